From an optimization exercise on the open Yosys and OpenROAD flow, aimed at small area; shortcuts taken in it are not production practice. At most, simulation tests tie the RTL to the original design; equivalence was not proved. Order is by start time. A run may have started before the one above it ended, and the first run may already hold edits. Some runs may be left out. An edit can pass the tests and still lose a function that they never use. The RTL of runs 1, 2 and 5 was laid out without a check of its function. No driver is modelled on the clock port, so clocking that relies on it looks cheaper here than on a real chip.

==> flow/design.v <==
`timescale 1ns/100ps
module usb_mon_top (
    input  logic        clk,
    input  logic        rst_n,
    input  logic [7:0]  host_rx_data,
    input  logic        host_rx_valid,
    input  logic        host_rx_sop,
    input  logic        host_rx_eop,
    input  logic [3:0]  host_rx_pid,
    input  logic        host_rx_crc_ok,
    input  logic [7:0]  dev_rx_data,
    input  logic        dev_rx_valid,
    input  logic        dev_rx_sop,
    input  logic        dev_rx_eop,
    input  logic [3:0]  dev_rx_pid,
    input  logic        dev_rx_crc_ok,
    output logic [7:0]  dev_tx_data,
    output logic        dev_tx_valid,
    output logic        dev_tx_sop,
    output logic        dev_tx_eop,
    output logic [3:0]  dev_tx_pid,
    output logic [7:0]  host_tx_data,
    output logic        host_tx_valid,
    output logic        host_tx_sop,
    output logic        host_tx_eop,
    output logic [3:0]  host_tx_pid,
    output logic [7:0]  cap_data,
    output logic        cap_modified,
    output logic [3:0]  cap_pid,
    output logic        cap_dir,
    output logic [63:0] cap_ts,
    output logic        cap_valid,
    input  logic        cap_ready,
    input  logic [63:0] timestamp,
    input  logic        event_valid,
    input  logic [7:0]  event_type,
    input  logic [7:0]  paddr,
    input  logic        psel,
    input  logic        penable,
    input  logic        pwrite,
    input  logic [31:0] pwdata,
    output logic [31:0] prdata,
    output logic        pready,
    output logic        pslverr
);
    localparam logic [2:0] ST_IDLE   = 3'd0;
    localparam logic [2:0] ST_PASS   = 3'd1;
    localparam logic [2:0] ST_STORE  = 3'd2;
    localparam logic [2:0] ST_XLATE  = 3'd3;
    localparam logic [2:0] ST_REPLAY = 3'd4;
    localparam logic [2:0] ST_DRAIN  = 3'd5;
    localparam logic [3:0] PID_SOF = 4'b0101;
    logic [2:0]   state_q;
    logic         dir_q;         
    logic [3:0]   pid_q;
    logic [63:0]  ts_q;          
    logic [6:0]   cnt_q;         
    logic [5:0]   len_q;         
    logic         mod_q;         
    logic [7:0]   mem_q [64];    
    logic         vld_q;         
    logic         sop_q;
    logic         eop_q;
    logic [7:0]   dat_q;
    logic         proxy_en_q;
    logic         store_en_q;
    logic         xlate_en_q;
    logic [6:0]   xlate_from_q;
    logic [6:0]   xlate_to_q;
    logic         crc_sticky_q;
    logic [1:0]   speed_q;
    logic [15:0]  err_cnt_q;
    logic [15:0]  frame_q;
    logic [15:0]  cap_drop_q;
    logic       in_idle, in_pass, in_store, in_xlate, in_replay, in_drain;
    logic       host_go, dev_go, start, dir_cur;
    logic [7:0] rx_data;
    logic       rx_valid, rx_sop, rx_eop;
    logic [3:0] rx_pid;
    logic       pass_pkt;
    logic       cnt_full;
    logic       is_token;
    logic       match;
    logic       we_first;    
    logic       we_store;    
    logic       crc_err;
    logic       overflow;
    logic       frame_lo_we, frame_hi_we;
    assign in_idle   = (state_q == ST_IDLE);
    assign in_pass   = (state_q == ST_PASS);
    assign in_store  = (state_q == ST_STORE);
    assign in_xlate  = (state_q == ST_XLATE);
    assign in_replay = (state_q == ST_REPLAY);
    assign in_drain  = (state_q == ST_DRAIN);
    assign host_go  = proxy_en_q && host_rx_valid && host_rx_sop;      
    assign dev_go   = proxy_en_q && dev_rx_valid && dev_rx_sop && !host_go;
    assign start    = host_go || dev_go;
    assign dir_cur  = in_idle ? dev_go : dir_q;
    assign rx_data  = dir_cur ? dev_rx_data  : host_rx_data;
    assign rx_valid = dir_cur ? dev_rx_valid : host_rx_valid;
    assign rx_sop   = dir_cur ? dev_rx_sop   : host_rx_sop;
    assign rx_eop   = dir_cur ? dev_rx_eop   : host_rx_eop;
    assign rx_pid   = dir_cur ? dev_rx_pid   : host_rx_pid;
    assign pass_pkt = (rx_pid == PID_SOF) || !store_en_q;
    assign cnt_full = cnt_q[6];          
    assign we_first = in_idle && start && !pass_pkt;
    assign we_store = in_store && rx_valid && !cnt_full;
    assign is_token = (pid_q[1:0] == 2'b01) && (pid_q[3:2] != 2'b01);
    assign match    = xlate_en_q && is_token && (len_q != '0) &&
                      (mem_q[1][6:0] == xlate_from_q);
    assign crc_err     = (host_rx_valid && host_rx_eop && !host_rx_crc_ok) ||
                         (dev_rx_valid && dev_rx_eop && !dev_rx_crc_ok);
    assign overflow    = in_store && rx_valid && cnt_full;
    assign frame_lo_we = in_pass && rx_valid && (pid_q == PID_SOF) && (cnt_q == 7'd1);
    assign frame_hi_we = in_pass && rx_valid && (pid_q == PID_SOF) && (cnt_q == 7'd2);
    always_ff @(posedge clk or negedge rst_n) begin
        if (!rst_n) begin
            state_q <= ST_IDLE;
        end else begin
            case (state_q)
                ST_IDLE: begin
                    if (start) begin
                        if (!rx_eop)        state_q <= pass_pkt ? ST_PASS : ST_STORE;
                        else if (!pass_pkt) state_q <= ST_XLATE;      
                    end
                end
                ST_PASS: begin
                    if (rx_valid && rx_eop) state_q <= ST_IDLE;
                end
                ST_STORE: begin
                    if (rx_valid && cnt_full) state_q <= rx_eop ? ST_IDLE : ST_DRAIN;
                    else if (rx_valid && rx_eop) state_q <= ST_XLATE;
                end
                ST_XLATE:  state_q <= ST_REPLAY;
                ST_REPLAY: begin
                    if (cnt_q[5:0] == len_q) state_q <= ST_IDLE;
                end
                ST_DRAIN: begin
                    if (rx_valid && rx_eop) state_q <= ST_IDLE;      
                end
                default: state_q <= ST_IDLE;
            endcase
        end
    end
    always_ff @(posedge clk) begin
        if (in_idle) begin
            dir_q <= dev_go;
            pid_q <= rx_pid;
            ts_q  <= timestamp;
        end
        if (in_idle)       cnt_q <= 7'd1;
        else if (in_xlate) cnt_q <= '0;
        else if (in_replay || rx_valid) cnt_q <= cnt_q + 1'b1;
        if (in_idle)       len_q <= '0;
        else if (we_store) len_q <= cnt_q[5:0];
        if (in_idle)       mod_q <= 1'b0;
        else if (in_xlate) mod_q <= match;
    end
    always_ff @(posedge clk) begin
        if (we_first) mem_q[0] <= rx_data;
        if (we_store && cnt_q[5:0] == 6'd1) mem_q[1][7] <= rx_data[7];
        if ((we_store && cnt_q[5:0] == 6'd1) || (in_xlate && match)) begin
            mem_q[1][6:0] <= in_xlate ? xlate_to_q : rx_data[6:0];
        end
    end
    for (genvar i = 2; i < 64; i++) begin : g_mem
        always_ff @(posedge clk) begin
            if (we_store && cnt_q[5:0] == 6'(i)) mem_q[i] <= rx_data;
        end
    end
    always_ff @(posedge clk or negedge rst_n) begin
        if (!rst_n) begin
            vld_q <= 1'b0;
        end else begin
            vld_q <= (in_idle && start && pass_pkt) || (in_pass && rx_valid) || in_replay;
        end
    end
    always_ff @(posedge clk) begin
        sop_q <= in_replay ? (cnt_q[5:0] == '0)   : rx_sop;
        eop_q <= in_replay ? (cnt_q[5:0] == len_q) : rx_eop;
        dat_q <= in_replay ? mem_q[cnt_q[5:0]]    : rx_data;
    end
    assign dev_tx_data   = dat_q;
    assign dev_tx_valid  = vld_q && !dir_q;
    assign dev_tx_sop    = vld_q && !dir_q && sop_q;
    assign dev_tx_eop    = vld_q && !dir_q && eop_q;
    assign dev_tx_pid    = pid_q;
    assign host_tx_data  = dat_q;
    assign host_tx_valid = vld_q && dir_q;
    assign host_tx_sop   = vld_q && dir_q && sop_q;
    assign host_tx_eop   = vld_q && dir_q && eop_q;
    assign host_tx_pid   = pid_q;
    assign cap_valid     = vld_q;
    assign cap_data      = dat_q;
    assign cap_modified  = mod_q;
    assign cap_pid       = pid_q;
    assign cap_dir       = dir_q;
    assign cap_ts        = ts_q;
    always_ff @(posedge clk or negedge rst_n) begin
        if (!rst_n) begin
            cap_drop_q <= '0;
        end else if (vld_q && !cap_ready) begin
            cap_drop_q <= cap_drop_q + 1'b1;     
        end
    end
    logic wr_en;
    logic addr_ok;
    assign pready = 1'b1;
    assign wr_en  = psel && penable && pwrite;
    always_ff @(posedge clk or negedge rst_n) begin
        if (!rst_n) begin
            proxy_en_q   <= 1'b0;
            store_en_q   <= 1'b0;
            xlate_en_q   <= 1'b0;
            xlate_from_q <= '0;
            xlate_to_q   <= '0;
            crc_sticky_q <= 1'b0;
            speed_q      <= 2'b00;
            err_cnt_q    <= '0;
            frame_q      <= '0;
        end else begin
            if (wr_en && paddr == 8'h00) begin
                proxy_en_q <= pwdata[0];
                store_en_q <= pwdata[1];
                xlate_en_q <= pwdata[2];
            end
            if (wr_en && paddr == 8'h04) begin
                xlate_from_q <= pwdata[6:0];
                xlate_to_q   <= pwdata[14:8];
            end
            if (crc_err) crc_sticky_q <= 1'b1;
            err_cnt_q <= err_cnt_q + 16'(crc_err) + 16'(overflow);
            if (frame_lo_we) frame_q[7:0]  <= rx_data;
            if (frame_hi_we) frame_q[15:8] <= rx_data;
            if (event_valid) begin
                case (event_type)
                    8'h01:   speed_q <= 2'b01;   
                    8'h02:   speed_q <= 2'b10;   
                    8'h03:   speed_q <= 2'b00;   
                    default: ;
                endcase
            end
        end
    end
    always_comb begin
        prdata  = '0;
        addr_ok = 1'b1;
        case (paddr)
            8'h00:   prdata = {29'd0, xlate_en_q, store_en_q, proxy_en_q};
            8'h04:   prdata = {17'd0, xlate_to_q, 1'b0, xlate_from_q};
            8'h08:   prdata = {29'd0, speed_q, crc_sticky_q};
            8'h0C:   prdata = {16'd0, err_cnt_q};
            8'h10:   prdata = {16'd0, frame_q};
            8'h14:   prdata = {16'd0, cap_drop_q};
            default: addr_ok = 1'b0;
        endcase
    end
    assign pslverr = psel && penable && !pwrite && !addr_ok;
endmodule
==> flow/run.sh <==
#!/bin/bash
# synth_recipe.tcl (not shown) runs the flow's synth.tcl, then flattens the netlist and writes it again
# the make line also repeats each setting of config.mk as NAME=value (left out here)
make -C /OpenROAD-flow-scripts/flow DESIGN_CONFIG=/design/flow/config.mk WORK_HOME=/design/flow/orfs CLKGATE_MAP_FILE= SYNTH_SCRIPT=/design/flow/synth_recipe.tcl finish
==> flow/config.mk <==
export PLATFORM = sky130hd
export DESIGN_NAME = usb_mon_top
export DESIGN_NICKNAME = usb_mon_top
export VERILOG_FILES = /design/flow/design.v
export SDC_FILE = /design/flow/constraint.sdc
export NUM_CORES = 4
export LEC_CHECK = 0
export CAP_MARGIN = 20
export CORE_MARGIN = 2
export CORE_UTILIZATION = 40
export SLEW_MARGIN = 20
==> flow/constraint.sdc <==
create_clock -name core_clock -period 10.0 [get_ports {clk}]
set_input_delay 2.0000 -clock core_clock [delete_from_list [all_inputs] [get_ports {clk}]]
set_output_delay 2.0000 -clock core_clock [all_outputs]
set_load 0.01 [all_outputs]
==> qor.yml, run 1 <==
outcome: "finished clean"
grt_pass1_wl_um: 139000
slew_headroom_pct: 11.6
critPathSlowestCell: "nor2_1"
gr-total-overflow: 0
timing.setup.tns_ns: 0
grt.total_usage_pct: 26.5
fmax_ghz: 0.137
synth_edf_count: 580
initial_core_util_pct: 40.3
ys_warn_count: 2
crit_top_cell: "clkdlybuf4s50_1"
synthDistinctLibCells: 86
clockBufferDepth: 3
dpl.hpwl_um: 63300
synth-seq-cells: 677
final-instance-count-excl-fill: 3229
grt_pass1_vias: 18700
vias: 19600
synth_area_leaders: "edfxtp_1 62%, dfrtp_1 6.4%, and3_1 6.1%"
yosysTopAreaCell: "edfxtp_1"
path_class: "in2out"
ant_nets: 0
hold_class: "reg2reg"
num_io_pins: 294
crit_chain: "clkdlybuf4s50_1 > or4_1 > nor3_1 > nand2_1 > nor2_1 > a22oi_1 > o21ai_0 > clkdlybuf4s50_1"
hold_buffers: 0
cp.required_ns: 8.00
synth_area_per_cell_um2: 14.4
synth.cell_area_um2: 28200
drc: 0
grt_max_degree: 78
finalHoldViolCount: 0
slowest_delay_ns: 0.59
final_common_cell: "edfxtp_1"
syn-instance-count: 1959
gp_congestion: 0.980
finalMaxSlewViolations: 0
final_nets: 2389
ys.flop_type: "edfxtp_1"
rsz0062_at_grt: "no"
dieArea_um2: 72600
crit_path_end_kind: "primary output"
maxCapViolCount: 0
crit_fanout: 11
io_buffers: 258
ys_seq_area_share_pct: 70.0
first_pass_iters: 6
htreeDepth: 3
numCtsBuffers: 74
rows: 97
startpoint_type: "input port"
first_iter_violations: 3206
cts_tree: "done"
n_fill_cell: 6044
clkSinkCount: 677
dieWidth_um: 269
syn2layout_area_growth_pct: 20.9
wire_per_inst_um: 30.4
async_flop_share_pct: 10.6
cts_setup_buffers: 0
critPathArrivalTime_ns: 5.29
worst-slew-pin-transition_ns: 1.32
cts.clk_slew.worst_paths_ns: 0.06
core-area_um2: 69900
min_period_ns: 7.29
wirelength_um: 98200
cts-root-buf: "clkbuf_16"
via_per_inst: 6.07
skew_ns: 0.0364
post_cts_resized: 0
setup_viol: 0
final_cell_mix: "580 x edfxtp_1, 271 x and3_1, 257 x clkdlybuf4s50_1"
synth_top_cell_area_share_pct: 61.8
dp_cells: 3095
fin_crit_sh_pct: 72.9
grt_antenna_before_repair: 2
die_y_um: 269
drive_above_1_share_pct: 13.1
insertion_delay_ns: 0.65
## sequential cells by signal, indices dropped and copies added, names as in the netlist, 8 cells and up
register    flops
ts_q           64
mem_q         512
cap_drop_q     16
frame_q        16
err_cnt_q      16
dat_q           8
## cell families after synthesis
logic type / synth area share, %
AO/OA/AOI/OAI: 7.15
other: 0.0267
multiplexers: 2.46
adder cells (fa/ha/maj): 0.338
XOR/XNOR: 1.52
buffers and inverters: 3.95
AND/OR/NAND/NOR: 14.6
flip-flops: 70.0
## final timing paths
kind                       slack (ns)  cells past startpoint  startpoint       endpoint
max                              2.71                      8    paddr[0]      prdata[3]
min                              0.46                      2       mod_q          mod_q
max reg2reg                      4.76                      8  state_q[1]   mem_q[35][7]
min reg2reg                      0.46                      2       mod_q          mod_q
max in group asynchronous        7.89                      1       rst_n  err_cnt_q[15]
min in group asynchronous        1.51                      1       rst_n  cap_drop_q[4]
## cells in the mapped netlist, types with 17 or more instances
cell and n:
a221oi_1 23, clkbuf_1 57, buf_2 35, buf_6 25
xnor2_1 25, edfxtp_1 580, o21ai_0 42, nand3_1 68
and3_1 273, xor2_1 24, a32o_1 17, dfrtp_1 72
buf_4 47, or4_1 19, inv_1 17, a2111oi_0 73
mux2_2 25, nand2_1 78, nor3_1 20, mux2i_1 33
nor2_1 119, a21oi_1 28, dfxtp_1 25, nand4_1 39
## routing by layer
layer	track usage [%]	vias to the layer above	wire, µm
li1	-	8162	-
met1	34.9	9743	36500
met2	40.9	1441	44300
met3	7.35	260	12500
met4	12.1	2	4980
met5	0	-	13
## layout make-up
type | instances | area, µm² | share of cell area (%)
sequential | 677 | 19700 | 57.9
multi-input combinational | 1110 | 7520 | 22.1
timing repair buffer | 350 | 3270 | 9.61
clock buffer | 94 | 1990 | 5.83
tap | 940 | 1180 | 3.45
clock inverter | 39 | 323 | 0.947
inverter | 18 | 68.8 | 0.202
antenna | 1 | 2.50 | 0.00734
## worst max-delay path: cells and delay by family
family | cells | cell delay (ns)
and+or+nand+nor | 4 | 1.93
buffers and inverters | 2 | 0.98
AOI/OAI and AO/OA | 2 | 0.40
## per-stage QoR
| step | cell area [µm²] | worst slack, ns | hold WS, ns | utilization, % |
|---|---|---|---|---|
| final | 34100 | 2.71 | 0.460 | 48.7 |
| after global routing | 34100 | 2.39 | 0.496 | 48.7 |
| after CTS | 34100 | 2.79 | 0.462 | 48.7 |
| after detailed placement | 31700 | 2.79 | 0.452 | 45.4 |
| after global placement | 31700 | 2.87 | 0.453 | 45.4 |
| after floorplan | 28200 | 4.20 | 0.434 | - |
Power of run 1 is not shown: the default activity estimate is doubtful for this run.
==> run 2, diff against run 1 <==
--- a/flow/config.mk
+++ b/flow/config.mk
@@ -7,2 +7,3 @@
 export LEC_CHECK = 0
+export ABC_AREA = 1
 export CAP_MARGIN = 20
==> qor.yml, run 2 <==
outcome: "finished clean"  # unchanged
grt_max_degree: 77  # was 78
synth_xor_area_share_pct: 1.09  # was 1.52%
cp.required_ns: 8.00  # about the same
grt_pass1_vias: 18900  # was 18.7k
synth_compound_area_share_pct: 1.92  # was 7.15%
diodes: 0  # was 1
synthDistinctLibCells: 50  # was 86
n_fill_cell: 6256  # was 6,044
r2r-end: "err_cnt_q[13]"  # was mem_q[35][7]
hp-start: "err_cnt_q[15]"  # was mod_q
cts_tree: "done"  # unchanged
numCtsBuffers: 73  # was 74
gp_congestion: 0.873  # was 0.980
grt_pass1_wl_um: 111000  # was 139,000 µm
synth.cell_area_um2: 28000  # was 28,200 µm²
synth_edf_count: 580  # unchanged
via_per_inst: 4.92  # was 6.07
synth_top_cell_area_share_pct: 62.2  # was 61.8%
crit_top_cell: "clkdlybuf4s50_1"  # unchanged
dpl.hpwl_um: 48200  # was 63,300 µm
first_pass_iters: 5  # was 6
critPathArrivalTime_ns: 4.69  # was 5.29 ns
min_period_ns: 6.69  # was 7.29 ns
finalHoldViolCount: 0  # unchanged
worst-slew-pin-transition_ns: 1.09  # was 1.32 ns
slowest_delay_ns: 0.59  # about the same
path_class: "in2out"  # unchanged
final-instance-count-excl-fill: 3869  # was 3,229
rr_worst_depth: 15  # was 8
initial_core_util_pct: 40.2  # was 40.3%
ys_warn_count: 2  # unchanged
ys.flop_type: "edfxtp_1"  # unchanged
r2r_start: "state_q[2]"  # was state_q[1]
insertion_delay_ns: 0.60  # was 0.65 ns
num_io_pins: 294  # unchanged
drive_above_1_share_pct: 7.65  # was 13.1%
drc: 0  # unchanged
final_common_cell: "nand2_1"  # was edfxtp_1
crit_chain: "clkdlybuf4s50_1 > nor2_1 > inv_1 > nor3_2 > nand2_1 > o22ai_1 > a31oi_1 > o21ai_0 > clkdlybuf4s50_1"  # was clkdlybuf4s50_1 > or4_1 > nor3_1 > nand2_1 > nor2_1 > a22oi_1 > o21ai_0 > clkdlybuf4s50_1
fmax_ghz: 0.149  # was 0.137 GHz
synth_comb_area_leader: "simple AND/OR/NAND/NOR gates"  # unchanged
critPathBufInv: 3  # was 2
crit_fanout: 13  # was 11
hold_buffers: 0  # unchanged
seqCellArea_um2: 19700  # about the same
core-area_um2: 69700  # was 69,900 µm²
r2r_slack_ns: 5.95  # was 4.76 ns
finalMaxSlewViolations: 0  # unchanged
die_y_um: 269  # about the same
rows: 97  # unchanged
syn2layout_area_growth_pct: 21.2  # was 20.9%
slew_headroom_pct: 26.8  # was 11.6%
critPathSlowestCell: "clkdlybuf4s50_1"  # was nor2_1
synth_area_per_cell_um2: 10.8  # was 14.4 µm²
hold_path_depth: 1  # was 2
async_flop_share_pct: 10.6  # unchanged
dp_cells: 3737  # was 3,095
post_cts_resized: 0  # unchanged
io_buffers: 258  # unchanged
cts_setup_buffers: 0  # unchanged
clockBufferDepth: 3  # unchanged
fin_crit_sh_pct: 66.9  # was 72.9%
synth_mux_area_share_pct: 0.241  # was 2.46%
timing.setup.tns_ns: 0  # unchanged
first_iter_violations: 1517  # was 3,206
gr-total-overflow: 0  # unchanged
synth-seq-cells: 677  # unchanged
synthSimpleGateAreaFrac_pct: 22.4  # was 14.6%
maxCapViolCount: 0  # unchanged
critical-path-top-delay-family: "buffers and inverters"  # was simple AND/OR/NAND/NOR gates
rsz0062_at_grt: "no"  # unchanged
htreeDepth: 3  # unchanged
wirelength_um: 73000  # was 98,200 µm
skew_ns: 0.0220  # was 0.0364 ns
cts-root-buf: "clkbuf_16"  # unchanged
grt_antenna_before_repair: 0  # was 2
ys_seq_area_share_pct: 70.4  # was 70.0%
dieArea_um2: 72200  # was 72,600 µm²
syn-instance-count: 2587  # was 1,959
grt.total_usage_pct: 20.3  # was 26.5%
dieWidth_um: 269  # about the same
multi_input_area_um2: 7420  # was 7520 µm²
synth_area_leaders: "edfxtp_1 62%, nand2_1 14%, dfrtp_1 6.4%"  # was edfxtp_1 62%, dfrtp_1 6.4%, and3_1 6.1%
startpoint_type: "input port"  # unchanged
setup_viol: 0  # unchanged
synth_commonest_cells: "1,042 x nand2_1, 580 x edfxtp_1, 310 x nor2_1, 100 x inv_1, 93 x nand3_1"  # was 580 x edfxtp_1, 273 x and3_1, 119 x nor2_1, 78 x nand2_1, 73 x a2111oi_0
hold_class: "reg2reg"  # unchanged
yosysTopAreaCell: "edfxtp_1"  # unchanged
crit_path_end_kind: "primary output"  # unchanged
reg_top3: "mem_q: 512 flops, ts_q: 64 flops"  # unchanged
ant_nets: 0  # unchanged
regMostFlops: "mem_q"  # unchanged
largest_reg_flops: 512  # unchanged
synthAdderAreaFrac_pct: 0.339  # was 0.338%
final_cell_mix: "1,033 x nand2_1, 580 x edfxtp_1, 310 x nor2_1"  # was 580 x edfxtp_1, 271 x and3_1, 257 x clkdlybuf4s50_1
cts.clk_slew.worst_paths_ns: 0.05  # was 0.06 ns
synth.most_common_cell: "nand2_1"  # was edfxtp_1
clkSinkCount: 677  # unchanged
holdPathEnd: "err_cnt_q[15]"  # was mod_q
vias: 19000  # was 19.6k
final_nets: 3031  # was 2,389
wire_per_inst_um: 18.9  # was 30.4 µm
run 2: cell types whose count changed after synthesis, moves of 21 or more:
cell / delta
a2111oi_0: -72
a221oi_1: -23
and3_1: -273
buf_2: -22
buf_6: -23
clkbuf_1: -39
inv_1: +83
inv_2: +35
mux2_2: -21
mux2i_1: -33
nand2_1: +964
nand3_1: +25
nor2_1: +191
xnor2_1: -24
run 2: stage by stage:
step	setup WS, ns	utilization, %	instance area [µm²]	hold WS, ns
after floorplan	4.78	-	28100	0.441
after global placement	3.35	45.2	31500	0.448
after detailed placement	3.31	45.2	31500	0.467
after CTS	3.31	48.7	33900	0.474
after global routing	3.13	48.7	34000	0.500
final	3.31	48.7	34000	0.476
run 2: worst max path at each step:
stage                  start         end  slack, ns  cells past startpoint
floorplan           paddr[1]   prdata[8]       4.78                      8
finish              paddr[1]  prdata[13]       3.31                      9
global placement    paddr[1]   prdata[1]       3.35                     10
detailed placement  paddr[1]   prdata[1]       3.31                     10
global route        paddr[1]  prdata[13]       3.13                      9
CTS                 paddr[1]   prdata[1]       3.31                     10
run 2: final cells by class:
| cell class | instances | area share, % |
|---|---|---|
| multi-input combinational | 1710 | 21.9 |
| inverter | 139 | 1.55 |
| tap | 940 | 3.46 |
| clock inverter | 36 | 1.07 |
| sequential | 677 | 58.1 |
| timing repair buffer | 272 | 7.90 |
| clock buffer | 95 | 6.08 |
run 2: kinds of logic after synthesis:
family                     Yosys count
AOI/OAI and AO/OA                   92
xor gates and xnor gates            35
adders and majority gates            7
buffers and inverters              215
DFF                                677
muxes                                6
other                                2
and+or+nand+nor                   1553
run 2: metal layers:
metal / vias up / routed length [µm] / GRT usage (%)
met2: 554 / 37100 / 35.5
li1: 9171 / - / -
met5: - / 0 / 0
met4: 0 / 1530 / 6.16
met3: 106 / 3660 / 2.86
met1: 9216 / 30700 / 26.3
Power of run 2 is not shown: the default activity estimate is doubtful for this run.
==> run 3, diff against run 2 <==
--- a/flow/design.v
+++ b/flow/design.v
@@ -170,2 +170,11 @@
     end
+    logic [63:0] sel;
+    logic [7:0]  rd_data;
+    always_comb begin
+        rd_data = '0;
+        for (int i = 0; i < 64; i++) begin
+            sel[i]  = (cnt_q[5:0] == 6'(i));
+            rd_data = rd_data | ({8{sel[i]}} & mem_q[i]);
+        end
+    end
     always_ff @(posedge clk or negedge rst_n) begin
@@ -180,3 +189,3 @@
         eop_q <= in_replay ? (cnt_q[5:0] == len_q) : rx_eop;
-        dat_q <= in_replay ? mem_q[cnt_q[5:0]]    : rx_data;
+        dat_q <= in_replay ? rd_data : rx_data;
     end
--- a/flow/config.mk
+++ b/flow/config.mk
@@ -7,3 +7,2 @@
 export LEC_CHECK = 0
-export ABC_AREA = 1
 export CAP_MARGIN = 20
@@ -11,2 +10,3 @@
 export CORE_UTILIZATION = 40
+export CTS_BUF_LIST = sky130_fd_sc_hd__clkbuf_8
 export SLEW_MARGIN = 20
==> qor.yml, run 3 <==
ant_nets: 0  # unchanged
grtUsageMet2_pct: 41.8  # was 35.5%
crit_path_end_kind: "primary output"  # unchanged
final_cell_mix: "580 x edfxtp_1, 257 x clkdlybuf4s50_1, 164 x a22oi_1"  # was 1,033 x nand2_1, 580 x edfxtp_1, 310 x nor2_1
dp_slack_ns: 2.95  # was 3.31 ns
crit_chain: "clkdlybuf4s50_1 > or4_1 > nor3_2 > nand2_1 > nor2_1 > a22oi_1 > nand2_1 > clkdlybuf4s50_1"  # was clkdlybuf4s50_1 > nor2_1 > inv_1 > nor3_2 > nand2_1 > o22ai_1 > a31oi_1 > o21ai_0 > clkdlybuf4s50_1
vias: 18800  # was 19.0k
ys_warn_count: 2  # unchanged
core-area_um2: 66000  # was 69,700 µm²
synth_area_per_cell_um2: 14.9  # was 10.8 µm²
regMostFlops: "mem_q"  # unchanged
hp-start: "crc_sticky_q"  # was err_cnt_q[15]
synth.cell_area_um2: 26800  # was 28,000 µm²
crit_fanout: 12  # was 13
finalMaxSlewViolations: 0  # unchanged
setup_slack_ns: 2.86  # was 3.31 ns
num_io_pins: 294  # unchanged
grt_pass1_wl_um: 134000  # was 111,000 µm
final_common_cell: "edfxtp_1"  # was nand2_1
r2r_slack_ns: 5.68  # was 5.95 ns
via_per_inst: 6.07  # was 4.92
first_iter_violations: 2929  # was 1,517
min_period_ns: 7.14  # was 6.69 ns
insertion_delay_ns: 0.74  # was 0.60 ns
setup_viol: 0  # unchanged
seqCellArea_um2: 19700  # unchanged
hold_buffers: 0  # unchanged
rows: 94  # was 97
synth_commonest_cells: "580 x edfxtp_1, 164 x a22oi_1, 114 x nand2_1, 99 x nor2_1, 79 x nor3_1"  # was 1,042 x nand2_1, 580 x edfxtp_1, 310 x nor2_1, 100 x inv_1, 93 x nand3_1
gp_congestion: 0.956  # was 0.873
ys.flop_type: "edfxtp_1"  # unchanged
die_y_um: 263  # was 269 µm
fin_crit_sh_pct: 71.4  # was 66.9%
r2r_start: "state_q[1]"  # was state_q[2]
clockBufferDepth: 3  # unchanged
holdPathEnd: "crc_sticky_q"  # was err_cnt_q[15]
path_class: "in2out"  # unchanged
hold_path_depth: 1  # unchanged
r2r-end: "mem_q[23][4]"  # was err_cnt_q[13]
async_flop_share_pct: 10.6  # unchanged
multi_input_area_um2: 6580  # was 7420 µm²
io_buffers: 258  # unchanged
cts_setup_buffers: 0  # unchanged
synth_top_cell_area_share_pct: 65.0  # was 62.2%
dpl.hpwl_um: 63600  # was 48,200 µm
global_route.usage.met3_pct: 7.45  # was 2.86%
ys_seq_area_share_pct: 73.6  # was 70.4%
syn-instance-count: 1795  # was 2,587
startpoint_type: "input port"  # unchanged
cts_tree: "done"  # unchanged
first_pass_iters: 6  # was 5
finalHoldViolCount: 0  # unchanged
gr-total-overflow: 0  # unchanged
cp.required_ns: 8.00  # about the same
syn2layout_area_growth_pct: 22.6  # was 21.2%
critPathSlowestCell: "nor2_1"  # was clkdlybuf4s50_1
grt_pass1_vias: 18200  # was 18.9k
post_cts_resized: 0  # unchanged
rr_worst_depth: 5  # was 15
n_fill_cell: 5653  # was 6,256
yosysTopAreaCell: "edfxtp_1"  # unchanged
grt_busiest_layer: "met2"  # unchanged
synth.most_common_cell: "edfxtp_1"  # was nand2_1
timing.setup.tns_ns: 0  # unchanged
final_nets: 2297  # was 3,031
maxCapViolCount: 0  # unchanged
rsz0062_at_grt: "no"  # unchanged
drc: 0  # unchanged
skew_ns: 0.0564  # was 0.0220 ns
dieWidth_um: 263  # was 269 µm
clkSinkCount: 677  # unchanged
outcome: "finished clean"  # unchanged
largest_reg_flops: 512  # unchanged
grt_antenna_before_repair: 2  # was 0
grt.total_usage_pct: 27.1  # was 20.3%
worst-slew-pin-transition_ns: 1.22  # was 1.09 ns
numCtsBuffers: 110  # was 73
dieArea_um2: 69000  # was 72,200 µm²
path_depth: 8  # was 9
synth-seq-cells: 677  # unchanged
drive_above_1_share_pct: 13.7  # was 7.65%
fmax_ghz: 0.140  # was 0.149 GHz
synth_edf_count: 580  # unchanged
synthDistinctLibCells: 63  # was 50
synth_area_leaders: "edfxtp_1 65%, dfrtp_1 6.7%, a22oi_1 4.6%"  # was edfxtp_1 62%, nand2_1 14%, dfrtp_1 6.4%
wire_per_inst_um: 30.8  # was 18.9 µm
critical-path-top-delay-family: "simple AND/OR/NAND/NOR gates"  # was buffers and inverters
cts-root-buf: "clkbuf_8"  # was clkbuf_16
slowest_delay_ns: 0.70  # was 0.59 ns
slew_headroom_pct: 17.7  # was 26.8%
hold_class: "reg2reg"  # unchanged
initial_core_util_pct: 40.6  # was 40.2%
use_met1_pct: 35.3  # was 26.3%
wirelength_um: 95300  # was 73,000 µm
reg_top3: "mem_q: 512 flops, ts_q: 64 flops"  # unchanged
critPathArrivalTime_ns: 5.14  # was 4.69 ns
htreeDepth: 3  # unchanged
cts.clk_slew.worst_paths_ns: 0.06  # was 0.05 ns
critPathBufInv: 2  # was 3
grt_max_degree: 73  # was 77
-- run 3: changes by cell type in the layout (fill, tap and decap cells not counted), moves of 53 or more --
cell | before | now
clkbuf_16 | 78 | 0
nand2_1 | 1033 | 114
inv_1 | 100 | 46
buf_4 | 14 | 87
clkbuf_8 | 5 | 114
and3_1 | 0 | 53
a22oi_1 | 2 | 164
nor2_1 | 310 | 97
a32oi_1 | 0 | 60
-- run 3: cell families after synthesis --
logic type,share of synthesized area [%]
mux,2.32
simple gates,10.1
other cells,0.0280
xor+xnor,1.57
flops,73.6
compound gates,9.28
buf+inv,2.73
fa+ha+maj,0.355
-- run 3: stage by stage --
stage / utilization, % / instance area [µm²] / hold slack (ns) / instances
3_5_place_dp: 46.5 / 30700 / 0.457 / 2890
3_3_place_gp: 46.4 / 30600 / 0.454 / 2888
4_1_cts: 49.7 / 32800 / 0.468 / 3089
5_1_grt: 49.7 / 32800 / 0.478 / 3091
6_report: 49.7 / 32800 / 0.465 / 3091
2_1_floorplan: - / 26800 / 0.434 / 1810
-- run 3: worst max path at each step --
stage               startpoint          to  slack, ns
global placement      paddr[0]  prdata[11]       3.04
CTS                   paddr[0]   prdata[5]       2.92
floorplan             paddr[1]  prdata[10]       4.21
detailed placement    paddr[0]   prdata[5]       2.95
finish                paddr[0]   prdata[5]       2.86
global route          paddr[0]   prdata[5]       2.74
-- run 3: worst reg2reg max path, delay by kind of cell (launching register included) --
family / cells / cell delay, ns
flip-flops: 1 / 0.50
AO/OA/AOI/OAI: 1 / 0.44
AND/OR/NAND/NOR: 1 / 0.54
buffers and inverters: 2 / 1.36
multiplexers: 1 / 0.83
-- run 3: routing by layer --
| metal | up-vias | routed length (µm) |
|---|---|---|
| met5 | - | 0 |
| met4 | 0 | 5240 |
| met3 | 273 | 12300 |
| met2 | 1537 | 42700 |
| met1 | 9204 | 35000 |
| li1 | 7755 | - |
-- run 3: final cells by class --
type	instances	share of cell area, %
diodes	1	0.00762
well taps	864	3.29
multi-input cells	986	20.1
inverters	17	0.217
flip-flops and latches	677	60.1
clock buffers	114	4.78
clock inverters	85	1.59
repair buffers	347	9.97
Power of run 3 is not shown: the default activity estimate is doubtful for this run.
==> run 4, diff against run 3 <==
==> flow/flow/run.sh (new file) <==
#!/bin/bash
# Standard layout with smaller port buffers and a lighter clock tree
set -euo pipefail
cat >> config.mk <<'MK'
export BUFFER_PORTS_ARGS = -buffer_cell sky130_fd_sc_hd__buf_1
export CTS_ARGS = -sink_clustering_enable -repair_clock_nets -dont_use_dummy_load -buf_list {sky130_fd_sc_hd__clkbuf_8}
MK
bash standard.sh > standard.log 2>&1
==> flow/standard.sh (new file) <==
#!/bin/bash
# synth_recipe.tcl (not shown) runs the flow's synth.tcl, then flattens the netlist and writes it again
# the make line also repeats each setting of config.mk as NAME=value (left out here)
make -C /OpenROAD-flow-scripts/flow DESIGN_CONFIG=/design/flow/config.mk WORK_HOME=/design/flow/orfs CLKGATE_MAP_FILE= SYNTH_SCRIPT=/design/flow/synth_recipe.tcl "${@:-finish}"
--- a/flow/config.mk
+++ b/flow/config.mk
@@ -10,3 +10,4 @@
 export CORE_UTILIZATION = 40
-export CTS_BUF_LIST = sky130_fd_sc_hd__clkbuf_8
 export SLEW_MARGIN = 20
+export BUFFER_PORTS_ARGS = -buffer_cell sky130_fd_sc_hd__buf_1
+export CTS_ARGS = -sink_clustering_enable -repair_clock_nets -dont_use_dummy_load -buf_list {sky130_fd_sc_hd__clkbuf_8}
removed: flow/run.sh
==> qor.yml, run 4 <==
outcome: "finished clean"  # unchanged
first_pass_iters: 6  # unchanged
finalMaxSlewViolations: 0  # unchanged
dieWidth_um: 263  # unchanged
insertion_delay_ns: 0.73  # was 0.74 ns
synthDistinctLibCells: 63  # unchanged
hold_buffers: 0  # unchanged
io_buffers: 258  # unchanged
final_cell_mix: "580 x edfxtp_1, 257 x buf_1, 164 x a22oi_1"  # was 580 x edfxtp_1, 257 x clkdlybuf4s50_1, 164 x a22oi_1
worst-slew-pin-transition_ns: 1.28  # was 1.22 ns
wirelength_um: 93900  # was 95,300 µm
cts_setup_buffers: 0  # unchanged
timing.setup.tns_ns: 0  # unchanged
fmax_ghz: 0.158  # was 0.140 GHz
grt_max_degree: 73  # unchanged
syn-instance-count: 1795  # unchanged
core-area_um2: 66000  # unchanged
gr-total-overflow: 0  # unchanged
htreeDepth: 3  # unchanged
cts-root-buf: "clkbuf_8"  # unchanged
numCtsBuffers: 108  # was 110
synth.most_common_cell: "edfxtp_1"  # unchanged
setup_viol: 0  # unchanged
ys_seq_area_share_pct: 73.6  # unchanged
vias: 18600  # was 18.8k
hold_path_depth: 2  # was 1
dpl.hpwl_um: 62800  # was 63,600 µm
largest_reg_flops: 512  # unchanged
final_nets: 2294  # was 2,297
n_fill_cell: 5808  # was 5,653
syn2layout_area_growth_pct: 14.2  # was 22.6%
cts_tree: "done"  # unchanged
skew_ns: 0.0861  # was 0.0564 ns
crit_path_end_kind: "primary output"  # unchanged
min_period_ns: 6.34  # was 7.14 ns
synth_area_leaders: "edfxtp_1 65%, dfrtp_1 6.7%, a22oi_1 4.6%"  # unchanged
ys_warn_count: 2  # unchanged
ys.flop_type: "edfxtp_1"  # unchanged
rows: 94  # unchanged
grt_pass1_wl_um: 132000  # was 134,000 µm
cp.required_ns: 8.00  # about the same
hold_class: "reg2reg"  # unchanged
drc: 0  # unchanged
gp_congestion: 0.960  # was 0.956
via_per_inst: 6.19  # was 6.07
post_cts_resized: 0  # unchanged
die_y_um: 263  # unchanged
synth_top_cell_area_share_pct: 65.0  # unchanged
ant_nets: 0  # unchanged
yosysTopAreaCell: "edfxtp_1"  # unchanged
regMostFlops: "mem_q"  # unchanged
multi_input_area_um2: 6590  # was 6580 µm²
startpoint_type: "input port"  # unchanged
synth.cell_area_um2: 26800  # unchanged
synth-seq-cells: 677  # unchanged
synth_area_per_cell_um2: 14.9  # unchanged
dieArea_um2: 69000  # unchanged
rr_worst_depth: 7  # was 5
drive_above_1_share_pct: 13.0  # was 13.7%
initial_core_util_pct: 40.6  # unchanged
grt.total_usage_pct: 26.7  # was 27.1%
final_common_cell: "edfxtp_1"  # unchanged
wire_per_inst_um: 31.3  # was 30.8 µm
num_io_pins: 294  # unchanged
async_flop_share_pct: 10.6  # unchanged
finalHoldViolCount: 0  # unchanged
critPathArrivalTime_ns: 4.34  # was 5.14 ns
seqCellArea_um2: 19700  # unchanged
reg_top3: "mem_q: 512 flops, ts_q: 64 flops"  # unchanged
synth_commonest_cells: "580 x edfxtp_1, 164 x a22oi_1, 114 x nand2_1, 99 x nor2_1, 79 x nor3_1"  # unchanged
rsz0062_at_grt: "no"  # unchanged
grt_pass1_vias: 18000  # was 18.2k
path_class: "in2out"  # unchanged
crit_fanout: 16  # was 12
first_iter_violations: 2746  # was 2,929
cts.clk_slew.worst_paths_ns: 0.05  # was 0.06 ns
maxCapViolCount: 0  # unchanged
fin_crit_sh_pct: 63.4  # was 71.4%
synth_edf_count: 580  # unchanged
grt_antenna_before_repair: 3  # was 2
clockBufferDepth: 3  # unchanged
clkSinkCount: 677  # unchanged
slew_headroom_pct: 13.9  # was 17.7%
[run 4: cells by family after synthesis]
kind of cell	share of synthesized area, %
flip-flops	73.6
AND/OR/NAND/NOR	10.1
AO/OA/AOI/OAI	9.28
buffers and inverters	2.73
multiplexers	2.32
XOR/XNOR	1.57
adder cells (fa/ha/maj)	0.355
other	0.0280
[run 4: through the flow]
stage / util [%] / hold slack [ns] / instances / setup slack, ns / cell area (µm²)
after floorplan: - / 0.434 / 1810 / 4.21 / 26800
after global placement: 44.0 / 0.454 / 2889 / 3.76 / 29000
after detailed placement: 44.1 / 0.460 / 2890 / 3.72 / 29100
after CTS: 46.3 / 0.470 / 2998 / 3.71 / 30600
after global routing: 46.4 / 0.484 / 2999 / 3.46 / 30600
final: 46.4 / 0.467 / 2999 / 3.66 / 30600
[run 4: path summary, 6_finish.rpt]
path                                 start             to  slack [ns]
worst max-delay path              paddr[0]      prdata[2]        3.66
worst min-delay path                 mod_q          mod_q        0.47
worst max register to register  state_q[1]   mem_q[28][4]        5.01
worst min register to register       mod_q          mod_q        0.47
max in group asynchronous            rst_n          vld_q        7.84
min in group asynchronous            rst_n  err_cnt_q[12]        1.49
[run 4: final cells by class]
type | instances | area share [%]
Sequential cell | 677 | 64.5
Multi-Input combinational cell | 986 | 21.5
Timing Repair Buffer | 346 | 5.38
Clock buffer | 108 | 4.86
Tap cell | 864 | 3.53
Inverter | 17 | 0.213
Antenna cell | 1 | 0.00818
[run 4: metal layers]
| layer | global-route usage, % | wire (µm) | vias up |
|---|---|---|---|
| met2 | 40.4 | 41400 | 1457 |
| met5 | 0 | 22 | - |
| met4 | 13.8 | 5400 | 4 |
| met3 | 9.35 | 13000 | 289 |
| li1 | - | - | 7669 |
| met1 | 34.0 | 34100 | 9136 |
[run 4: worst max-delay path, stage by stage]
cell and delay (ns):
buf_1 0.09, or4_1 0.54, nor2_1 0.15, nand2_1 0.11, nor3b_2 0.86, a22oi_1 0.28, nand2_1 0.13, buf_1 0.16
Power of run 4 is not shown: the default activity estimate is doubtful for this run.
==> run 5, diff against run 4 <==
--- a/flow/design.v
+++ b/flow/design.v
@@ -83,4 +83,2 @@
     logic       match;
-    logic       we_first;    
-    logic       we_store;    
     logic       crc_err;
@@ -105,4 +103,2 @@
     assign cnt_full = cnt_q[6];          
-    assign we_first = in_idle && start && !pass_pkt;
-    assign we_store = in_store && rx_valid && !cnt_full;
     assign is_token = (pid_q[1:0] == 2'b01) && (pid_q[3:2] != 2'b01);
@@ -154,3 +150,3 @@
         if (in_idle)       len_q <= '0;
-        else if (we_store) len_q <= cnt_q[5:0];
+        else if (in_store) len_q <= cnt_q[5:0];   
         if (in_idle)       mod_q <= 1'b0;
@@ -158,15 +154,3 @@
     end
-    always_ff @(posedge clk) begin
-        if (we_first) mem_q[0] <= rx_data;
-        if (we_store && cnt_q[5:0] == 6'd1) mem_q[1][7] <= rx_data[7];
-        if ((we_store && cnt_q[5:0] == 6'd1) || (in_xlate && match)) begin
-            mem_q[1][6:0] <= in_xlate ? xlate_to_q : rx_data[6:0];
-        end
-    end
-    for (genvar i = 2; i < 64; i++) begin : g_mem
-        always_ff @(posedge clk) begin
-            if (we_store && cnt_q[5:0] == 6'(i)) mem_q[i] <= rx_data;
-        end
-    end
-    logic [63:0] sel;
+    logic [63:0] sel;            
     logic [7:0]  rd_data;
@@ -175,4 +159,16 @@
         for (int i = 0; i < 64; i++) begin
-            sel[i]  = (cnt_q[5:0] == 6'(i));
+            sel[i]  = (cnt_q == 7'(i));
             rd_data = rd_data | ({8{sel[i]}} & mem_q[i]);
+        end
+    end
+    always_ff @(posedge clk) begin
+        if (sel[0] || in_idle) mem_q[0] <= rx_data;
+        if (sel[1]) mem_q[1][7] <= rx_data[7];
+        if (sel[1] || (in_xlate && match)) begin
+            mem_q[1][6:0] <= in_xlate ? xlate_to_q : rx_data[6:0];
+        end
+    end
+    for (genvar i = 2; i < 64; i++) begin : g_mem
+        always_ff @(posedge clk) begin
+            if (sel[i]) mem_q[i] <= rx_data;
         end
==> flow/flow/run.sh (replaced) <==
#!/bin/bash
# Standard layout with the ORFS settings in flow/extra.mk added to config.mk
set -euo pipefail
cat flow/extra.mk >> config.mk
bash standard.sh > standard.log 2>&1
==> flow/flow/extra.mk (new file) <==
# Smallest buffer on every port
export BUFFER_PORTS_ARGS = -buffer_cell sky130_fd_sc_hd__buf_1
# Fewer, larger clock tree leaf clusters and no dummy loads
export CTS_ARGS = -sink_clustering_enable -repair_clock_nets -dont_use_dummy_load -buf_list {sky130_fd_sc_hd__clkbuf_16} -sink_clustering_size 30 -sink_clustering_max_diameter 80
--- a/flow/config.mk
+++ b/flow/config.mk
@@ -11,3 +11,5 @@
 export SLEW_MARGIN = 20
+# Smallest buffer on every port
 export BUFFER_PORTS_ARGS = -buffer_cell sky130_fd_sc_hd__buf_1
-export CTS_ARGS = -sink_clustering_enable -repair_clock_nets -dont_use_dummy_load -buf_list {sky130_fd_sc_hd__clkbuf_8}
+# Fewer, larger clock tree leaf clusters and no dummy loads
+export CTS_ARGS = -sink_clustering_enable -repair_clock_nets -dont_use_dummy_load -buf_list {sky130_fd_sc_hd__clkbuf_16} -sink_clustering_size 30 -sink_clustering_max_diameter 80
==> qor.yml, run 5 <==
outcome: "finished clean"  # unchanged
synth_commonest_cells: "580 x edfxtp_1, 172 x a22oi_1, 84 x nand2_1, 75 x nor2_1, 72 x dfrtp_1"  # was 580 x edfxtp_1, 164 x a22oi_1, 114 x nand2_1, 99 x nor2_1, 79 x nor3_1
htreeDepth: 2  # was 3
cts_setup_buffers: 0  # unchanged
syn-instance-count: 1682  # was 1,795
die_y_um: 261  # was 263 µm
yosysTopAreaCell: "edfxtp_1"  # unchanged
maxCapViolCount: 0  # unchanged
postPlaceCellArea_um2: 28800  # was 29,100 µm²
min_period_ns: 6.21  # was 6.34 ns
fin_crit_sh_pct: 62.1  # was 63.4%
async_flop_share_pct: 10.6  # unchanged
synthSimpleGateAreaFrac_pct: 8.49  # was 10.1%
crit_fanout: 10  # was 16
rows: 94  # unchanged
synthDistinctLibCells: 75  # was 63
critPathLaunch: "paddr[0]"  # unchanged
synth_top_cell_area_share_pct: 65.8  # was 65.0%
synthAdderAreaFrac_pct: 0.359  # was 0.355%
final_common_cell: "edfxtp_1"  # unchanged
setup_viol: 0  # unchanged
synth.most_common_cell: "edfxtp_1"  # unchanged
hold_class: "reg2reg"  # unchanged
final_cell_mix: "580 x edfxtp_1, 257 x buf_1, 172 x a22oi_1"  # was 580 x edfxtp_1, 257 x buf_1, 164 x a22oi_1
gp_congestion: 0.892  # was 0.960
clkSinkCount: 677  # unchanged
grt_pass1_vias: 15700  # was 18.0k
largest_reg_flops: 512  # unchanged
r2r_start: "cnt_q[2]"  # was state_q[1]
reg_top3: "mem_q: 512 flops, ts_q: 64 flops"  # unchanged
gr-total-overflow: 0  # unchanged
wire_per_inst_um: 26.9  # was 31.3 µm
synth.cell_area_um2: 26500  # was 26,800 µm²
path_class: "in2out"  # unchanged
ant_nets: 0  # unchanged
finalHoldViolCount: 0  # unchanged
finalMaxSlewViolations: 0  # unchanged
dpl.hpwl_um: 51000  # was 62,800 µm
insertion_delay_ns: 0.61  # was 0.73 ns
fin_area_um2: 29700  # was 30,600 µm²
first_iter_violations: 1986  # was 2,746
startpoint_type: "input port"  # unchanged
ys_warn_count: 2  # unchanged
numCtsBuffers: 35  # was 108
final_util_pct: 45.3  # was 46.4%
hp-start: "cap_drop_q[15]"  # was mod_q
grt_antenna_before_repair: 2  # was 3
syn2layout_area_growth_pct: 12.3  # was 14.2%
fmax_ghz: 0.161  # was 0.158 GHz
synth_area_leaders: "edfxtp_1 66%, dfrtp_1 6.8%, a22oi_1 4.9%"  # was edfxtp_1 65%, dfrtp_1 6.7%, a22oi_1 4.6%
vias: 16600  # was 18.6k
regMostFlops: "mem_q"  # unchanged
synth_compound_area_share_pct: 9.72  # was 9.28%
num_io_pins: 294  # unchanged
ys.flop_type: "edfxtp_1"  # unchanged
grt_max_degree: 73  # unchanged
cp.required_ns: 8.00  # about the same
synth-seq-cells: 677  # unchanged
final_nets: 2133  # was 2,294
ys_seq_area_share_pct: 74.5  # was 73.6%
cts-root-buf: "clkbuf_16"  # was clkbuf_8
critPathArrivalTime_ns: 4.21  # was 4.34 ns
via_per_inst: 5.85  # was 6.19
cts.clk_slew.worst_paths_ns: 0.06  # was 0.05 ns
first_pass_iters: 5  # was 6
synth_area_per_cell_um2: 15.7  # was 14.9 µm²
core-area_um2: 65600  # was 66,000 µm²
hold_buffers: 0  # unchanged
dp_cells: 2801  # was 2,890
dieArea_um2: 68200  # was 69,000 µm²
io_buffers: 258  # unchanged
post_cts_resized: 0  # unchanged
wirelength_um: 76200  # was 93,900 µm
drc: 0  # unchanged
dieWidth_um: 261  # was 263 µm
synth_comb_area_leader: "compound AO/OA/AOI/OAI gates"  # was simple AND/OR/NAND/NOR gates
drive_above_1_share_pct: 10.7  # was 13.0%
clockBufferDepth: 3  # unchanged
crit_path_end_kind: "primary output"  # unchanged
synth_xor_area_share_pct: 1.59  # was 1.57%
initial_core_util_pct: 40.3  # was 40.6%
slew_headroom_pct: 25.0  # was 13.9%
cts_tree: "done"  # unchanged
synth_mux_area_share_pct: 2.72  # was 2.32%
timing.setup.tns_ns: 0  # unchanged
final-instance-count-excl-fill: 2838  # was 2,999
synth_edf_count: 580  # unchanged
grt_pass1_wl_um: 108000  # was 132,000 µm
skew_ns: 0.105  # was 0.0861 ns
rsz0062_at_grt: "no"  # unchanged
worst-slew-pin-transition_ns: 1.11  # was 1.28 ns
grt.total_usage_pct: 21.9  # was 26.7%
==> run 5: layer usage <==
metal | wire length, µm | track usage [%] | vias to the layer above
li1 | - | - | 7172
met1 | 31000 | 29.6 | 8442
met2 | 34700 | 34.3 | 853
met3 | 7440 | 5.49 | 141
met4 | 3030 | 8.10 | 2
met5 | 13 | 0 | -
==> run 5: per-stage QoR <==
stage                     setup WS [ns]  hold slack, ns
after global placement             3.85           0.462
after floorplan                    4.16           0.434
final                              3.79           0.471
after CTS                          3.78           0.473
after global routing               3.55           0.492
after detailed placement           3.78           0.461
==> run 5: worst paths after layout <==
path | end | slack, ns | cells past startpoint
worst max-delay path | prdata[10] | 3.79 | 8
worst min-delay path | cap_drop_q[15] | 0.47 | 1
worst max register to register | dat_q[6] | 5.92 | 8
worst min register to register | cap_drop_q[15] | 0.47 | 1
max in group asynchronous | cap_drop_q[15] | 7.77 | 2
min in group asynchronous | xlate_to_q[0] | 1.60 | 2
==> run 5: layout make-up <==
cell class | count | area, µm²
flip-flops and latches | 677 | 19700
fillers | 5797 | 35900
diodes | 1 | 2.50
well taps | 864 | 1080
repair buffers | 345 | 1640
inverters | 23 | 88.8
multi-input cells | 893 | 6290
clock buffers | 35 | 876
==> run 5: worst max-delay path, cell delays in order <==
cell and delay (ns):
buf_1 0.07, or4_1 0.57, nor3_2 0.32, nand2_1 0.14, nor2_1 0.56, a22oi_1 0.20, o21ai_0 0.13, buf_1 0.20
==> run 5: cell families after synthesis <==
| logic type | after synthesis |
|---|---|
| DFF | 677 |
| and+or+nand+nor | 411 |
| AOI/OAI and AO/OA | 345 |
| buffers and inverters | 127 |
| muxes | 65 |
| xor gates and xnor gates | 48 |
| adders and majority gates | 7 |
| other | 2 |
Power of run 5 is not shown: the default activity estimate is doubtful for this run.
==> run 6, diff against run 5 <==
--- a/flow/design.v
+++ b/flow/design.v
@@ -86,2 +86,4 @@
     logic       frame_lo_we, frame_hi_we;
+    logic [63:0] sel;            
+    logic [7:0]  rd_data;
     assign in_idle   = (state_q == ST_IDLE);
@@ -109,4 +111,4 @@
     assign overflow    = in_store && rx_valid && cnt_full;
-    assign frame_lo_we = in_pass && rx_valid && (pid_q == PID_SOF) && (cnt_q == 7'd1);
-    assign frame_hi_we = in_pass && rx_valid && (pid_q == PID_SOF) && (cnt_q == 7'd2);
+    assign frame_lo_we = in_pass && rx_valid && (pid_q == PID_SOF) && sel[1];
+    assign frame_hi_we = in_pass && rx_valid && (pid_q == PID_SOF) && sel[2];
     always_ff @(posedge clk or negedge rst_n) begin
@@ -154,4 +156,2 @@
     end
-    logic [63:0] sel;            
-    logic [7:0]  rd_data;
     always_comb begin
@@ -183,3 +183,3 @@
     always_ff @(posedge clk) begin
-        sop_q <= in_replay ? (cnt_q[5:0] == '0)   : rx_sop;
+        sop_q <= in_replay ? sel[0] : rx_sop;
         eop_q <= in_replay ? (cnt_q[5:0] == len_q) : rx_eop;
@@ -236,3 +236,3 @@
             if (crc_err) crc_sticky_q <= 1'b1;
-            err_cnt_q <= err_cnt_q + 16'(crc_err) + 16'(overflow);
+            err_cnt_q <= err_cnt_q + {14'd0, crc_err && overflow, crc_err != overflow};
             if (frame_lo_we) frame_q[7:0]  <= rx_data;
==> flow/flow/extra.mk (replaced) <==
# Smallest buffer on every port
export BUFFER_PORTS_ARGS = -buffer_cell sky130_fd_sc_hd__buf_1
# Small clock tree leaf clusters of small buffers, no dummy loads
export CTS_ARGS = -sink_clustering_enable -repair_clock_nets -dont_use_dummy_load -buf_list {sky130_fd_sc_hd__clkbuf_4} -sink_clustering_size 9 -sink_clustering_max_diameter 35
--- a/flow/config.mk
+++ b/flow/config.mk
@@ -13,3 +13,3 @@
 export BUFFER_PORTS_ARGS = -buffer_cell sky130_fd_sc_hd__buf_1
-# Fewer, larger clock tree leaf clusters and no dummy loads
-export CTS_ARGS = -sink_clustering_enable -repair_clock_nets -dont_use_dummy_load -buf_list {sky130_fd_sc_hd__clkbuf_16} -sink_clustering_size 30 -sink_clustering_max_diameter 80
+# Small clock tree leaf clusters of small buffers, no dummy loads
+export CTS_ARGS = -sink_clustering_enable -repair_clock_nets -dont_use_dummy_load -buf_list {sky130_fd_sc_hd__clkbuf_4} -sink_clustering_size 9 -sink_clustering_max_diameter 35
==> qor.yml, run 6 <==
outcome: "finished clean"  # unchanged
path_class: "in2out"  # unchanged
htreeDepth: 3  # was 2
ys_warn_count: 2  # unchanged
grt_pass1_wl_um: 110000  # was 108,000 µm
syn-instance-count: 1664  # was 1,682
numCtsBuffers: 113  # was 35
synth.most_common_cell: "edfxtp_1"  # unchanged
hold_class: "reg2reg"  # unchanged
synth-seq-cells: 677  # unchanged
final_nets: 2208  # was 2,133
final_cell_mix: "580 x edfxtp_1, 257 x buf_1, 192 x a22oi_1"  # was 580 x edfxtp_1, 257 x buf_1, 172 x a22oi_1
final_common_cell: "edfxtp_1"  # unchanged
grt_pass1_vias: 16300  # was 15.7k
post_cts_resized: 0  # unchanged
drive_above_1_share_pct: 13.1  # was 10.7%
synthDistinctLibCells: 67  # was 75
largest_reg_flops: 512  # unchanged
grt_antenna_before_repair: 3  # was 2
async_flop_share_pct: 10.6  # unchanged
r2r-end: "err_cnt_q[14]"  # was dat_q[6]
startpoint_type: "input port"  # unchanged
routed.top_layer: "met4"  # was met5
hp-start: "crc_sticky_q"  # was cap_drop_q[15]
fmax_ghz: 0.165  # was 0.161 GHz
io_buffers: 258  # unchanged
synth_area_leaders: "edfxtp_1 67%, dfrtp_1 6.9%, a22oi_1 5.5%"  # was edfxtp_1 66%, dfrtp_1 6.8%, a22oi_1 4.9%
wl_met2_um: 37000  # was 34,700 µm
ys.flop_type: "edfxtp_1"  # unchanged
finalMaxSlewViolations: 0  # unchanged
n_fill_cell: 5793  # was 5,797
grt.total_usage_pct: 22.3  # was 21.9%
syn2layout_area_growth_pct: 12.1  # was 12.3%
synth_area_per_cell_um2: 15.7  # about the same
r2r_start: "state_q[1]"  # was cnt_q[2]
die_y_um: 259  # was 261 µm
clkSinkCount: 677  # unchanged
synth.cell_area_um2: 26100  # was 26,500 µm²
wirelength_um: 76500  # was 76,200 µm
slew_headroom_pct: 24.4  # was 25.0%
gp_congestion: 0.880  # was 0.892
num_io_pins: 294  # unchanged
cp.required_ns: 8.00  # about the same
met1_length_um: 30900  # was 31,000 µm
grt_max_degree: 73  # unchanged
insertion_delay_ns: 0.92  # was 0.61 ns
worst-slew-pin-transition_ns: 1.11  # about the same
min_period_ns: 6.04  # was 6.21 ns
timing.setup.tns_ns: 0  # unchanged
skew_ns: 0.115  # was 0.105 ns
synth_edf_count: 580  # unchanged
setup_viol: 0  # unchanged
r2r_slack_ns: 5.37  # was 5.92 ns
crit_path_end_kind: "primary output"  # unchanged
critPathArrivalTime_ns: 4.04  # was 4.21 ns
holdWs_ns: 0.467  # was 0.471 ns
cts.clk_slew.worst_paths_ns: 0.04  # was 0.06 ns
dieWidth_um: 259  # was 261 µm
drc: 0  # unchanged
yosysTopAreaCell: "edfxtp_1"  # unchanged
fin_crit_sh_pct: 60.4  # was 62.1%
cts-root-buf: "clkbuf_4"  # was clkbuf_16
dpl.hpwl_um: 50400  # was 51,000 µm
initial_core_util_pct: 40.5  # was 40.3%
holdPathEnd: "crc_sticky_q"  # was cap_drop_q[15]
cts_setup_buffers: 0  # unchanged
core-area_um2: 64500  # was 65,600 µm²
vias: 16800  # was 16.6k
reg_top3: "mem_q: 512 flops, ts_q: 64 flops"  # unchanged
hold_buffers: 0  # unchanged
first_iter_violations: 1930  # was 1,986
cts_tree: "done"  # unchanged
synth_top_cell_area_share_pct: 66.7  # was 65.8%
rr_worst_depth: 15  # was 8
dr_wl_met3_um: 6390  # was 7440 µm
finalHoldViolCount: 0  # unchanged
ys_seq_area_share_pct: 75.6  # was 74.5%
rsz0062_at_grt: "no"  # unchanged
first_pass_iters: 6  # was 5
maxCapViolCount: 0  # unchanged
synth_commonest_cells: "580 x edfxtp_1, 192 x a22oi_1, 133 x nand2_1, 93 x nor2_1, 72 x dfrtp_1"  # was 580 x edfxtp_1, 172 x a22oi_1, 84 x nand2_1, 75 x nor2_1, 72 x dfrtp_1
clockBufferDepth: 3  # unchanged
gr-total-overflow: 0  # unchanged
dieArea_um2: 67300  # was 68,200 µm²
regMostFlops: "mem_q"  # unchanged
via_per_inst: 5.80  # was 5.85
rows: 93  # was 94
crit_fanout: 13  # was 10
wire_per_inst_um: 26.3  # was 26.9 µm
hold_path_depth: 1  # unchanged
ant_nets: 0  # unchanged
==> run 6: changes by cell type after synthesis, sizes merged, moves of 17 or more <==
cell,change
a22o,-23
a22oi,+20
and3,+37
buf,-23
mux2i,-29
nand2,+49
nor2,+17
nor3,-31
o21ai,-23
==> run 6: worst max path at each step <==
stage / startpoint / endpoint / slack, ns / cells past startpoint
after floorplan: paddr[5] / prdata[9] / 4.74 / 6
after detailed placement: paddr[4] / prdata[7] / 4.04 / 7
final: paddr[4] / prdata[7] / 3.96 / 7
after global placement: paddr[4] / prdata[7] / 4.11 / 7
after global routing: paddr[4] / prdata[7] / 3.73 / 7
after CTS: paddr[4] / prdata[7] / 4.04 / 7
==> run 6: metrics by stage <==
stage | instances | util, % | instance area [µm²] | setup WS, ns
4_1_cts | 2900 | 45.3 | 29200 | 4.04
5_1_grt | 2902 | 45.4 | 29200 | 3.73
6_report | 2903 | 45.4 | 29300 | 3.96
3_3_place_gp | 2787 | 44.0 | 28400 | 4.11
3_5_place_dp | 2787 | 44.0 | 28400 | 4.04
2_1_floorplan | 1679 | - | 26200 | 4.74
==> run 6: cell families after synthesis <==
group           synth area share (%)
flops                           75.6
mux                             1.87
other cells                   0.0288
buf+inv                         2.19
fa+ha+maj                      0.460
compound gates                  9.03
simple gates                    9.25
xor+xnor                        1.61
==> run 6: critical path, stage by stage <==
cell	delay [ns]
buf_1	0.12
nor4_1	0.47
nand3_1	0.25
nor2_1	0.72
a222oi_1	0.20
inv_1	0.11
buf_1	0.16
==> run 6: metal layers <==
layer / GRT usage (%) / up-vias
li1: - / 7315
met1: 30.3 / 8583
met2: 35.9 / 805
met3: 4.10 / 139
met4: 8.21 / 0
met5: 0 / -
==> run 6: cell type report <==
cell class | count | area [µm²] | area share (%)
Sequential cell | 677 | 19700 | 67.4
Multi-Input combinational cell | 895 | 5920 | 20.2
Timing Repair Buffer | 345 | 1630 | 5.56
Tap cell | 855 | 1070 | 3.66
Clock buffer | 113 | 848 | 2.90
Inverter | 16 | 65.1 | 0.222
Antenna cell | 2 | 5.00 | 0.0171
Power of run 6 is not shown: the default activity estimate is doubtful for this run.
==> run 7, diff against run 6 <==
--- a/flow/config.mk
+++ b/flow/config.mk
@@ -9,3 +9,3 @@
 export CORE_MARGIN = 2
-export CORE_UTILIZATION = 40
+export CORE_UTILIZATION = 60
 export SLEW_MARGIN = 20
==> qor.yml, run 7 <==
dpl.hpwl_um: 46800  # was 50,400 µm
finalMaxSlewViolations: 0  # unchanged
htreeDepth: 3  # unchanged
hold_path_depth: 2  # was 1
hold_class: "reg2reg"  # unchanged
min_period_ns: 5.98  # was 6.04 ns
gp_congestion: 0.899  # was 0.880
first_iter_violations: 1966  # was 1,930
grt_antenna_before_repair: 2  # was 3
synth_edf_count: 580  # unchanged
synth_top_cell_area_share_pct: 66.7  # unchanged
core-area_um2: 43000  # was 64,500 µm²
setup_viol: 0  # unchanged
post_cts_resized: 0  # unchanged
slew_headroom_pct: 15.7  # was 24.4%
yosysTopAreaCell: "edfxtp_1"  # unchanged
rows: 76  # was 93
clockBufferDepth: 3  # unchanged
critPathArrivalTime_ns: 3.98  # was 4.04 ns
fmax_ghz: 0.167  # was 0.165 GHz
rsz0062_at_grt: "no"  # unchanged
vias: 16800  # about the same
largest_reg_flops: 512  # unchanged
drive_above_1_share_pct: 12.5  # was 13.1%
synth-seq-cells: 677  # unchanged
grt.total_usage_pct: 32.0  # was 22.3%
timing.setup.tns_ns: 0  # unchanged
ys_seq_area_share_pct: 75.6  # unchanged
syn2layout_area_growth_pct: 10.4  # was 12.1%
startpoint_type: "input port"  # unchanged
final_common_cell: "edfxtp_1"  # unchanged
final_nets: 2197  # was 2,208
dieWidth_um: 213  # was 259 µm
synth_area_leaders: "edfxtp_1 67%, dfrtp_1 6.9%, a22oi_1 5.5%"  # unchanged
ys.flop_type: "edfxtp_1"  # unchanged
gr-total-overflow: 0  # unchanged
ant_nets: 0  # unchanged
worst-slew-pin-transition_ns: 1.23  # was 1.11 ns
num_io_pins: 294  # unchanged
insertion_delay_ns: 0.86  # was 0.92 ns
cp.required_ns: 8.00  # about the same
dieArea_um2: 45200  # was 67,300 µm²
initial_core_util_pct: 60.7  # was 40.5%
syn-instance-count: 1664  # unchanged
wirelength_um: 72000  # was 76,500 µm
synth.most_common_cell: "edfxtp_1"  # unchanged
ys_warn_count: 2  # unchanged
final_cell_mix: "580 x edfxtp_1, 257 x buf_1, 192 x a22oi_1"  # unchanged
path_class: "in2out"  # unchanged
synth_area_per_cell_um2: 15.7  # unchanged
crit_fanout: 13  # unchanged
first_pass_iters: 6  # unchanged
wire_per_inst_um: 27.5  # was 26.3 µm
grt_pass1_wl_um: 102000  # was 110,000 µm
cts_tree: "done"  # unchanged
cts-root-buf: "clkbuf_4"  # unchanged
drc: 0  # unchanged
clkSinkCount: 677  # unchanged
reg_top3: "mem_q: 512 flops, ts_q: 64 flops"  # unchanged
maxCapViolCount: 0  # unchanged
outcome: "finished clean"  # unchanged
finalHoldViolCount: 0  # unchanged
synth.cell_area_um2: 26100  # unchanged
async_flop_share_pct: 10.6  # unchanged
grt_max_degree: 73  # unchanged
rr_worst_depth: 15  # unchanged
io_buffers: 258  # unchanged
fin_crit_sh_pct: 59.8  # was 60.4%
hold_buffers: 0  # unchanged
die_y_um: 213  # was 259 µm
r2r_slack_ns: 5.42  # was 5.37 ns
grt_pass1_vias: 15700  # was 16.3k
regMostFlops: "mem_q"  # unchanged
synth_commonest_cells: "580 x edfxtp_1, 192 x a22oi_1, 133 x nand2_1, 93 x nor2_1, 72 x dfrtp_1"  # unchanged
via_per_inst: 6.39  # was 5.80
numCtsBuffers: 104  # was 113
cts.clk_slew.worst_paths_ns: 0.09  # was 0.04 ns
crit_path_end_kind: "primary output"  # unchanged
synthDistinctLibCells: 67  # unchanged
skew_ns: 0.115  # about the same
cts_setup_buffers: 0  # unchanged
-- run 7: cell count changes in the layout (fill, tap and decap cells not counted), moves of 2 or more --
cell and delta:
clkbuf_4 -9, a2111oi_0 -2, a2111oi_1 +2, buf_4 -2
nor4_1 +2, nor4_2 -2
-- run 7: path summary, 6_finish.rpt --
path                             from              end
setup / recovery             paddr[4]        prdata[7]
hold / removal                  mod_q            mod_q
setup reg to reg           state_q[1]    err_cnt_q[14]
hold reg to reg                 mod_q            mod_q
max in group asynchronous       rst_n    err_cnt_q[14]
min in group asynchronous       rst_n  xlate_from_q[2]
-- run 7: cell type report --
| type | instances | area [µm²] |
|---|---|---|
| repair buffers | 343 | 1610 |
| clock buffers | 104 | 781 |
| fillers | 3104 | 14200 |
| flip-flops and latches | 677 | 19700 |
| multi-input cells | 895 | 5900 |
| diodes | 1 | 2.50 |
| well taps | 585 | 732 |
| inverters | 16 | 65.1 |
-- run 7: critical path, stage by stage --
cell and delay (ns):
buf_1 0.12, nor4_1 0.44, nand3_1 0.23, nor2_1 0.72, a222oi_1 0.16, inv_1 0.14
buf_1 0.17
-- run 7: kinds of logic after synthesis --
family                   Yosys count  share of synthesized area, %
flip-flops                       677                          75.6
AND/OR/NAND/NOR                  467                          9.25
AO/OA/AOI/OAI                    310                          9.03
buffers and inverters            107                          2.19
XOR/XNOR                          48                          1.61
multiplexers                      44                          1.87
adder cells (fa/ha/maj)            9                         0.460
other                              2                        0.0288
-- run 7: metal layers --
layer | GRT usage (%) | wire (µm) | up-vias
met2 | 48.2 | 33100 | 958
met1 | 45.7 | 28700 | 8382
met4 | 12.3 | 2530 | 0
met5 | 0 | 0 | -
met3 | 7.52 | 7740 | 142
li1 | - | - | 7270
-- run 7: through the flow --
stage / worst slack (ns) / hold WS, ns / cells / util (%) / instance area (µm²)
2_1_floorplan: 4.74 / 0.439 / 1679 / - / 26200
3_3_place_gp: 4.16 / 0.448 / 2516 / 65.2 / 28000
3_5_place_dp: 4.10 / 0.454 / 2516 / 65.2 / 28000
4_1_cts: 4.10 / 0.470 / 2620 / 67.0 / 28800
5_1_grt: 3.82 / 0.506 / 2621 / 67.0 / 28800
6_report: 4.02 / 0.473 / 2621 / 67.0 / 28800
Power of run 7 is not shown: the default activity estimate is doubtful for this run.
==> run 8, diff against run 7 <==
--- a/flow/config.mk
+++ b/flow/config.mk
@@ -10,2 +10,3 @@
 export CORE_UTILIZATION = 60
+export GPL_TIMING_DRIVEN = 0
 export SLEW_MARGIN = 20
==> qor.yml, run 8 <==
outcome: "finished clean"  # unchanged
dpl.hpwl_um: 49400  # was 46,800 µm
cts_setup_buffers: 0  # unchanged
cts.clk_slew.worst_paths_ns: 0.07  # was 0.09 ns
critPathArrivalTime_ns: 4.06  # was 3.98 ns
reg_top3: "mem_q: 512 flops, ts_q: 64 flops"  # unchanged
grt_pass1_vias: 16000  # was 15.7k
async_flop_share_pct: 10.6  # unchanged
setup_viol: 0  # unchanged
synth_top_cell_area_share_pct: 66.7  # unchanged
syn2layout_area_growth_pct: 13.4  # was 10.4%
final_common_cell: "edfxtp_1"  # unchanged
gp_congestion: 0.966  # was 0.899
largest_reg_flops: 512  # unchanged
regMostFlops: "mem_q"  # unchanged
hold_class: "reg2reg"  # unchanged
synth_xor_area_share_pct: 1.61  # unchanged
ys_seq_area_share_pct: 75.6  # unchanged
synth-seq-cells: 677  # unchanged
rsz0062_at_grt: "no"  # unchanged
insertion_delay_ns: 0.91  # was 0.86 ns
rows: 76  # unchanged
slew_headroom_pct: 19.7  # was 15.7%
synth.cell_area_um2: 26100  # unchanged
clockBufferDepth: 3  # unchanged
synth_comb_area_leader: "simple AND/OR/NAND/NOR gates"  # unchanged
grt_pass1_wl_um: 105000  # was 102,000 µm
io_buffers: 257  # was 258
synth_area_per_cell_um2: 15.7  # unchanged
startpoint_type: "input port"  # unchanged
synthAdderAreaFrac_pct: 0.460  # unchanged
synth_area_leaders: "edfxtp_1 67%, dfrtp_1 6.9%, a22oi_1 5.5%"  # unchanged
n_fill_cell: 3092  # was 3,104
maxCapViolCount: 0  # unchanged
crit_path_end_kind: "primary output"  # unchanged
timing.setup.tns_ns: 0  # unchanged
dieArea_um2: 45200  # unchanged
clkSinkCount: 677  # unchanged
synthDistinctLibCells: 67  # unchanged
grt_antenna_before_repair: 4  # was 2
final_util_pct: 68.9  # was 67.0%
min_period_ns: 6.06  # was 5.98 ns
synth_commonest_cells: "580 x edfxtp_1, 192 x a22oi_1, 133 x nand2_1, 93 x nor2_1, 72 x dfrtp_1"  # unchanged
vias: 17000  # was 16.8k
skew_ns: 0.117  # was 0.115 ns
drive_above_1_share_pct: 15.1  # was 12.5%
dieWidth_um: 213  # unchanged
ys.flop_type: "edfxtp_1"  # unchanged
first_iter_violations: 2231  # was 1,966
cts_tree: "done"  # unchanged
crit_fanout: 10  # was 13
synth_edf_count: 580  # unchanged
synth.most_common_cell: "edfxtp_1"  # unchanged
wire_per_inst_um: 27.6  # was 27.5 µm
synth_compound_area_share_pct: 9.03  # unchanged
synth_mux_area_share_pct: 1.87  # unchanged
wirelength_um: 73600  # was 72,000 µm
yosysTopAreaCell: "edfxtp_1"  # unchanged
fin_crit_sh_pct: 60.6  # was 59.8%
grt.total_usage_pct: 32.8  # was 32.0%
syn-instance-count: 1664  # unchanged
grt_max_degree: 67  # was 73
worst-slew-pin-transition_ns: 1.20  # was 1.23 ns
hold_buffers: 0  # unchanged
synthSimpleGateAreaFrac_pct: 9.25  # unchanged
cts-root-buf: "clkbuf_4"  # unchanged
gr-total-overflow: 0  # unchanged
path_class: "in2out"  # unchanged
post_cts_resized: 0  # unchanged
fmax_ghz: 0.165  # was 0.167 GHz
numCtsBuffers: 106  # was 104
num_io_pins: 294  # unchanged
ys_warn_count: 2  # unchanged
cp.required_ns: 8.00  # about the same
core-area_um2: 43000  # unchanged
final_cell_mix: "580 x edfxtp_1, 257 x buf_1, 192 x a22oi_1"  # unchanged
drc: 0  # unchanged
htreeDepth: 3  # unchanged
ant_nets: 0  # unchanged
final_nets: 2243  # was 2,197
initial_core_util_pct: 60.7  # unchanged
finalHoldViolCount: 0  # unchanged
first_pass_iters: 8  # was 6
die_y_um: 213  # unchanged
via_per_inst: 6.37  # was 6.39
finalMaxSlewViolations: 0  # unchanged
## run 8: cell counts after synthesis
No cell type changed its count.
## run 8: final timing paths
check / from / to / slack, ns / cells past startpoint
setup reg to reg: cnt_q[0] / dat_q[0] / 5.47 / 9
setup / recovery: paddr[4] / prdata[5] / 3.94 / 8
min in group asynchronous: rst_n / xlate_from_q[2] / 1.12 / 1
max in group asynchronous: rst_n / err_cnt_q[13] / 8.10 / 3
hold / removal: mod_q / mod_q / 0.46 / 2
hold reg to reg: mod_q / mod_q / 0.46 / 2
## run 8: routing by layer
metal	GRT usage (%)	part of all wire [%]	vias to the layer above
met4	13.7	3.9	0
met5	0	0	-
met3	7.75	11	167
met2	48.9	46	957
met1	47.1	40	8517
li1	-	-	7372
## run 8: logic make-up after synthesis
kind of cell / count (synthesis)
DFF: 677
and+or+nand+nor: 467
buffers and inverters: 107
xor gates and xnor gates: 48
AOI/OAI and AO/OA: 310
adders and majority gates: 9
other: 2
muxes: 44
## run 8: worst max-delay path, cell delays in order
cell and delay [ns]:
buf_1 0.11, nor4_1 0.40, and3_1 0.21, clkbuf_1 0.30
clkbuf_1 0.49, a222oi_1 0.24, nand2_1 0.15, buf_1 0.16
## run 8: metrics by stage
stage,instance area [µm²],hold slack (ns),cells,worst slack (ns)
after floorplan,26200,0.439,1679,4.74
after global placement,27800,0.451,2521,4.01
after detailed placement,28800,0.457,2560,3.99
after CTS,29600,0.467,2666,3.98
after global routing,29600,0.491,2667,3.78
final,29600,0.465,2669,3.94
## run 8: final cells by class
cell class | count | area (µm²) | area share (%)
diodes | 3 | 7.51 | 0.0254
plain buffers | 91 | 512 | 1.73
repair buffers | 296 | 1590 | 5.37
flip-flops and latches | 677 | 19700 | 66.6
multi-input cells | 895 | 6170 | 20.9
clock buffers | 106 | 796 | 2.69
well taps | 585 | 732 | 2.47
inverters | 16 | 67.6 | 0.228
Power of run 8 is not shown: the default activity estimate is doubtful for this run.
==> run 9, diff against run 8 <==
--- a/flow/config.mk
+++ b/flow/config.mk
@@ -7,3 +7,3 @@
 export LEC_CHECK = 0
-export CAP_MARGIN = 20
+export CAP_MARGIN = 0
 export CORE_MARGIN = 2
@@ -11,3 +11,3 @@
 export GPL_TIMING_DRIVEN = 0
-export SLEW_MARGIN = 20
+export SLEW_MARGIN = 0
 # Smallest buffer on every port
==> qor.yml, run 9 <==
finalMaxSlewViolations: 11  # was 0
final_cell_mix: "580 x edfxtp_1, 257 x buf_1, 192 x a22oi_1"  # unchanged
num_io_pins: 294  # unchanged
ys_seq_area_share_pct: 75.6  # unchanged
cts_tree: "done"  # unchanged
synth_edf_count: 580  # unchanged
drc: 0  # unchanged
grt_pass1_vias: 16100  # was 16.0k
die_y_um: 213  # unchanged
finalHoldViolCount: 0  # unchanged
failed_checks: "capacitance limit, slew limit"
gp_congestion: 0.966  # unchanged
rsz0062_at_grt: "no"  # unchanged
drive_above_1_share_pct: 15.3  # was 15.1%
io_buffers: 257  # unchanged
synth.cell_area_um2: 26100  # unchanged
cts-root-buf: "clkbuf_4"  # unchanged
synth_area_leaders: "edfxtp_1 67%, dfrtp_1 6.9%, a22oi_1 5.5%"  # unchanged
met1_length_um: 29200  # about the same
critical-path-top-delay-family: "buffers and inverters"  # unchanged
synth.most_common_cell: "edfxtp_1"  # unchanged
slowest_delay_ns: 0.46  # was 0.49 ns
routed.top_layer: "met4"  # unchanged
cts_setup_buffers: 0  # unchanged
ys.flop_type: "edfxtp_1"  # unchanged
hp-start: "mod_q"  # unchanged
n_fill_cell: 3079  # was 3,092
clockBufferDepth: 3  # unchanged
cp.required_ns: 8.00  # about the same
largest_reg_flops: 512  # unchanged
hold_class: "reg2reg"  # unchanged
r2r_start: "cnt_q[0]"  # unchanged
fmax_ghz: 0.167  # was 0.165 GHz
synth_top_cell_area_share_pct: 66.7  # unchanged
post_cts_resized: 0  # unchanged
syn-instance-count: 1664  # unchanged
min_period_ns: 6.00  # was 6.06 ns
async_flop_share_pct: 10.6  # unchanged
clkSinkCount: 677  # unchanged
slew_headroom_pct: -6.20  # was 19.7%
dieArea_um2: 45200  # unchanged
cts.clk_slew.worst_paths_ns: 0.08  # was 0.07 ns
critPathSlowestCell: "clkbuf_1"  # unchanged
insertion_delay_ns: 0.89  # was 0.91 ns
synth_area_per_cell_um2: 15.7  # unchanged
final_nets: 2265  # was 2,243
grt_pass1_wl_um: 105000  # about the same
grt_max_degree: 64  # was 67
dieWidth_um: 213  # unchanged
ys_warn_count: 2  # unchanged
critPathLaunch: "paddr[5]"  # was paddr[4]
via_per_inst: 6.32  # was 6.37
grt_antenna_before_repair: 1  # was 4
initial_core_util_pct: 60.7  # unchanged
crit_chain: "buf_1 > nor3_1 > and4_1 > clkbuf_1 > clkbuf_1 > a222oi_1 > nand2_1 > buf_1"  # was buf_1 > nor4_1 > and3_1 > clkbuf_1 > clkbuf_1 > a222oi_1 > nand2_1 > buf_1
synth-seq-cells: 677  # unchanged
synth_commonest_cells: "580 x edfxtp_1, 192 x a22oi_1, 133 x nand2_1, 93 x nor2_1, 72 x dfrtp_1"  # unchanged
vias: 17000  # about the same
timing.setup.tns_ns: 0  # unchanged
maxCapViolCount: 2  # was 0
final_common_cell: "edfxtp_1"  # unchanged
dr_wl_met3_um: 8040  # was 7790 µm
setup_slack_ns: 4.00  # was 3.94 ns
core-area_um2: 43000  # unchanged
dp_slack_ns: 4.02  # was 3.99 ns
reg_top3: "mem_q: 512 flops, ts_q: 64 flops"  # unchanged
critPathArrivalTime_ns: 4.00  # was 4.06 ns
first_iter_violations: 1914  # was 2,231
gr-total-overflow: 0  # unchanged
first_pass_iters: 6  # was 8
critPathBufInv: 4  # unchanged
yosysTopAreaCell: "edfxtp_1"  # unchanged
htreeDepth: 3  # unchanged
wirelength_um: 73500  # was 73,600 µm
skew_ns: 0.126  # was 0.117 ns
holdWs_ns: 0.467  # was 0.465 ns
dpl.hpwl_um: 51800  # was 49,400 µm
regMostFlops: "mem_q"  # unchanged
worst-slew-pin-transition_ns: 1.59  # was 1.20 ns
numCtsBuffers: 103  # was 106
fin_crit_sh_pct: 60.0  # was 60.6%
wl_met2_um: 33500  # was 33,800 µm
ant_nets: 0  # unchanged
outcome: "failed layout checks"  # was finished clean
synthDistinctLibCells: 67  # unchanged
setup_viol: 0  # unchanged
path_class: "in2out"  # unchanged
grt.total_usage_pct: 32.8  # about the same
crit_path_end_kind: "primary output"  # unchanged
syn2layout_area_growth_pct: 14.4  # was 13.4%
startpoint_type: "input port"  # unchanged
rows: 76  # unchanged
crit_fanout: 10  # unchanged
wire_per_inst_um: 27.3  # was 27.6 µm
hold_buffers: 0  # unchanged
## run 9: cell count changes in the layout (fill, tap and decap cells not counted), moves of 5 or more
cell	before	now
nor2_4	20	0
buf_8	21	39
nor2_2	37	51
buf_6	10	4
nor2_1	36	42
buf_12	3	8
nand2_2	3	8
nand2_4	5	0
## run 9: area by class of cell
type	instances	area (µm²)	area share [%]
diodes	2	5.00	0.0168
plain buffers	91	507	1.70
clock buffers	103	773	2.59
inverters	16	65.1	0.218
multi-input cells	895	6010	20.1
flip-flops and latches	677	19700	66.1
well taps	585	732	2.45
repair buffers	321	2030	6.81
## run 9: stage by stage
stage	area, µm²	instances	util, %
4_1_cts	29800	2685	69.3
2_1_floorplan	26200	1679	-
3_5_place_dp	29000	2582	67.6
3_3_place_gp	27800	2521	64.8
5_1_grt	29800	2689	69.4
6_report	29800	2690	69.4
## run 9: logic make-up (layout without fill, tap and decap cells)
kind of cell	after synthesis	after routing	synth area share (%)
AOI/OAI and AO/OA	310	310	9.03
muxes	44	44	1.87
DFF	677	677	75.6
buffers and inverters	107	531	2.19
and+or+nand+nor	467	467	9.25
other	2	19	0.0288
xor gates and xnor gates	48	48	1.61
adders and majority gates	9	9	0.460
## run 9: per-layer routing
layer	GRT usage, %	up-vias
met1	46.2	8499
li1	-	7412
met5	0	-
met4	14.0	0
met2	49.1	919
met3	8.24	169
## run 9: worst paths after layout
path | end | cells after the start | slack [ns]
max | prdata[3] | 8 | 4.00
min | mod_q | 2 | 0.47
max reg2reg | dat_q[2] | 9 | 5.75
min reg2reg | mod_q | 2 | 0.47
max in group asynchronous | frame_q[10] | 2 | 7.99
min in group asynchronous | xlate_from_q[0] | 1 | 1.27
## run 9: worst min-delay path, cell delays in order, from the launching register on
cell     delay, ns
dfxtp_1       0.32
nand3_1       0.06
nand2_1       0.05
Power of run 9 is not shown: the default activity estimate is doubtful for this run.
==> run 10, diff against run 9 <==
==> flow/flow/run.sh (replaced) <==
#!/bin/bash
# Standard synthesis, then an area-oriented remap of its combinational logic only
# (every register cell and name kept), then the standard layout with the ORFS
# settings of flow/extra.mk. Each tool writes its own log in this folder.
set -euo pipefail
cat flow/extra.mk >> config.mk
bash standard.sh synth > synth.log 2>&1

R=orfs/results/${FLOW_PLATFORM}/usb_mon_top/base
YOSYS=$FLOW_HOME/../tools/install/yosys/bin/yosys
[[ -x $YOSYS ]] || YOSYS=yosys
LIB=$FLOW_HOME/platforms/${FLOW_PLATFORM}/lib/sky130_fd_sc_hd__tt_025C_1v80.lib

cp $R/1_2_yosys.v std_1_2_yosys.v
sed -e "s#@LIB@#$LIB#g" flow/remap.ys > remap.ys
cp flow/remap.abc remap.abc
$YOSYS -s remap.ys > remap.log 2>&1
cp remap_1_2_yosys.v $R/1_2_yosys.v
rm -f $R/1_synth.odb $R/1_synth.sdc

bash standard.sh > standard.log 2>&1
==> flow/flow/remap.abc (new file) <==
&get -n
&st
&dch
&nf -R 1000 -p -F 10 -C 32
&put
==> flow/flow/remap.ys (new file) <==
# Remap the standard netlist's combinational cells for area; registers stay as they are
read_liberty -ignore_miss_func @LIB@
read_verilog std_1_2_yosys.v
hierarchy -top usb_mon_top
blackbox sky130_fd_sc_hd__edfxtp_1 sky130_fd_sc_hd__dfrtp_1 sky130_fd_sc_hd__dfxtp_1 sky130_fd_sc_hd__conb_1
flatten
hierarchy -top usb_mon_top
opt_clean
abc -liberty @LIB@ -dont_use sky130_fd_sc_hd__probe_p_8 -dont_use sky130_fd_sc_hd__probec_p_8 -dont_use sky130_fd_sc_hd__lpflow_bleeder_1 -dont_use sky130_fd_sc_hd__lpflow_clkbufkapwr_1 -dont_use sky130_fd_sc_hd__lpflow_clkbufkapwr_16 -dont_use sky130_fd_sc_hd__lpflow_clkbufkapwr_2 -dont_use sky130_fd_sc_hd__lpflow_clkbufkapwr_4 -dont_use sky130_fd_sc_hd__lpflow_clkbufkapwr_8 -dont_use sky130_fd_sc_hd__lpflow_clkinvkapwr_1 -dont_use sky130_fd_sc_hd__lpflow_clkinvkapwr_16 -dont_use sky130_fd_sc_hd__lpflow_clkinvkapwr_2 -dont_use sky130_fd_sc_hd__lpflow_clkinvkapwr_4 -dont_use sky130_fd_sc_hd__lpflow_clkinvkapwr_8 -dont_use sky130_fd_sc_hd__lpflow_decapkapwr_12 -dont_use sky130_fd_sc_hd__lpflow_decapkapwr_3 -dont_use sky130_fd_sc_hd__lpflow_decapkapwr_4 -dont_use sky130_fd_sc_hd__lpflow_decapkapwr_6 -dont_use sky130_fd_sc_hd__lpflow_decapkapwr_8 -dont_use sky130_fd_sc_hd__lpflow_inputiso0n_1 -dont_use sky130_fd_sc_hd__lpflow_inputiso0p_1 -dont_use sky130_fd_sc_hd__lpflow_inputiso1n_1 -dont_use sky130_fd_sc_hd__lpflow_inputiso1p_1 -dont_use sky130_fd_sc_hd__lpflow_inputisolatch_1 -dont_use sky130_fd_sc_hd__lpflow_isobufsrc_1 -dont_use sky130_fd_sc_hd__lpflow_isobufsrc_16 -dont_use sky130_fd_sc_hd__lpflow_isobufsrc_2 -dont_use sky130_fd_sc_hd__lpflow_isobufsrc_4 -dont_use sky130_fd_sc_hd__lpflow_isobufsrc_8 -dont_use sky130_fd_sc_hd__lpflow_isobufsrckapwr_16 -dont_use sky130_fd_sc_hd__lpflow_lsbuf_lh_hl_isowell_tap_1 -dont_use sky130_fd_sc_hd__lpflow_lsbuf_lh_hl_isowell_tap_2 -dont_use sky130_fd_sc_hd__lpflow_lsbuf_lh_hl_isowell_tap_4 -dont_use sky130_fd_sc_hd__lpflow_lsbuf_lh_isowell_4 -dont_use sky130_fd_sc_hd__lpflow_lsbuf_lh_isowell_tap_1 -dont_use sky130_fd_sc_hd__lpflow_lsbuf_lh_isowell_tap_2 -dont_use sky130_fd_sc_hd__lpflow_lsbuf_lh_isowell_tap_4 -dont_use sky130_fd_sc_hd__fill_1 -dont_use sky130_fd_sc_hd__fill_2 -dont_use sky130_fd_sc_hd__fill_4 -dont_use sky130_fd_sc_hd__fill_8  -script remap.abc
splitnets
opt_clean -purge
hilomap -singleton -hicell sky130_fd_sc_hd__conb_1 HI -locell sky130_fd_sc_hd__conb_1 LO
insbuf -buf sky130_fd_sc_hd__buf_4 A X
stat -liberty @LIB@
write_verilog -noattr -nohex -nodec remap_1_2_yosys.v
--- a/flow/config.mk
+++ b/flow/config.mk
@@ -7,7 +7,6 @@
 export LEC_CHECK = 0
-export CAP_MARGIN = 0
+export CAP_MARGIN = 20
 export CORE_MARGIN = 2
 export CORE_UTILIZATION = 60
-export GPL_TIMING_DRIVEN = 0
-export SLEW_MARGIN = 0
+export SLEW_MARGIN = 20
 # Smallest buffer on every port
==> qor.yml, run 10 <==
outcome: "finished clean"  # was failed layout checks
gr-total-overflow: 0  # unchanged
path_depth: 7  # was 8
ant_nets: 0  # unchanged
insertion_delay_ns: 0.89  # about the same
rows: 74  # was 76
post_cts_resized: 0  # unchanged
grt_pass1_wl_um: 102000  # was 105,000 µm
grt.total_usage_pct: 32.7  # was 32.8%
dieWidth_um: 208  # was 213 µm
slew_headroom_pct: 26.4  # was -6.20%
finalMaxSlewViolations: 0  # was 11
cts.clk_slew.worst_paths_ns: 0.06  # was 0.08 ns
n_fill_cell: 2983  # was 3,079
critPathSlowestCell: "nor2_1"  # was clkbuf_1
hold_path_depth: 2  # unchanged
numCtsBuffers: 104  # was 103
dieArea_um2: 43300  # was 45,200 µm²
largest_reg_flops: 512  # unchanged
drive_above_1_share_pct: 10.6  # was 15.3%
wirelength_um: 70500  # was 73,500 µm
initial_core_util_pct: 61.0  # was 60.7%
crit_path_end_kind: "primary output"  # unchanged
min_period_ns: 6.14  # was 6.00 ns
maxCapViolCount: 0  # was 2
clkSinkCount: 677  # unchanged
final_nets: 2036  # was 2,265
hold_class: "reg2reg"  # unchanged
die_y_um: 208  # was 213 µm
via_per_inst: 6.60  # was 6.32
cts_tree: "done"  # unchanged
fmax_ghz: 0.163  # was 0.167 GHz
ys_warn_count: 2  # unchanged
htreeDepth: 3  # unchanged
gp_congestion: 0.882  # was 0.966
num_io_pins: 294  # unchanged
setup_viol: 0  # unchanged
final_common_cell: "edfxtp_1"  # unchanged
critical-path-top-delay-family: "simple AND/OR/NAND/NOR gates"  # was buffers and inverters
regMostFlops: "mem_q"  # unchanged
final_cell_mix: "580 x edfxtp_1, 257 x buf_1, 106 x nand2_1, 106 x a222oi_1, 105 x clkbuf_4"  # was 580 x edfxtp_1, 257 x buf_1, 192 x a22oi_1
syn-instance-count: 1470  # was 1,664
rr_worst_depth: 10  # was 9
rsz0062_at_grt: "no"  # unchanged
grt_pass1_vias: 15000  # was 16.1k
cts-root-buf: "clkbuf_4"  # unchanged
dpl.hpwl_um: 46800  # was 51,800 µm
slowest_delay_ns: 0.84  # was 0.46 ns
grt_max_degree: 73  # was 64
synth.cell_area_um2: 25000  # was 26,100 µm²
crit_chain: "buf_1 > or3_1 > nand2b_1 > nor2_1 > a222oi_1 > nand2_1 > buf_1"  # was buf_1 > nor3_1 > and4_1 > clkbuf_1 > clkbuf_1 > a222oi_1 > nand2_1 > buf_1
wire_per_inst_um: 29.1  # was 27.3 µm
finalHoldViolCount: 0  # unchanged
first_pass_iters: 8  # was 6
hold_buffers: 0  # unchanged
first_iter_violations: 2089  # was 1,914
critPathArrivalTime_ns: 4.14  # was 4.00 ns
clockBufferDepth: 3  # unchanged
synth_area_per_cell_um2: 17.0  # was 15.7 µm²
startpoint_type: "input port"  # unchanged
timing.setup.tns_ns: 0  # unchanged
critPathBufInv: 2  # was 4
core-area_um2: 41000  # was 43,000 µm²
reg_top3: "mem_q: 512 flops, ts_q: 64 flops"  # unchanged
skew_ns: 0.0917  # was 0.126 ns
worst-slew-pin-transition_ns: 1.10  # was 1.59 ns
drc: 0  # unchanged
crit_fanout: 16  # was 10
io_buffers: 258  # was 257
cp.required_ns: 8.00  # about the same
path_class: "in2out"  # unchanged
syn2layout_area_growth_pct: 11.1  # was 14.4%
vias: 16000  # was 17.0k
crit_top_cell: "buf_1"
fin_crit_sh_pct: 61.4  # was 60.0%
cts_setup_buffers: 0  # unchanged
grt_antenna_before_repair: 9  # was 1
run 10: path summary, 6_finish.rpt:
check / to / start / slack [ns]
setup / recovery: prdata[2] / paddr[7] / 3.86
hold / removal: mod_q / mod_q / 0.47
setup reg to reg: dat_q[0] / cnt_q[4] / 6.02
hold reg to reg: mod_q / mod_q / 0.47
max in group asynchronous: xlate_from_q[1] / rst_n / 7.96
min in group asynchronous: err_cnt_q[14] / rst_n / 1.37
run 10: routing by layer:
metal | share of wire (%) | up-vias | global-route usage (%)
li1 | - | 6834 | -
met1 | 39 | 7992 | 45.2
met2 | 46 | 993 | 50.0
met3 | 10 | 173 | 6.87
met4 | 5.2 | 4 | 16.4
met5 | 0.034 | - | 0
run 10: worst min-delay path: stages (launching register included):
cell and delay, ns:
dfxtp_1 0.32, nand3_1 0.06, nand2_1 0.04
run 10: final cells by class:
type / count / area [µm²] / area share (%)
Sequential cell: 677 / 19700 / 71.0
Multi-Input combinational cell: 742 / 4910 / 17.7
Timing Repair Buffer: 346 / 1630 / 5.88
Clock buffer: 104 / 781 / 2.81
Tap cell: 532 / 666 / 2.40
Inverter: 14 / 53.8 / 0.194
Antenna cell: 9 / 22.5 / 0.0811
run 10: stage by stage:
step	util (%)	hold WS (ns)	cells	setup WS [ns]	instance area, µm²
floorplan	-	0.443	1485	4.17	25100
global placement	65.8	0.442	2311	3.96	27000
detailed placement	65.8	0.459	2311	3.92	27000
CTS	67.7	0.467	2415	3.91	27800
global route	67.7	0.482	2423	3.70	27800
finish	67.7	0.465	2424	3.86	27800
Power of run 10 is not shown: the default activity estimate is doubtful for this run.
==> run 11, diff against run 10 <==
--- a/flow/config.mk
+++ b/flow/config.mk
@@ -9,3 +9,3 @@
 export CORE_MARGIN = 2
-export CORE_UTILIZATION = 60
+export CORE_UTILIZATION = 40
 export SLEW_MARGIN = 20
==> qor.yml, run 11 <==
wire_per_inst_um: 26.5  # was 29.1 µm
outcome: "finished clean"  # unchanged
rr_worst_depth: 11  # was 10
first_iter_violations: 1989  # was 2,089
grt_antenna_before_repair: 6  # was 9
cts-root-buf: "clkbuf_4"  # unchanged
grt_busiest_layer: "met2"  # unchanged
final_common_cell: "edfxtp_1"  # unchanged
cts_setup_buffers: 0  # unchanged
num_io_pins: 294  # unchanged
endpoint: "prdata[9]"  # was prdata[2]
ys_warn_count: 2  # unchanged
fmax_ghz: 0.161  # was 0.163 GHz
first_pass_iters: 9  # was 8
path_class: "in2out"  # unchanged
fin_area_um2: 28100  # was 27,800 µm²
io_buffers: 258  # unchanged
r2r-end: "dat_q[3]"  # was dat_q[0]
hold_class: "reg2reg"  # unchanged
via_per_inst: 5.78  # was 6.60
htreeDepth: 3  # unchanged
maxCapViolCount: 0  # unchanged
core-area_um2: 61700  # was 41,000 µm²
use_met1_pct: 28.7  # was 45.2%
critPathLaunch: "paddr[7]"  # unchanged
timing.setup.tns_ns: 0  # unchanged
synth_area_per_cell_um2: 17.0  # unchanged
wirelength_um: 72000  # was 70,500 µm
clockBufferDepth: 3  # unchanged
drive_above_1_share_pct: 10.4  # was 10.6%
crit_path_end_kind: "primary output"  # unchanged
dpl.hpwl_um: 47400  # was 46,800 µm
postPlaceCellArea_um2: 27300  # was 27,000 µm²
ant_nets: 0  # unchanged
grtUsageMet2_pct: 35.1  # was 50.0%
insertion_delay_ns: 0.88  # was 0.89 ns
cts_tree: "done"  # unchanged
worst-slew-pin-transition_ns: 1.10  # about the same
final_util_pct: 45.6  # was 67.7%
r2r_slack_ns: 6.11  # was 6.02 ns
hold_buffers: 0  # unchanged
crit_fanout: 16  # unchanged
cp.required_ns: 8.00  # about the same
grt_pass1_vias: 15100  # was 15.0k
dieWidth_um: 254  # was 208 µm
fin_crit_sh_pct: 62.0  # was 61.4%
final_cell_mix: "580 x edfxtp_1, 257 x buf_1, 107 x clkbuf_4"  # was 580 x edfxtp_1, 257 x buf_1, 106 x nand2_1, 106 x a222oi_1, 105 x clkbuf_4
gp_congestion: 0.840  # was 0.882
largest_reg_flops: 512  # unchanged
grt_max_degree: 73  # unchanged
dieArea_um2: 64500  # was 43,300 µm²
slew_headroom_pct: 26.1  # was 26.4%
syn2layout_area_growth_pct: 12.5  # was 11.1%
drc: 0  # unchanged
n_fill_cell: 5456  # was 2,983
skew_ns: 0.161  # was 0.0917 ns
finalMaxSlewViolations: 0  # unchanged
finalHoldViolCount: 0  # unchanged
vias: 15700  # was 16.0k
critPathArrivalTime_ns: 4.20  # was 4.14 ns
reg_top3: "mem_q: 512 flops, ts_q: 64 flops"  # unchanged
die_y_um: 254  # was 208 µm
grt_pass1_wl_um: 103000  # was 102,000 µm
final_nets: 2034  # was 2,036
startpoint_type: "input port"  # unchanged
regMostFlops: "mem_q"  # unchanged
r2r_start: "cnt_q[6]"  # was cnt_q[4]
initial_core_util_pct: 40.5  # was 61.0%
global_route.usage.met3_pct: 5.29  # was 6.87%
gr-total-overflow: 0  # unchanged
setup_viol: 0  # unchanged
rsz0062_at_grt: "no"  # unchanged
rows: 91  # was 74
syn-instance-count: 1470  # unchanged
clkSinkCount: 677  # unchanged
cts.clk_slew.worst_paths_ns: 0.07  # was 0.06 ns
synth.cell_area_um2: 25000  # unchanged
grt.total_usage_pct: 22.0  # was 32.7%
post_cts_resized: 0  # unchanged
min_period_ns: 6.20  # was 6.14 ns
numCtsBuffers: 106  # was 104
==> run 11: cell types whose count changed in the layout (fill, tap and decap cells not counted), moves of 2 or more <==
| cell | delta |
|---|---|
| diode_2 | -5 |
| clkinv_1 | +2 |
| clkbuf_4 | +2 |
| buf_4 | -5 |
==> run 11: critical path, stage by stage <==
cell      delay (ns)
buf_1           0.07
or3_1           0.44
nand2b_1        0.21
nor2_1          0.84
a22o_1          0.25
a221o_1         0.11
buf_1           0.28
==> run 11: how the worst min path moves through the flow <==
| stage | endpoint | depth (start not counted) | slack [ns] | start |
|---|---|---|---|---|
| floorplan | crc_sticky_q | 1 | 0.44 | crc_sticky_q |
| global placement | mod_q | 2 | 0.44 | mod_q |
| detailed placement | mod_q | 2 | 0.45 | mod_q |
| CTS | mod_q | 2 | 0.46 | mod_q |
| global route | mod_q | 2 | 0.48 | mod_q |
| finish | mod_q | 2 | 0.46 | mod_q |
==> run 11: cell type report <==
cell class,instances,area (µm²),area share (%)
Inverter,14,52.6,0.187
Multi-Input combinational cell,742,4910,17.5
Clock buffer,106,796,2.83
Timing Repair Buffer,342,1600,5.69
Antenna cell,4,10.0,0.0356
Tap cell,837,1050,3.72
Sequential cell,677,19700,70.1
==> run 11: metal layers <==
metal	wire length, µm	vias to the layer above
li1	-	6822
met1	28400	7878
met2	33600	897
met3	7370	143
met4	2610	6
met5	45	-
==> run 11: metrics by stage <==
stage,instances,hold slack [ns],worst slack (ns)
floorplan,1485,0.443,4.17
global placement,2611,0.444,3.99
detailed placement,2611,0.451,3.92
CTS,2717,0.461,3.91
global route,2721,0.481,3.71
finish,2722,0.456,3.80
Power of run 11 is not shown: the default activity estimate is doubtful for this run.
==> run 12, diff against run 11 <==
--- a/flow/flow/run.sh
+++ b/flow/flow/run.sh
@@ -15,3 +15,3 @@
 sed -e "s#@LIB@#$LIB#g" flow/remap.ys > remap.ys
-cp flow/remap.abc remap.abc
+cp flow/remap.abc flow/remap.constr .
 $YOSYS -s remap.ys > remap.log 2>&1
==> flow/flow/remap.abc (replaced) <==
&get -n
&st
&dch
&nf -R 1000 -p -F 10 -C 32
&put
topo
stime -c
upsize -c
dnsize -c
==> flow/flow/remap.constr (new file) <==
set_driving_cell sky130_fd_sc_hd__inv_2
set_load 10.0
==> flow/flow/remap.ys (replaced) <==
# Remap the standard netlist's combinational cells for area; registers stay as they are
read_liberty -ignore_miss_func @LIB@
read_verilog std_1_2_yosys.v
hierarchy -top usb_mon_top
blackbox sky130_fd_sc_hd__edfxtp_1 sky130_fd_sc_hd__dfrtp_1 sky130_fd_sc_hd__dfxtp_1 sky130_fd_sc_hd__conb_1
flatten
hierarchy -top usb_mon_top
opt_clean
abc -liberty @LIB@ -dont_use sky130_fd_sc_hd__probe_p_8 -dont_use sky130_fd_sc_hd__probec_p_8 -dont_use sky130_fd_sc_hd__lpflow_bleeder_1 -dont_use sky130_fd_sc_hd__lpflow_clkbufkapwr_1 -dont_use sky130_fd_sc_hd__lpflow_clkbufkapwr_16 -dont_use sky130_fd_sc_hd__lpflow_clkbufkapwr_2 -dont_use sky130_fd_sc_hd__lpflow_clkbufkapwr_4 -dont_use sky130_fd_sc_hd__lpflow_clkbufkapwr_8 -dont_use sky130_fd_sc_hd__lpflow_clkinvkapwr_1 -dont_use sky130_fd_sc_hd__lpflow_clkinvkapwr_16 -dont_use sky130_fd_sc_hd__lpflow_clkinvkapwr_2 -dont_use sky130_fd_sc_hd__lpflow_clkinvkapwr_4 -dont_use sky130_fd_sc_hd__lpflow_clkinvkapwr_8 -dont_use sky130_fd_sc_hd__lpflow_decapkapwr_12 -dont_use sky130_fd_sc_hd__lpflow_decapkapwr_3 -dont_use sky130_fd_sc_hd__lpflow_decapkapwr_4 -dont_use sky130_fd_sc_hd__lpflow_decapkapwr_6 -dont_use sky130_fd_sc_hd__lpflow_decapkapwr_8 -dont_use sky130_fd_sc_hd__lpflow_inputiso0n_1 -dont_use sky130_fd_sc_hd__lpflow_inputiso0p_1 -dont_use sky130_fd_sc_hd__lpflow_inputiso1n_1 -dont_use sky130_fd_sc_hd__lpflow_inputiso1p_1 -dont_use sky130_fd_sc_hd__lpflow_inputisolatch_1 -dont_use sky130_fd_sc_hd__lpflow_isobufsrc_1 -dont_use sky130_fd_sc_hd__lpflow_isobufsrc_16 -dont_use sky130_fd_sc_hd__lpflow_isobufsrc_2 -dont_use sky130_fd_sc_hd__lpflow_isobufsrc_4 -dont_use sky130_fd_sc_hd__lpflow_isobufsrc_8 -dont_use sky130_fd_sc_hd__lpflow_isobufsrckapwr_16 -dont_use sky130_fd_sc_hd__lpflow_lsbuf_lh_hl_isowell_tap_1 -dont_use sky130_fd_sc_hd__lpflow_lsbuf_lh_hl_isowell_tap_2 -dont_use sky130_fd_sc_hd__lpflow_lsbuf_lh_hl_isowell_tap_4 -dont_use sky130_fd_sc_hd__lpflow_lsbuf_lh_isowell_4 -dont_use sky130_fd_sc_hd__lpflow_lsbuf_lh_isowell_tap_1 -dont_use sky130_fd_sc_hd__lpflow_lsbuf_lh_isowell_tap_2 -dont_use sky130_fd_sc_hd__lpflow_lsbuf_lh_isowell_tap_4 -dont_use sky130_fd_sc_hd__fill_1 -dont_use sky130_fd_sc_hd__fill_2 -dont_use sky130_fd_sc_hd__fill_4 -dont_use sky130_fd_sc_hd__fill_8  -D 8000 -constr remap.constr -script remap.abc
splitnets
opt_clean -purge
hilomap -singleton -hicell sky130_fd_sc_hd__conb_1 HI -locell sky130_fd_sc_hd__conb_1 LO
insbuf -buf sky130_fd_sc_hd__buf_4 A X
stat -liberty @LIB@
write_verilog -noattr -nohex -nodec remap_1_2_yosys.v
==> qor.yml, run 12 <==
outcome: "finished clean"  # unchanged
first_pass_iters: 8  # was 9
syn2layout_area_growth_pct: 12.6  # was 12.5%
cts.clk_slew.worst_paths_ns: 0.06  # was 0.07 ns
via_per_inst: 5.81  # was 5.78
drc: 0  # unchanged
insertion_delay_ns: 0.91  # was 0.88 ns
initial_core_util_pct: 40.6  # was 40.5%
num_io_pins: 294  # unchanged
grt.total_usage_pct: 21.9  # was 22.0%
multi_input_area_um2: 4990  # was 4910 µm²
htreeDepth: 3  # unchanged
regMostFlops: "mem_q"  # unchanged
hold_buffers: 0  # unchanged
rsz0062_at_grt: "no"  # unchanged
rows: 91  # unchanged
grt_antenna_before_repair: 4  # was 6
final_cell_mix: "580 x edfxtp_1, 257 x buf_1, 111 x clkbuf_4"  # was 580 x edfxtp_1, 257 x buf_1, 107 x clkbuf_4
dpl.hpwl_um: 47400  # about the same
slew_headroom_pct: 29.9  # was 26.1%
cts_setup_buffers: 0  # unchanged
r2r_slack_ns: 6.17  # was 6.11 ns
gp_congestion: 0.844  # was 0.840
n_fill_cell: 5442  # was 5,456
clkSinkCount: 677  # unchanged
finalMaxSlewViolations: 0  # unchanged
critical-path-top-delay-family: "simple AND/OR/NAND/NOR gates"  # unchanged
r2r-end: "dat_q[3]"  # unchanged
critPathArrivalTime_ns: 4.03  # was 4.20 ns
syn-instance-count: 1470  # unchanged
die_y_um: 254  # about the same
critPathSlowestCell: "nor2b_1"  # was nor2_1
holdPathEnd: "cap_drop_q[15]"  # was mod_q
cts-root-buf: "clkbuf_4"  # unchanged
slowest_delay_ns: 0.74  # was 0.84 ns
hold_path_depth: 1  # was 2
crit_fanout: 13  # was 16
finalHoldViolCount: 0  # unchanged
dieWidth_um: 254  # about the same
crit_path_end_kind: "primary output"  # unchanged
post_cts_resized: 0  # unchanged
wirelength_um: 72000  # about the same
final_nets: 2038  # was 2,034
grt_max_degree: 73  # unchanged
largest_reg_flops: 512  # unchanged
r2r_start: "cnt_q[6]"  # unchanged
timing.setup.tns_ns: 0  # unchanged
hp-start: "cap_drop_q[15]"  # was mod_q
reg_top3: "mem_q: 512 flops, ts_q: 64 flops"  # unchanged
core-area_um2: 61800  # was 61,700 µm²
first_iter_violations: 1976  # was 1,989
ys_warn_count: 2  # unchanged
crit_top_cell: "buf_1"  # unchanged
maxCapViolCount: 0  # unchanged
grt_pass1_wl_um: 102000  # was 103,000 µm
setup_viol: 0  # unchanged
crit_chain: "buf_1 > or3_1 > nor2_1 > nand3_1 > nor2b_1 > a221o_1 > buf_1"  # was buf_1 > or3_1 > nand2b_1 > nor2_1 > a22o_1 > a221o_1 > buf_1
hold_class: "reg2reg"  # unchanged
wire_per_inst_um: 26.4  # was 26.5 µm
fin_crit_sh_pct: 60.3  # was 62.0%
gr-total-overflow: 0  # unchanged
skew_ns: 0.146  # was 0.161 ns
final_common_cell: "edfxtp_1"  # unchanged
numCtsBuffers: 110  # was 106
path_class: "in2out"  # unchanged
synth.cell_area_um2: 25100  # was 25,000 µm²
vias: 15800  # was 15.7k
min_period_ns: 6.03  # was 6.20 ns
ant_nets: 0  # unchanged
fmax_ghz: 0.166  # was 0.161 GHz
grt_pass1_vias: 15200  # was 15.1k
rr_worst_depth: 11  # unchanged
cts_tree: "done"  # unchanged
startpoint_type: "input port"  # unchanged
cp.required_ns: 8.00  # about the same
seqCellArea_um2: 19700  # unchanged
worst-slew-pin-transition_ns: 1.05  # was 1.10 ns
drive_above_1_share_pct: 11.1  # was 10.4%
clockBufferDepth: 3  # unchanged
dieArea_um2: 64700  # was 64,500 µm²
critPathBufInv: 2  # unchanged
synth_area_per_cell_um2: 17.1  # was 17.0 µm²
io_buffers: 258  # unchanged
[run 12: changes by cell type in the layout (fill, tap and decap cells not counted), sizes merged]
cell    delta
diode      -2
clkbuf     +4
[run 12: how the worst max path moves through the flow]
stage                  start          to  slack (ns)  depth (start not counted)
CTS                 paddr[0]  prdata[14]        3.87                          7
detailed placement  paddr[0]  prdata[14]        3.87                          7
floorplan           paddr[7]  prdata[10]        4.17                          5
global route        paddr[7]   prdata[8]        3.89                          7
finish              paddr[7]   prdata[8]        3.97                          7
global placement    paddr[0]  prdata[14]        3.92                          7
[run 12: final cells by class]
cell class,instances,area share (%)
tap,837,3.71
antenna,2,0.0177
sequential,677,69.8
inverter,14,0.186
clock buffer,110,2.92
timing repair buffer,342,5.74
multi-input combinational,742,17.6
[run 12: per-layer routing]
layer | part of all wire [%] | vias to the layer above | wire, µm | GRT usage, %
met4 | 4.0 | 4 | 2860 | 8.57
li1 | - | 6828 | - | -
met5 | 0.036 | - | 26 | 0
met3 | 11 | 162 | 8040 | 6.47
met1 | 39 | 7897 | 28100 | 28.4
met2 | 46 | 924 | 33000 | 34.7
[run 12: per-stage QoR]
step | cells | setup slack [ns] | cell area (µm²) | util [%] | hold slack (ns)
after floorplan | 1485 | 4.17 | 25100 | - | 0.443
after global placement | 2610 | 3.92 | 27400 | 44.3 | 0.443
after detailed placement | 2610 | 3.87 | 27400 | 44.3 | 0.480
after CTS | 2720 | 3.87 | 28200 | 45.6 | 0.493
after global routing | 2724 | 3.89 | 28300 | 45.7 | 0.507
final | 2724 | 3.97 | 28300 | 45.7 | 0.483
Power of run 12 is not shown: the default activity estimate is doubtful for this run.
==> run 13, diff against run 12 <==
--- a/flow/flow/run.sh
+++ b/flow/flow/run.sh
@@ -15,3 +15,3 @@
 sed -e "s#@LIB@#$LIB#g" flow/remap.ys > remap.ys
-cp flow/remap.abc flow/remap.constr .
+cp flow/remap.abc remap.abc
 $YOSYS -s remap.ys > remap.log 2>&1
==> flow/flow/remap.abc (replaced) <==
&get -n
&st
&dch
&nf -R 1000 -p -F 10 -C 32
&put
==> flow/flow/remap.ys: back to that of run 10 <==
--- a/flow/config.mk
+++ b/flow/config.mk
@@ -9,3 +9,3 @@
 export CORE_MARGIN = 2
-export CORE_UTILIZATION = 40
+export CORE_UTILIZATION = 75
 export SLEW_MARGIN = 20
removed: flow/flow/remap.constr
==> qor.yml, run 13 <==
hold_buffers: 0  # unchanged
cts-root-buf: "clkbuf_4"  # unchanged
syn-instance-count: 1470  # unchanged
cts_setup_buffers: 0  # unchanged
fin_crit_sh_pct: 60.8  # was 60.3%
grt_max_degree: 73  # unchanged
setup_slack_ns: 3.92  # was 3.97 ns
hold_class: "reg2reg"  # unchanged
dp_cells: 2216  # was 2,610
clockBufferDepth: 3  # unchanged
min_period_ns: 6.08  # was 6.03 ns
regMostFlops: "mem_q"  # unchanged
via_per_inst: 7.04  # was 5.81
finalHoldViolCount: 0  # unchanged
final_cell_mix: "580 x edfxtp_1, 257 x buf_1, 106 x nand2_1, 106 x a222oi_1, 95 x clkbuf_4"  # was 580 x edfxtp_1, 257 x buf_1, 111 x clkbuf_4
setup_viol: 0  # unchanged
finalMaxSlewViolations: 0  # unchanged
cts.clk_slew.worst_paths_ns: 0.09  # was 0.06 ns
dieArea_um2: 34800  # was 64,700 µm²
crit_path_end_kind: "primary output"  # unchanged
grt_pass1_vias: 15500  # was 15.2k
final-instance-count-excl-fill: 2321  # was 2,724
synth_area_per_cell_um2: 17.0  # was 17.1 µm²
hold_path_depth: 2  # was 1
clkSinkCount: 677  # unchanged
io_buffers: 258  # unchanged
grt.total_usage_pct: 39.6  # was 21.9%
insertion_delay_ns: 0.83  # was 0.91 ns
dpl.hpwl_um: 44500  # was 47,400 µm
fmax_ghz: 0.164  # was 0.166 GHz
crit_fanout: 16  # was 13
gr-total-overflow: 0  # unchanged
initial_core_util_pct: 76.5  # was 40.6%
drc: 0  # unchanged
wirelength_um: 68500  # was 72,000 µm
wire_per_inst_um: 29.5  # was 26.4 µm
htreeDepth: 3  # unchanged
final_nets: 2023  # was 2,038
gp_congestion: 0.903  # was 0.844
critPathArrivalTime_ns: 4.08  # was 4.03 ns
rows: 66  # was 91
skew_ns: 0.100  # was 0.146 ns
drive_above_1_share_pct: 9.79  # was 11.1%
grt_pass1_wl_um: 99400  # was 102,000 µm
startpoint_type: "input port"  # unchanged
dp_slack_ns: 4.01  # was 3.87 ns
rsz0062_at_grt: "no"  # unchanged
cp.required_ns: 8.00  # about the same
final_common_cell: "edfxtp_1"  # unchanged
num_io_pins: 294  # unchanged
largest_reg_flops: 512  # unchanged
die_y_um: 187  # was 254 µm
worst-slew-pin-transition_ns: 1.06  # was 1.05 ns
timing.setup.tns_ns: 0  # unchanged
first_iter_violations: 2587  # was 1,976
maxCapViolCount: 0  # unchanged
seqCellArea_um2: 19700  # unchanged
ys_warn_count: 2  # unchanged
post_cts_resized: 0  # unchanged
slew_headroom_pct: 29.0  # was 29.9%
n_fill_cell: 1605  # was 5,442
core-area_um2: 32700  # was 61,800 µm²
first_pass_iters: 12  # was 8
outcome: "finished clean"  # unchanged
path_class: "in2out"  # unchanged
reg_top3: "mem_q: 512 flops, ts_q: 64 flops"  # unchanged
dieWidth_um: 187  # was 254 µm
numCtsBuffers: 95  # was 110
syn2layout_area_growth_pct: 10.3  # was 12.6%
grt_antenna_before_repair: 8  # was 4
rr_worst_depth: 10  # was 11
cts_tree: "done"  # unchanged
ant_nets: 0  # unchanged
synth.cell_area_um2: 25000  # was 25,100 µm²
vias: 16300  # was 15.8k
multi_input_area_um2: 4910  # was 4990 µm²
-- run 13: cell types whose count changed in the layout (fill, tap and decap cells not counted), sizes merged --
| cell | change |
|---|---|
| buf | +1 |
| clkbuf | -16 |
| diode | +7 |
-- run 13: final timing paths --
| kind | slack [ns] | end | start |
|---|---|---|---|
| setup / recovery | 3.92 | prdata[14] | paddr[0] |
| hold / removal | 0.47 | mod_q | mod_q |
| setup reg to reg | 5.79 | dat_q[3] | cnt_q[4] |
| hold reg to reg | 0.47 | mod_q | mod_q |
| max in group asynchronous | 7.96 | err_cnt_q[5] | rst_n |
| min in group asynchronous | 1.43 | err_cnt_q[14] | rst_n |
-- run 13: area by class of cell --
| type | instances | share of cell area, % |
|---|---|---|
| diodes | 9 | 0.0817 |
| well taps | 442 | 2.01 |
| flip-flops and latches | 677 | 71.5 |
| clock buffers | 95 | 2.59 |
| multi-input cells | 742 | 17.8 |
| repair buffers | 342 | 5.82 |
| inverters | 14 | 0.191 |
-- run 13: routing by layer --
layer | vias to the layer above | global-route usage [%] | part of all wire [%]
li1 | 6784 | - | -
met3 | 259 | 10.7 | 15
met5 | - | 0 | 0
met2 | 1477 | 59.8 | 46
met4 | 0 | 23.0 | 6.4
met1 | 7823 | 53.2 | 33
-- run 13: critical path, cell delays in order --
cell and delay (ns):
buf_1 0.10, or3_1 0.42, nand2b_1 0.18, nor2_1 0.82
a222oi_1 0.27, nand2_1 0.14, buf_1 0.15
-- run 13: metrics by stage --
| step | cell area (µm²) | util, % | hold WS (ns) |
|---|---|---|---|
| 2_1_floorplan | 25100 | - | 0.443 |
| 3_3_place_gp | 26800 | 82.0 | 0.444 |
| 3_5_place_dp | 26800 | 82.0 | 0.460 |
| 4_1_cts | 27500 | 84.2 | 0.473 |
| 5_1_grt | 27600 | 84.3 | 0.495 |
| 6_report | 27600 | 84.3 | 0.471 |
Power of run 13 is not shown: the default activity estimate is doubtful for this run.
==> run 14, diff against run 13 <==
--- a/flow/config.mk
+++ b/flow/config.mk
@@ -9,3 +9,4 @@
 export CORE_MARGIN = 2
-export CORE_UTILIZATION = 75
+export CORE_UTILIZATION = 60
+export PLACE_DENSITY = 0.75
 export SLEW_MARGIN = 20
==> qor.yml, run 14 <==
ys_warn_count: 2  # unchanged
syn-instance-count: 1470  # unchanged
first_iter_violations: 2380  # was 2,587
vias: 15900  # was 16.3k
synth_area_per_cell_um2: 17.0  # unchanged
post_cts_resized: 0  # unchanged
final_common_cell: "edfxtp_1"  # unchanged
reg_top3: "mem_q: 512 flops, ts_q: 64 flops"  # unchanged
dieArea_um2: 43300  # was 34,800 µm²
outcome: "finished clean"  # unchanged
skew_ns: 0.101  # was 0.100 ns
htreeDepth: 3  # unchanged
first_pass_iters: 9  # was 12
rows: 74  # was 66
regMostFlops: "mem_q"  # unchanged
num_io_pins: 294  # unchanged
setup_viol: 0  # unchanged
wirelength_um: 67500  # was 68,500 µm
insertion_delay_ns: 0.88  # was 0.83 ns
hold_path_depth: 2  # unchanged
path_class: "in2out"  # unchanged
startpoint_type: "input port"  # unchanged
wire_per_inst_um: 28.0  # was 29.5 µm
min_period_ns: 6.20  # was 6.08 ns
hold_class: "reg2reg"  # unchanged
cts.clk_slew.worst_paths_ns: 0.08  # was 0.09 ns
dpl.hpwl_um: 45100  # was 44,500 µm
grt_max_degree: 73  # unchanged
timing.setup.tns_ns: 0  # unchanged
core-area_um2: 41000  # was 32,700 µm²
cts_tree: "done"  # unchanged
cp.required_ns: 8.00  # about the same
grt.total_usage_pct: 31.6  # was 39.6%
grt_pass1_wl_um: 99500  # was 99,400 µm
clkSinkCount: 677  # unchanged
finalHoldViolCount: 0  # unchanged
final_cell_mix: "580 x edfxtp_1, 257 x buf_1, 106 x nand2_1, 106 x a222oi_1, 103 x clkbuf_4"  # was 580 x edfxtp_1, 257 x buf_1, 106 x nand2_1, 106 x a222oi_1, 95 x clkbuf_4
crit_path_end_kind: "primary output"  # unchanged
ant_nets: 0  # unchanged
via_per_inst: 6.60  # was 7.04
worst-slew-pin-transition_ns: 1.17  # was 1.06 ns
gp_congestion: 0.931  # was 0.903
critPathArrivalTime_ns: 4.20  # was 4.08 ns
final_nets: 2031  # was 2,023
syn2layout_area_growth_pct: 10.9  # was 10.3%
maxCapViolCount: 0  # unchanged
initial_core_util_pct: 61.0  # was 76.5%
fmax_ghz: 0.161  # was 0.164 GHz
fin_crit_sh_pct: 62.0  # was 60.8%
cts-root-buf: "clkbuf_4"  # unchanged
drive_above_1_share_pct: 10.2  # was 9.79%
numCtsBuffers: 102  # was 95
rr_worst_depth: 8  # was 10
crit_fanout: 16  # unchanged
r2r_slack_ns: 6.04  # was 5.79 ns
slew_headroom_pct: 21.7  # was 29.0%
grt_pass1_vias: 15300  # was 15.5k
io_buffers: 258  # unchanged
dieWidth_um: 208  # was 187 µm
grt_antenna_before_repair: 2  # was 8
drc: 0  # unchanged
hold_buffers: 0  # unchanged
clockBufferDepth: 3  # unchanged
die_y_um: 208  # was 187 µm
finalMaxSlewViolations: 0  # unchanged
rsz0062_at_grt: "no"  # unchanged
synth.cell_area_um2: 25000  # unchanged
largest_reg_flops: 512  # unchanged
cts_setup_buffers: 0  # unchanged
gr-total-overflow: 0  # unchanged
run 14: area by class of cell:
type	count	area, µm²
Multi-Input combinational cell	742	4910
Inverter	14	52.6
Clock buffer	102	766
Timing Repair Buffer	343	1610
Fill cell	2823	13300
Tap cell	532	666
Antenna cell	2	5.00
Sequential cell	677	19700
run 14: path summary, 6_finish.rpt:
path                          start            end
setup / recovery           paddr[6]      prdata[4]
hold / removal                mod_q          mod_q
setup reg to reg           cnt_q[6]       dat_q[0]
hold reg to reg               mod_q          mod_q
max in group asynchronous     rst_n          vld_q
min in group asynchronous     rst_n  cap_drop_q[9]
run 14: layer usage:
metal	wire length (µm)	global-route usage (%)
met5	0	0
met4	2880	13.8
met3	8460	7.97
met2	31400	49.1
met1	24800	42.9
run 14: metrics by stage:
stage                     hold slack [ns]  utilization (%)  setup slack, ns  instances  area, µm²
after floorplan                     0.443                -             4.17       1485      25100
after global placement              0.445             65.7             3.90       2308      27000
after detailed placement            0.446             65.7             3.86       2308      27000
after CTS                           0.458             67.6             3.85       2410      27700
after global routing                0.495             67.6             3.65       2412      27700
final                               0.453             67.6             3.80       2412      27700
run 14: critical path, stage by stage:
cell and delay, ns:
buf_1 0.11, or3_1 0.45, nand2b_1 0.21, nor2_1 0.80, a222oi_1 0.27, nand2_1 0.19, buf_1 0.17
Power of run 14 is not shown: the default activity estimate is doubtful for this run.
==> run 15, diff against run 14 <==
--- a/flow/flow/extra.mk
+++ b/flow/flow/extra.mk
@@ -4 +4,3 @@
 export CTS_ARGS = -sink_clustering_enable -repair_clock_nets -dont_use_dummy_load -buf_list {sky130_fd_sc_hd__clkbuf_4} -sink_clustering_size 9 -sink_clustering_max_diameter 35
+# Downsize gates on paths with slack after global routing
+export RECOVER_POWER = 100
--- a/flow/config.mk
+++ b/flow/config.mk
@@ -16 +16,3 @@
 export CTS_ARGS = -sink_clustering_enable -repair_clock_nets -dont_use_dummy_load -buf_list {sky130_fd_sc_hd__clkbuf_4} -sink_clustering_size 9 -sink_clustering_max_diameter 35
+# Downsize gates on paths with slack after global routing
+export RECOVER_POWER = 100
==> qor.yml, run 15 <==
maxCapViolCount: 13  # was 0
wirelength_um: 67600  # was 67,500 µm
synth.cell_area_um2: 25000  # unchanged
final_common_cell: "edfxtp_1"  # unchanged
reg_top3: "mem_q: 512 flops, ts_q: 64 flops"  # unchanged
min_period_ns: 6.17  # was 6.20 ns
cts_setup_buffers: 0  # unchanged
regMostFlops: "mem_q"  # unchanged
rsz0062_at_grt: "no"  # unchanged
fin_crit_sh_pct: 61.7  # was 62.0%
critPathSlowestCell: "nor2_1"  # unchanged
vias: 16000  # was 15.9k
wire_per_inst_um: 28.0  # about the same
holdWs_ns: 0.452  # was 0.453 ns
cp.required_ns: 8.00  # about the same
synth_area_per_cell_um2: 17.0  # unchanged
use_met1_pct: 42.9  # unchanged
rows: 74  # unchanged
cts_tree: "done"  # unchanged
critPathArrivalTime_ns: 4.17  # was 4.20 ns
die_y_um: 208  # unchanged
num_io_pins: 294  # unchanged
via_per_inst: 6.63  # was 6.60
skew_ns: 0.0970  # was 0.101 ns
gr-total-overflow: 0  # unchanged
fmax_ghz: 0.162  # was 0.161 GHz
dieArea_um2: 43300  # unchanged
syn2layout_area_growth_pct: 9.60  # was 10.9%
cts.clk_slew.worst_paths_ns: 0.08  # about the same
finalHoldViolCount: 0  # unchanged
first_iter_violations: 2289  # was 2,380
first_pass_iters: 10  # was 9
gp_congestion: 0.931  # unchanged
hold_class: "reg2reg"  # unchanged
timing.setup.tns_ns: 0  # unchanged
syn-instance-count: 1470  # unchanged
n_fill_cell: 2902  # was 2,823
drive_above_1_share_pct: 5.59  # was 10.2%
global_route.usage.met3_pct: 7.97  # unchanged
seqCellArea_um2: 19700  # unchanged
ys_warn_count: 2  # unchanged
dpl.hpwl_um: 45100  # unchanged
failed_checks: "capacitance limit, slew limit"
grt_pass1_wl_um: 99500  # unchanged
grt_max_degree: 73  # unchanged
htreeDepth: 3  # unchanged
numCtsBuffers: 102  # unchanged
ant_nets: 0  # unchanged
largest_reg_flops: 512  # unchanged
post_cts_resized: 0  # unchanged
grt.total_usage_pct: 31.6  # unchanged
io_buffers: 258  # unchanged
grt_pass1_vias: 15300  # unchanged
slew_headroom_pct: -152  # was 21.7%
initial_core_util_pct: 61.0  # unchanged
drc: 0  # unchanged
final_nets: 2031  # unchanged
crit_top_cell: "buf_1"  # unchanged
slowest_delay_ns: 0.79  # was 0.80 ns
insertion_delay_ns: 0.88  # about the same
startpoint_type: "input port"  # unchanged
grt_antenna_before_repair: 2  # unchanged
grtUsageMet2_pct: 49.1  # unchanged
clkSinkCount: 677  # unchanged
core-area_um2: 41000  # unchanged
worst-slew-pin-transition_ns: 3.78  # was 1.17 ns
path_class: "in2out"  # unchanged
cts-root-buf: "clkbuf_4"  # unchanged
crit_path_end_kind: "primary output"  # unchanged
setup_viol: 0  # unchanged
finalMaxSlewViolations: 676  # was 0
dieWidth_um: 208  # unchanged
multi_input_area_um2: 4900  # was 4910 µm²
crit_chain: "buf_1 > or3_1 > nand2b_1 > nor2_1 > a222oi_1 > nand2_1 > buf_1"  # unchanged
outcome: "failed layout checks"  # was finished clean
final_cell_mix: "580 x edfxtp_1, 256 x buf_1, 106 x nand2_1, 106 x a222oi_1, 102 x clkbuf_4"  # was 580 x edfxtp_1, 257 x buf_1, 106 x nand2_1, 106 x a222oi_1, 103 x clkbuf_4
clockBufferDepth: 3  # unchanged
crit_fanout: 16  # unchanged
hold_buffers: 0  # unchanged
grt_busiest_layer: "met2"  # unchanged
## run 15: stage by stage
| step | cell area [µm²] | setup WS [ns] | cells | util (%) |
|---|---|---|---|---|
| after detailed placement | 27000 | 3.86 | 2308 | 65.7 |
| after global routing | 27400 | 3.65 | 2412 | 66.8 |
| after CTS | 27700 | 3.85 | 2410 | 67.6 |
| final | 27400 | 3.83 | 2412 | 66.8 |
| after floorplan | 25100 | 4.17 | 1485 | - |
| after global placement | 27000 | 3.90 | 2308 | 65.7 |
## run 15: layout make-up
class / instances / share of cell area (%)
tap: 532 / 2.43
inverter: 14 / 0.192
timing repair buffer: 343 / 4.73
sequential: 677 / 72.0
antenna: 2 / 0.0183
multi-input combinational: 742 / 17.9
clock buffer: 102 / 2.79
## run 15: path summary, 6_finish.rpt
| kind | start | to | slack [ns] | cells after the start |
|---|---|---|---|---|
| worst max-delay path | paddr[6] | prdata[4] | 3.83 | 7 |
| worst min-delay path | mod_q | mod_q | 0.45 | 2 |
| worst max register to register | state_q[1] | mem_q[37][0] | 4.58 | 6 |
| worst min register to register | mod_q | mod_q | 0.45 | 2 |
| max in group asynchronous | rst_n | vld_q | 5.37 | 1 |
| min in group asynchronous | rst_n | cap_drop_q[9] | 2.47 | 1 |
## run 15: routing by layer
layer,wire length [µm],up-vias
met2,30900,1146
met4,3210,0
met5,0,-
met1,24900,7835
met3,8560,192
li1,-,6815
## run 15: worst max-delay path: cells and delay by family
| family | cells | cell delay, ns |
|---|---|---|
| and+or+nand+nor | 4 | 1.63 |
| buffers and inverters | 2 | 0.28 |
| AOI/OAI and AO/OA | 1 | 0.26 |
Power of run 15 is not shown: the default activity estimate is doubtful for this run.
==> run 16, diff against run 15 <==
--- a/flow/flow/run.sh
+++ b/flow/flow/run.sh
@@ -6,2 +6,3 @@
 cat flow/extra.mk >> config.mk
+echo "export POST_CTS_TCL = $PWD/flow/post_cts.tcl" >> config.mk
 bash standard.sh synth > synth.log 2>&1
--- a/flow/flow/extra.mk
+++ b/flow/flow/extra.mk
@@ -4,3 +4 @@
 export CTS_ARGS = -sink_clustering_enable -repair_clock_nets -dont_use_dummy_load -buf_list {sky130_fd_sc_hd__clkbuf_4} -sink_clustering_size 9 -sink_clustering_max_diameter 35
-# Downsize gates on paths with slack after global routing
-export RECOVER_POWER = 100
==> flow/flow/post_cts.tcl (new file) <==
# After CTS: downsize gates that have timing slack, then repair any slew or
# capacitance violations that causes, and legalize the placement again
estimate_parasitics -placement
repair_timing -recover_power 100 -verbose
repair_design -verbose -slew_margin 20 -cap_margin 20
detailed_placement
check_placement -verbose
--- a/flow/config.mk
+++ b/flow/config.mk
@@ -16,3 +16,2 @@
 export CTS_ARGS = -sink_clustering_enable -repair_clock_nets -dont_use_dummy_load -buf_list {sky130_fd_sc_hd__clkbuf_4} -sink_clustering_size 9 -sink_clustering_max_diameter 35
-# Downsize gates on paths with slack after global routing
-export RECOVER_POWER = 100
+export POST_CTS_TCL = /design/flow/flow/post_cts.tcl
==> qor.yml, run 16 <==
outcome: "finished clean"  # was failed layout checks
crit_top_cell: "buf_1"  # unchanged
drive_above_1_share_pct: 7.90  # was 5.59%
reg_top3: "mem_q: 512 flops, ts_q: 64 flops"  # unchanged
worst-slew-pin-transition_ns: 1.21  # was 3.78 ns
cts.clk_slew.worst_paths_ns: 0.08  # about the same
vias: 15900  # was 16.0k
critPathArrivalTime_ns: 4.16  # was 4.17 ns
grt.total_usage_pct: 31.7  # was 31.6%
final_cell_mix: "580 x edfxtp_1, 256 x buf_1, 106 x nand2_1, 106 x a222oi_1, 104 x clkbuf_4"  # was 580 x edfxtp_1, 256 x buf_1, 106 x nand2_1, 106 x a222oi_1, 102 x clkbuf_4
io_buffers: 258  # unchanged
n_fill_cell: 2857  # was 2,902
gr-total-overflow: 0  # unchanged
cts_tree: "done"  # unchanged
critPathSlowestCell: "nor2_1"  # unchanged
path_class: "in2out"  # unchanged
die_y_um: 208  # unchanged
grt_antenna_before_repair: 3  # was 2
finalHoldViolCount: 0  # unchanged
timing.setup.tns_ns: 0  # unchanged
min_period_ns: 6.16  # was 6.17 ns
crit_path_end_kind: "primary output"  # unchanged
seqCellArea_um2: 19700  # unchanged
core-area_um2: 41000  # unchanged
ys_warn_count: 2  # unchanged
r2r_start: "state_q[1]"  # unchanged
r2r_slack_ns: 5.55  # was 4.58 ns
wire_per_inst_um: 28.0  # about the same
insertion_delay_ns: 0.88  # about the same
startpoint_type: "input port"  # unchanged
first_pass_iters: 9  # was 10
grt_pass1_vias: 15400  # was 15.3k
wirelength_um: 67700  # was 67,600 µm
dpl.hpwl_um: 45100  # unchanged
crit_fanout: 16  # unchanged
fmax_ghz: 0.162  # about the same
clkSinkCount: 677  # unchanged
grt_pass1_wl_um: 100000  # was 99,500 µm
hold_class: "reg2reg"  # unchanged
regMostFlops: "mem_q"  # unchanged
ant_nets: 0  # unchanged
rows: 74  # unchanged
synth.cell_area_um2: 25000  # unchanged
syn2layout_area_growth_pct: 10.6  # was 9.60%
rsz0062_at_grt: "no"  # unchanged
gp_congestion: 0.931  # unchanged
initial_core_util_pct: 61.0  # unchanged
final_nets: 2040  # was 2,031
dieWidth_um: 208  # unchanged
dieArea_um2: 43300  # unchanged
r2r-end: "mem_q[7][4]"  # was mem_q[37][0]
hp-start: "mod_q"  # unchanged
slew_headroom_pct: 19.4  # was -152%
hold_path_depth: 2  # unchanged
maxCapViolCount: 0  # was 13
skew_ns: 0.105  # was 0.0970 ns
final_common_cell: "edfxtp_1"  # unchanged
largest_reg_flops: 512  # unchanged
multi_input_area_um2: 4900  # unchanged
rr_worst_depth: 8  # was 6
holdPathEnd: "mod_q"  # unchanged
cp.required_ns: 8.00  # about the same
first_iter_violations: 2467  # was 2,289
slowest_delay_ns: 0.80  # was 0.79 ns
num_io_pins: 294  # unchanged
synth_area_per_cell_um2: 17.0  # unchanged
finalMaxSlewViolations: 0  # was 676
syn-instance-count: 1470  # unchanged
setup_viol: 0  # unchanged
grt_max_degree: 45  # was 73
fin_crit_sh_pct: 61.6  # was 61.7%
via_per_inst: 6.58  # was 6.63
crit_chain: "buf_1 > or3_1 > nand2b_1 > nor2_1 > a222oi_1 > nand2_1 > buf_1"  # unchanged
drc: 0  # unchanged
==> run 16: per-layer routing <==
layer / routed length, µm / up-vias / track usage [%]
li1: - / 6831 / -
met2: 31600 / 1151 / 49.5
met3: 8530 / 172 / 8.15
met5: 0 / - / 0
met4: 2680 / 0 / 13.2
met1: 24900 / 7790 / 43.0
==> run 16: worst max-delay path by stage <==
stage	start	to
finish	paddr[6]	prdata[4]
global route	paddr[6]	prdata[4]
detailed placement	paddr[6]	prdata[4]
global placement	paddr[6]	prdata[4]
floorplan	paddr[7]	prdata[10]
==> run 16: critical path, delay by kind of cell <==
kind	cells	cell delay [ns]
buffers and inverters	2	0.27
AOI/OAI and AO/OA	1	0.25
and+or+nand+nor	4	1.64
==> run 16: cell type report <==
class / instances / area share, %
Clock buffer: 102 / 2.77
Timing Repair Buffer: 352 / 5.57
Antenna cell: 3 / 0.0272
Sequential cell: 677 / 71.3
Multi-Input combinational cell: 742 / 17.7
Inverter: 14 / 0.190
Tap cell: 532 / 2.41
==> run 16: stage by stage <==
step / setup WS, ns / instance area (µm²) / cells / hold WS (ns) / utilization (%)
6_report: 3.84 / 27700 / 2422 / 0.454 / 67.4
3_5_place_dp: 3.86 / 27000 / 2308 / 0.446 / 65.7
2_1_floorplan: 4.17 / 25100 / 1485 / 0.443 / -
5_1_grt: 3.65 / 27700 / 2422 / 0.495 / 67.4
3_3_place_gp: 3.90 / 27000 / 2308 / 0.445 / 65.7
Power of run 16 is not shown: the default activity estimate is doubtful for this run.
==> run 17, diff against run 16 <==
--- a/flow/config.mk
+++ b/flow/config.mk
@@ -9,4 +9,3 @@
 export CORE_MARGIN = 2
-export CORE_UTILIZATION = 60
-export PLACE_DENSITY = 0.75
+export CORE_UTILIZATION = 75
 export SLEW_MARGIN = 20
==> qor.yml, run 17 <==
dieWidth_um: 187  # was 208 µm
r2r-end: "mem_q[36][7]"  # was mem_q[7][4]
hold_path_depth: 2  # unchanged
finalHoldViolCount: 0  # unchanged
fin_crit_sh_pct: 60.8  # was 61.6%
global_route.usage.met3_pct: 10.3  # was 8.15%
fin_area_um2: 27600  # was 27,700 µm²
grt_pass1_wl_um: 100000  # about the same
dieArea_um2: 34800  # was 43,300 µm²
syn2layout_area_growth_pct: 10.3  # was 10.6%
initial_core_util_pct: 76.5  # was 61.0%
critPathBufInv: 2  # unchanged
grt_pass1_vias: 15600  # was 15.4k
crit_fanout: 16  # unchanged
grt_max_degree: 55  # was 45
critPathSlowestCell: "nor2_1"  # unchanged
final_cell_mix: "580 x edfxtp_1, 254 x buf_1, 106 x nand2_1, 106 x a222oi_1, 97 x clkbuf_4"  # was 580 x edfxtp_1, 256 x buf_1, 106 x nand2_1, 106 x a222oi_1, 104 x clkbuf_4
use_met1_pct: 53.8  # was 43.0%
wire_per_inst_um: 29.4  # was 28.0 µm
final_common_cell: "edfxtp_1"  # unchanged
grt_antenna_before_repair: 9  # was 3
first_iter_violations: 2706  # was 2,467
drc: 0  # unchanged
rr_worst_depth: 7  # was 8
multi_input_area_um2: 4900  # about the same
die_y_um: 187  # was 208 µm
gr-total-overflow: 0  # unchanged
ant_nets: 0  # unchanged
cts_tree: "done"  # unchanged
slowest_delay_ns: 0.82  # was 0.80 ns
crit_top_cell: "buf_1"  # unchanged
seqCellArea_um2: 19700  # unchanged
dpl.hpwl_um: 44500  # was 45,100 µm
cp.required_ns: 8.00  # about the same
regMostFlops: "mem_q"  # unchanged
worst-slew-pin-transition_ns: 1.26  # was 1.21 ns
drive_above_1_share_pct: 8.28  # was 7.90%
cts.clk_slew.worst_paths_ns: 0.10  # was 0.08 ns
finalMaxSlewViolations: 0  # unchanged
crit_path_end_kind: "primary output"  # unchanged
final_nets: 2036  # was 2,040
num_io_pins: 294  # unchanged
syn-instance-count: 1470  # unchanged
hp-start: "mod_q"  # unchanged
vias: 16400  # was 15.9k
reg_top3: "mem_q: 512 flops, ts_q: 64 flops"  # unchanged
path_class: "in2out"  # unchanged
io_buffers: 258  # unchanged
skew_ns: 0.0997  # was 0.105 ns
critPathArrivalTime_ns: 4.08  # was 4.16 ns
first_pass_iters: 9  # unchanged
n_fill_cell: 1632  # was 2,857
r2r_start: "state_q[1]"  # unchanged
ys_warn_count: 2  # unchanged
core-area_um2: 32700  # was 41,000 µm²
r2r_slack_ns: 4.97  # was 5.55 ns
clkSinkCount: 677  # unchanged
fmax_ghz: 0.164  # was 0.162 GHz
wirelength_um: 68600  # was 67,700 µm
grt.total_usage_pct: 40.0  # was 31.7%
setup_viol: 0  # unchanged
hold_class: "reg2reg"  # unchanged
grt_busiest_layer: "met2"  # unchanged
maxCapViolCount: 0  # unchanged
gp_congestion: 0.903  # was 0.931
rows: 66  # was 74
min_period_ns: 6.08  # was 6.16 ns
slew_headroom_pct: 16.0  # was 19.4%
postPlaceCellArea_um2: 26800  # was 27,000 µm²
crit_chain: "buf_1 > or3_1 > nand2b_1 > nor2_1 > a222oi_1 > nand2_1 > buf_1"  # unchanged
synth.cell_area_um2: 25000  # unchanged
outcome: "finished clean"  # unchanged
grtUsageMet2_pct: 60.3  # was 49.5%
synth_area_per_cell_um2: 17.0  # unchanged
critical-path-top-delay-family: "simple AND/OR/NAND/NOR gates"  # unchanged
dp_slack_ns: 4.01  # was 3.86 ns
largest_reg_flops: 512  # unchanged
holdPathEnd: "mod_q"  # unchanged
rsz0062_at_grt: "no"  # unchanged
timing.setup.tns_ns: 0  # unchanged
insertion_delay_ns: 0.86  # was 0.88 ns
via_per_inst: 7.02  # was 6.58
setup_slack_ns: 3.92  # was 3.84 ns
startpoint_type: "input port"  # unchanged
[run 17: stage by stage]
| stage | cells | hold slack, ns | util (%) |
|---|---|---|---|
| finish | 2335 | 0.471 | 84.3 |
| global route | 2334 | 0.495 | 84.3 |
| detailed placement | 2216 | 0.460 | 82.0 |
| global placement | 2216 | 0.444 | 82.0 |
| floorplan | 1485 | 0.443 | - |
[run 17: routing by layer]
layer  part of all wire, %  wire (µm)
met1                    33      22900
met2                    46      31300
met3                    14       9770
met4                   6.8       4680
met5                     0          0
[run 17: worst max path at each step]
stage	depth (start not counted)	from	endpoint	slack, ns
2_1_floorplan	5	paddr[7]	prdata[10]	4.17
3_3_place_gp	7	paddr[0]	prdata[14]	4.02
3_5_place_dp	7	paddr[0]	prdata[5]	4.01
5_1_grt	7	paddr[0]	prdata[5]	3.74
6_report	7	paddr[0]	prdata[14]	3.92
[run 17: layout make-up]
cell class                      instances  share of cell area [%]
Antenna cell                           10                  0.0908
Clock buffer                           95                    2.59
Inverter                               14                   0.191
Multi-Input combinational cell        742                    17.8
Sequential cell                       677                    71.5
Tap cell                              442                    2.01
Timing Repair Buffer                  355                    5.81
[run 17: tightest hold or removal path, stage by stage, from the launching register on]
cell,delay [ns]
dfxtp_1,0.33
nand3_1,0.06
nand2_1,0.04
Power of run 17 is not shown: the default activity estimate is doubtful for this run.

[afterwards: timing with drivers on the ports]
In the flow no input, the clock included, has a driving cell. The finished layouts below were timed again as built, in two steps.
Step 1 (the two cells are an assumption about what drives the block):
set clk [get_ports {clk}]
set_driving_cell -lib_cell sky130_fd_sc_hd__clkbuf_16 $clk
set_driving_cell -lib_cell sky130_fd_sc_hd__buf_2 [delete_from_list [all_inputs] $clk]
Step 2, shift: input delay + t, output delay - t, t = (earliest + latest rising clock arrival at the registers) / 2. This alone moves slack from input paths to output paths.
Three values: ideal, step 1, step 2; two values: the first two.
run | t (ns) | slack for setup (ns) | worst hold slack (ns)
run 1 | 0.683 | 2.706 / 2.684 / 2.684 | 0.460 / 0.460 / 0.460
run 2 | 0.657 | 3.306 / 3.283 / 3.283 | 0.476 / 0.476 / 0.476
run 3 | 0.775 | 2.861 / 2.835 / 2.835 | 0.465 / 0.465 / 0.465
run 4 | 0.754 | 3.664 / 3.640 / 3.640 | 0.467 / 0.467 / 0.467
run 5 | 0.635 | 3.794 / 3.771 / 3.771 | 0.471 / 0.471 / 0.471
run 6 | 0.910 | 3.957 / 3.925 / 3.925 | 0.467 / 0.467 / 0.467
run 7 | 0.865 | 4.023 / 4.003 / 4.003 | 0.473 / 0.473 / 0.473
run 8 | 0.896 | 3.943 / 3.923 / 3.923 | 0.465 / 0.465 / 0.465
run 9 | 0.873 | 4.001 / 3.979 / 3.979 | 0.467 / 0.467 / 0.467
run 10 | 0.885 | 3.856 / 3.835 / 3.835 | 0.465 / 0.465 / 0.465
run 11 | 0.879 | 3.803 / 3.782 / 3.782 | 0.456 / 0.456 / 0.456
run 12 | 0.888 | 3.965 / 3.943 / 3.943 | 0.483 / 0.483 / 0.483
run 13 | 0.835 | 3.920 / 3.880 / 3.880 | 0.471 / 0.471 / 0.471
run 14 | 0.873 | 3.803 / 3.780 / 3.780 | 0.453 / 0.453 / 0.453
run 15 | 0.872 | 3.826 / 3.804 / 3.337 | 0.452 / 0.452 / 0.452
run 16 | 0.878 | 3.840 / 3.818 / 3.818 | 0.454 / 0.454 / 0.454
run 17 | 0.855 | 3.920 / 3.882 / 3.676 | 0.471 / 0.471 / 0.471
The setup slack of run 15, which loses most, moves by -0.022 ns with the drivers and by -0.489 ns with both steps.
